This is an optimization exercise on Yosys and OpenROAD, whose aim is a short achievable clock period and few clock cycles, not a production implementation.
RTL that was checked went through simulation tests only; none was proved equivalent to the original.
Order is by start time. A run may have started before the one above it ended, and the first run may already hold edits.
The series may have gaps, and a smaller design here may also do less where the tests do not look.
Function not checked in run 1: the RTL went through the layout flow alone.
The clock port is modelled as an ideal driver; clocking choices that lean on that would not hold on a real chip.
Power figures rest on the tool's default switching activity, not on a simulated workload.

## design.v

```verilog
package isa_pkg;
	localparam int xlen = 32;
	localparam int reg_count = 32;
	localparam int reg_addr_w = 5;
	typedef logic [xlen-1:0] word_t;
	typedef logic [reg_addr_w-1:0] reg_addr_t;
	typedef logic [31:0] instr_t;
	localparam logic [6:0] op_reg = 7'b0110011;
	localparam logic [6:0] op_imm = 7'b0010011;
	localparam logic [6:0] op_lui = 7'b0110111;
	localparam logic [6:0] op_auipc = 7'b0010111;
	localparam logic [6:0] op_jal = 7'b1101111;
	localparam logic [6:0] op_branch = 7'b1100011;
	localparam logic [2:0] f3_add = 3'b000;
	localparam logic [2:0] f3_sll = 3'b001;
	localparam logic [2:0] f3_slt = 3'b010;
	localparam logic [2:0] f3_sltu = 3'b011;
	localparam logic [2:0] f3_xor = 3'b100;
	localparam logic [2:0] f3_srl = 3'b101;
	localparam logic [2:0] f3_or = 3'b110;
	localparam logic [2:0] f3_and = 3'b111;
	localparam logic [2:0] f3_beq = 3'b000;
	localparam logic [2:0] f3_bne = 3'b001;
	localparam logic [2:0] f3_blt = 3'b100;
	localparam logic [2:0] f3_bge = 3'b101;
	localparam logic [2:0] f3_bltu = 3'b110;
	localparam logic [2:0] f3_bgeu = 3'b111;
	localparam int funct7_alt_pos = 5;
endpackage
package core_pkg;
	typedef enum logic [2:0] {
		cls_reg,
		cls_imm,
		cls_lui,
		cls_auipc,
		cls_jal,
		cls_branch,
		cls_none
	} op_class_t;
	localparam logic [31:0] reset_pc = 32'h0000_0000;
	localparam logic [31:0] pc_step = 32'd4;
endpackage
module riscv_core (
	input logic clk,
	input logic reset,
	output logic [31:0] o_pc_addr,
	output logic o_pc_rd,
	input logic [31:0] i_pc_rddata,
	output logic [1023:0] o_arch_regs
);
	logic run;
	logic [31:0] fpc;
	logic d_req;
	logic [31:0] d_pc;
	logic x_valid;
	logic x_we;
	logic [4:0] x_rd;
	logic x_jal;
	logic x_br;
	logic x_pred;
	logic [2:0] x_f3;
	logic x_sub;
	logic x_sra;
	logic x_use_imm;
	logic [31:0] x_imm_res;
	logic [31:0] x_a;
	logic [31:0] x_b;
	logic [31:0] x_target;
	logic [31:0] x_pc8;
	logic [31:0] regs [1:31];
	logic [31:0] sum;
	logic [31:0] alu;
	logic [32:0] sr;
	logic [31:0] x_result;
	logic eq;
	logic lt;
	logic ltu;
	logic cond;
	logic x_t;
	logic x_redirect;
	logic [31:0] x_redirect_pc;
	assign sum = x_sub ? (x_a - x_b) : (x_a + x_b);
	assign eq = (x_a == x_b);
	assign lt = ($signed(x_a) < $signed(x_b));
	assign ltu = (x_a < x_b);
	always_comb begin
		case (x_f3)
			3'b000: alu = sum;
			3'b001: alu = x_a << x_b[4:0];
			3'b010: alu = {31'b0, lt};
			3'b011: alu = {31'b0, ltu};
			3'b100: alu = x_a ^ x_b;
			3'b101: alu = sr[31:0];
			3'b110: alu = x_a | x_b;
			default: alu = x_a & x_b;
		endcase
	end
	assign sr = $signed({x_sra & x_a[31], x_a}) >>> x_b[4:0];
	assign x_result = x_use_imm ? x_imm_res : alu;
	always_comb begin
		case (x_f3)
			3'b000: cond = eq;
			3'b001: cond = !eq;
			3'b100: cond = lt;
			3'b101: cond = !lt;
			3'b110: cond = ltu;
			3'b111: cond = !ltu;
			default: cond = 1'b0;
		endcase
	end
	assign x_t = x_jal || (x_br && cond);
	assign x_redirect = x_valid && (x_t != x_pred);
	assign x_redirect_pc = x_t ? x_target : x_pc8;
	logic [31:0] w;
	logic [6:0] opcode;
	logic [4:0] rs1;
	logic [4:0] rs2;
	logic [4:0] rd;
	logic [2:0] f3;
	logic is_reg;
	logic is_imm;
	logic is_lui;
	logic is_auipc;
	logic is_jal;
	logic is_br;
	logic [31:0] imm_i;
	logic [31:0] imm_u;
	logic [31:0] imm_b;
	logic [31:0] imm_j;
	logic [31:0] d_target;
	logic pred_br;
	logic d_pred;
	logic d_live;
	logic [31:0] rv1;
	logic [31:0] rv2;
	logic [31:0] fwd1;
	logic [31:0] fwd2;
	assign w = i_pc_rddata;
	assign opcode = w[6:0];
	assign rs1 = w[19:15];
	assign rs2 = w[24:20];
	assign rd = w[11:7];
	assign f3 = w[14:12];
	assign is_reg = (opcode == 7'b0110011);
	assign is_imm = (opcode == 7'b0010011);
	assign is_lui = (opcode == 7'b0110111);
	assign is_auipc = (opcode == 7'b0010111);
	assign is_jal = (opcode == 7'b1101111);
	assign is_br = (opcode == 7'b1100011);
	assign imm_i = {{20{w[31]}}, w[31:20]};
	assign imm_u = {w[31:12], 12'b0};
	assign imm_b = {{19{w[31]}}, w[31], w[7], w[30:25], w[11:8], 1'b0};
	assign imm_j = {{11{w[31]}}, w[31], w[19:12], w[20], w[30:21], 1'b0};
	assign d_target = d_pc + (is_jal ? imm_j : imm_b);
	always_comb begin
		if (rs1 == rs2) begin
			pred_br = (f3 == 3'b000) || (f3 == 3'b101) || (f3 == 3'b111);
		end else if (f3 == 3'b110 && rs2 == 5'd0) begin
			pred_br = 1'b0;
		end else if (f3 == 3'b111 && rs1 == 5'd0) begin
			pred_br = 1'b0;
		end else begin
			pred_br = !((f3 == 3'b000) || (f3 == 3'b010) || (f3 == 3'b011));
		end
	end
	assign d_pred = is_jal || (is_br && pred_br);
	assign d_live = d_req && !(x_valid && x_t);
	assign rv1 = (rs1 == 5'd0) ? 32'd0 : regs[rs1];
	assign rv2 = (rs2 == 5'd0) ? 32'd0 : regs[rs2];
	assign fwd1 = (x_valid && x_we && x_rd == rs1) ? x_result : rv1;
	assign fwd2 = (x_valid && x_we && x_rd == rs2) ? x_result : rv2;
	always_ff @(posedge clk) begin
		if (reset) begin
			run <= 1'b0;
			fpc <= 32'd0;
			d_req <= 1'b0;
			x_valid <= 1'b0;
		end else begin
			run <= 1'b1;
			d_req <= run && !x_redirect;
			if (x_redirect) begin
				fpc <= x_redirect_pc;
			end else if (d_live && d_pred) begin
				fpc <= d_target;
			end else if (run) begin
				fpc <= fpc + 32'd4;
			end
			x_valid <= d_live;
		end
	end
	always_ff @(posedge clk) begin
		d_pc <= fpc;
		x_pred <= d_pred && !x_redirect;
		x_we <= (is_reg || is_imm || is_lui || is_auipc || is_jal) && (rd != 5'd0);
		x_rd <= rd;
		x_jal <= is_jal;
		x_br <= is_br;
		x_f3 <= f3;
		x_sub <= is_reg && w[30];
		x_sra <= w[30];
		x_use_imm <= is_lui || is_auipc || is_jal;
		x_imm_res <= is_lui ? imm_u : (is_auipc ? (d_pc + imm_u) : (d_pc + 32'd4));
		x_a <= fwd1;
		x_b <= (is_reg || is_br) ? fwd2 : imm_i;
		x_target <= d_target;
		x_pc8 <= d_pc + 32'd8;
	end
	always_ff @(posedge clk) begin
		if (reset) begin
			for (int i = 1; i < 32; i++) begin
				regs[i] <= 32'd0;
			end
		end else if (x_valid && x_we) begin
			regs[x_rd] <= x_result;
		end
	end
	assign o_pc_addr = fpc;
	assign o_pc_rd = run;
	always_comb begin
		o_arch_regs[31:0] = 32'd0;
		for (int i = 1; i < 32; i++) begin
			o_arch_regs[i*32 +: 32] = regs[i];
		end
	end
endmodule
```

## run.sh

```bash
#!/bin/bash
# synth_recipe.tcl (not shown) runs the flow's synth.tcl, then flattens the netlist and writes it again
# the make line also repeats each setting of config.mk as NAME=value (left out here)
make -C /OpenROAD-flow-scripts/flow DESIGN_CONFIG=/design/flow/config.mk WORK_HOME=/design/flow/orfs CLKGATE_MAP_FILE= SYNTH_SCRIPT=/design/flow/synth_recipe.tcl finish
```

## config.mk

```make
export PLATFORM = sky130hd
export DESIGN_NAME = riscv_core
export DESIGN_NICKNAME = riscv_core
export VERILOG_FILES = /design/flow/design.v
export SDC_FILE = /design/flow/constraint.sdc
export NUM_CORES = 4
export LEC_CHECK = 0
export ABC_AREA = 0
export ABC_CLOCK_PERIOD_IN_PS = 3000
export CAP_MARGIN = 20
export CORE_MARGIN = 2
export CORE_UTILIZATION = 40
export SETUP_SLACK_MARGIN = 5
export SLEW_MARGIN = 20
```

## constraint.sdc

```tcl
create_clock -name core_clock -period 9.0 [get_ports {clk}]
set_input_delay 1.8000 -clock core_clock [delete_from_list [all_inputs] [get_ports {clk}]]
set_output_delay 1.8000 -clock core_clock [all_outputs]
set_load 0.01 [all_outputs]
```

==> results of run 1 <==
==> synth_stat cells (all sizes together) (63+ instances only) <==
library cell  instances
edfxtp             1024
nor2               1277
o21ai               179
mux2i               136
nand2               330
buf                 155
xnor2                98
ha                  149
inv                 157
clkbuf              424
a21oi               211
nand3                63
dfxtp               241
mux4                663
==> state kept, by name, summed over array words and instances (netlist names), 3 cells and up <==
signal and cells:
x_pc8 32, x_b 32, x_a 32, x_rd 5
x_imm_res 32, regs 1024, x_f3 3, d_pc 32
fpc 32, x_target 31
==> repair_timing <==
item / CTS / global route
resized for setup: 465 / 535
endpoints found under the setup margin: 1128 / 679
setup buffers: 118 / 58
pin swaps: 150 / 211
cloned: 48 / 24
==> power groups by stage <==
stage | Combinational, mW | Sequential (mW) | Clock, mW
floorplan | 1.69 | 6.87 | 0
global placement | 3.31 | 6.91 | 0
detailed placement | 3.31 | 6.92 | 0
CTS | 3.89 | 6.80 | 6.23
global route | 4.42 | 6.82 | 6.45
finish | 4.42 | 6.82 | 6.26
==> cell families (layout without fill, tap and decap cells) <==
group | after synthesis | in the layout | synth area share, %
xor+xnor | 158 | 158 | 1.913
buf+inv | 739 | 1908 | 4.084
other cells | 1 | 45 | 0.005185
mux | 815 | 816 | 22.78
flops | 1265 | 1265 | 49.18
simple gates | 1948 | 1948 | 11.29
fa+ha+maj | 153 | 153 | 2.688
compound gates | 865 | 871 | 8.054
==> final timing paths <==
path	start	endpoint	slack [ps]	cells after the start
setup / recovery	x_a[0]$_DFF_P_	regs[16][30]$_SDFFCE_PN0P_	4470	20
hold / removal	fpc[1]$_SDFFE_PP0P_	d_pc[1]$_DFF_P_	370	0
setup reg to reg	x_a[0]$_DFF_P_	regs[16][30]$_SDFFCE_PN0P_	4470	20
hold reg to reg	fpc[1]$_SDFFE_PP0P_	d_pc[1]$_DFF_P_	370	0
==> metal layers <==
layer  vias to the layer above  wire (um)  GRT usage (%)
met5                         -          9              0
met4                         2      45980          35.83
met3                      1389      55670          13.49
met2                      5880     179400          63.78
met1                     33540     142900          53.82
li1                      24540          -              -
==> cell type report <==
type | instances | area, sq um | share of cell area [%]
antenna | 13 | 32.53 | 0.03324
multi-input combinational | 3978 | 37330 | 38.14
sequential | 1265 | 35640 | 36.42
inverter | 160 | 629.4 | 0.6432
tap | 2370 | 2965 | 3.030
clock buffer | 196 | 4141 | 4.232
clock inverter | 74 | 755.7 | 0.7723
timing repair buffer | 1478 | 16360 | 16.72
==> cell usage in the layout, fill, tap and decap left out, types with 30 or more instances in the layout <==
master,n
buf_4,205
buf_12,70
nand2_2,44
a21oi_2,31
nand3_1,59
o31ai_1,30
mux2i_1,130
edfxtp_1,1024
ha_1,113
inv_1,141
nand2b_1,32
buf_6,57
xor2_1,60
and3_1,35
nor2_4,178
conb_1,32
a211o_1,35
clkdlybuf4s50_1,1034
a21o_1,39
buf_16,42
nor3_1,50
clkinv_2,32
dfxtp_1,210
nand2_1,275
clkbuf_16,170
o21ai_0,137
a21oi_1,172
nor2_1,1084
a22o_1,53
mux4_2,663
xnor2_1,90
==> stage by stage <==
stage               setup WS, ps  utilization (%)  hold WS [ps]
floorplan                   4185                -         345.3
global placement            2820            47.56         370.5
detailed placement          2824            47.57         375.4
CTS                         4563            52.59         376.1
global route                4430            54.31         384.7
finish                      4473            54.32         371.1
==> impl_metrics.json, run 1 <==
{
  "status": "no timing/DRC/antenna violations",
  "ant_nets": 0,
  "dp_cells": 9003,
  "wl_per_cell_um": 44.47,
  "nNetsFinal": 7216,
  "cap_viol_max_count": 0,
  "tns_ps": 0,
  "internal_power_mw": 11.85,
  "io_pins": 1091,
  "dpl_cell_area_sq_um": 85700,
  "hold_path.class": "reg -> reg",
  "finClkSkew_ps": 37.46,
  "grt_max_degree": 90,
  "clockRootBuffer": "clkbuf_16",
  "crit_type": "reg -> reg",
  "vias": 65360,
  "critPathTopFamily": "compound AO/OA/AOI/OAI gates",
  "drt_iter0_drc": 10860,
  "critPathLaunchType": "flip-flop",
  "slowest_delay_ps": 470,
  "post-dp-hpwl_um": 281100,
  "syn_area_sq_um": 72330,
  "leakage_nw": 35.94,
  "yosys.area.top_type_share_pct": 42.51,
  "slew_viol_final": 0,
  "p_per_area_nw_per_um2": 178.9,
  "fill_cells": 15200,
  "rows": 156,
  "dieArea_sq_um": 184200,
  "grt_pass1_vias": 60130,
  "synthCells": 5944,
  "die_x_um": 429.2,
  "via_per_inst": 6.855,
  "synth-edff-count": 1024,
  "yosysWarnings": 1,
  "rsz0062_at_grt": "true",
  "ys_top_cells_by_area": "edfxtp_1, mux4_2, dfxtp_1",
  "net-switching-power_mw": 5.651,
  "cts_max_path_buffers": 3,
  "die_h_um": 429.2,
  "period_needed_ps": 4527,
  "finalWirelength_um": 424000,
  "clkSinkCount": 1265,
  "cts_buffers": 146,
  "swShare_pct": 32.29,
  "start_util_pct": 40.15,
  "ys_async_sr_fraction_pct": 0,
  "path_cells": "ha_4 -> fa_2 -> a21o_1 -> a21o_1 -> a2111o_1 -> a32o_2 -> nor4_4 -> buf_6 -> buf_12 -> o41ai_4 -> buf_4 -> a21o_1 -> a21oi_2 -> o41ai_2 -> and3_1 -> nor3_4 -> buf_12 -> buf_12 -> buf_16 -> nor2_1",
  "report.final.hold_viol_count": 0,
  "synth_top_area_cell": "edfxtp_1",
  "worst_ep_required_time_ps": 9550,
  "power.share.clock_pct": 35.8,
  "fin_crit_sh_pct": 50.30,
  "combPwrFrac_pct": 25.3,
  "drc": 0,
  "max_slew.worst_pin.slew_ps": 1223,
  "synth-seq-area-share_pct": 49.18,
  "finalNonFillerCells": 9534,
  "core_region_area_sq_um": 180200,
  "ir_drop_mv": 0.2107,
  "setup_viol": 0,
  "end_kind": "flip-flop",
  "fin_area_sq_um": 97850,
  "total_power_mw": 17.50,
  "clk_pin_slew_ps": 60,
  "htree_num_levels": 4,
  "synthDistinctLibCells": 88,
  "relSlewSlack_pct": 17.63,
  "cts_tree": "done",
  "finalWeightedCongestion": 1.053,
  "grtUsageTotal_pct": 43.88,
  "critPathBufInv": 6,
  "portBuffers": 1058,
  "grt_pass1_wl_um": 550200,
  "synth.avg_cell_area_sq_um": 12.17,
  "layout-drive-gt1-share_pct": 26.68,
  "grt.overflow.total": 0,
  "drt_first_pass_iters": 8,
  "cp_max_fo": 5,
  "cp.arrival_ps": 5070,
  "seq_power_share_pct": 39.0,
  "synth_ff_type": "edfxtp_1",
  "fmaxAchievable_ghz": 0.2209,
  "syn_to_final_growth_pct": 35.29,
  "insertion_delay_ps": 850,
  "ys_seq_elements": 1265,
  "cts_hold_buf": 0,
  "cp_slowest_cell": "a2111o_1",
  "antenna_found_initial": 10
}
==> run 2: changes to the inputs <==
--- a/design.v
+++ b/design.v
@@ -53,3 +53,11 @@
 	logic d_req;
+	logic d_btb;
+	logic d_known;
 	logic [31:0] d_pc;
+	logic [31:0] d_pc4;
+	logic [31:0] d_pc8;
+	logic [31:13] d_hb_p;
+	logic [31:13] d_hb_m;
+	logic [31:21] d_hj_p;
+	logic [31:21] d_hj_m;
 	logic x_valid;
@@ -60,5 +68,18 @@
 	logic x_pred;
-	logic [2:0] x_f3;
+	logic x_btb;
+	logic x_ins;
+	logic x_inv;
+	logic x_sel_eq;
+	logic x_sel_lt;
+	logic x_sel_ltu;
 	logic x_sub;
 	logic x_sra;
+	logic x_op_add;
+	logic x_op_sll;
+	logic x_op_slt;
+	logic x_op_sltu;
+	logic x_op_xor;
+	logic x_op_sr;
+	logic x_op_or;
+	logic x_op_and;
 	logic x_use_imm;
@@ -67,48 +88,42 @@
 	logic [31:0] x_b;
+	logic [31:0] x_pc;
 	logic [31:0] x_target;
-	logic [31:0] x_pc8;
+	logic [31:0] x_fall;
+	logic w_we;
+	logic [4:0] w_rd;
+	logic [31:0] w_data;
 	logic [31:0] regs [1:31];
+	localparam int btb_n = 8;
+	logic btb_v [btb_n];
+	logic [31:2] btb_tag [btb_n];
+	logic [31:2] btb_tgt [btb_n];
+	logic [2:0] btb_ptr;
 	logic [31:0] sum;
-	logic [31:0] alu;
+	logic [31:0] sl;
 	logic [32:0] sr;
-	logic [31:0] x_result;
-	logic eq;
+	logic ltu_low;
 	logic lt;
 	logic ltu;
+	logic eq;
 	logic cond;
+	logic [31:0] x_result;
 	logic x_t;
-	logic x_redirect;
-	logic [31:0] x_redirect_pc;
-	assign sum = x_sub ? (x_a - x_b) : (x_a + x_b);
+	assign sum = x_a + (x_b ^ {32{x_sub}}) + {31'b0, x_sub};
+	assign sl = x_a << x_b[4:0];
+	assign sr = $signed({x_sra & x_a[31], x_a}) >>> x_b[4:0];
 	assign eq = (x_a == x_b);
-	assign lt = ($signed(x_a) < $signed(x_b));
-	assign ltu = (x_a < x_b);
-	always_comb begin
-		case (x_f3)
-			3'b000: alu = sum;
-			3'b001: alu = x_a << x_b[4:0];
-			3'b010: alu = {31'b0, lt};
-			3'b011: alu = {31'b0, ltu};
-			3'b100: alu = x_a ^ x_b;
-			3'b101: alu = sr[31:0];
-			3'b110: alu = x_a | x_b;
-			default: alu = x_a & x_b;
-		endcase
-	end
-	assign sr = $signed({x_sra & x_a[31], x_a}) >>> x_b[4:0];
-	assign x_result = x_use_imm ? x_imm_res : alu;
-	always_comb begin
-		case (x_f3)
-			3'b000: cond = eq;
-			3'b001: cond = !eq;
-			3'b100: cond = lt;
-			3'b101: cond = !lt;
-			3'b110: cond = ltu;
-			3'b111: cond = !ltu;
-			default: cond = 1'b0;
-		endcase
-	end
+	assign ltu_low = (x_a[30:0] < x_b[30:0]);
+	assign lt = (x_a[31] != x_b[31]) ? x_a[31] : ltu_low;
+	assign ltu = (x_a[31] != x_b[31]) ? x_b[31] : ltu_low;
+	assign x_result =
+		({32{x_use_imm}} & x_imm_res) |
+		({32{x_op_add}} & sum) |
+		({32{x_op_sll}} & sl) |
+		{31'b0, (x_op_slt & lt) | (x_op_sltu & ltu)} |
+		({32{x_op_xor}} & (x_a ^ x_b)) |
+		({32{x_op_sr}} & sr[31:0]) |
+		({32{x_op_or}} & (x_a | x_b)) |
+		({32{x_op_and}} & (x_a & x_b));
+	assign cond = x_inv ^ ((x_sel_eq & eq) | (x_sel_lt & lt) | (x_sel_ltu & ltu));
 	assign x_t = x_jal || (x_br && cond);
-	assign x_redirect = x_valid && (x_t != x_pred);
-	assign x_redirect_pc = x_t ? x_target : x_pc8;
 	logic [31:0] w;
@@ -125,6 +140,9 @@
 	logic is_br;
+	logic is_alu;
 	logic [31:0] imm_i;
 	logic [31:0] imm_u;
-	logic [31:0] imm_b;
-	logic [31:0] imm_j;
+	logic [13:0] lo_b;
+	logic [21:0] lo_j;
+	logic [31:0] tgt_b;
+	logic [31:0] tgt_j;
 	logic [31:0] d_target;
@@ -132,3 +150,2 @@
 	logic d_pred;
-	logic d_live;
 	logic [31:0] rv1;
@@ -149,7 +166,22 @@
 	assign is_br = (opcode == 7'b1100011);
+	assign is_alu = is_reg || is_imm;
 	assign imm_i = {{20{w[31]}}, w[31:20]};
 	assign imm_u = {w[31:12], 12'b0};
-	assign imm_b = {{19{w[31]}}, w[31], w[7], w[30:25], w[11:8], 1'b0};
-	assign imm_j = {{11{w[31]}}, w[31], w[19:12], w[20], w[30:21], 1'b0};
-	assign d_target = d_pc + (is_jal ? imm_j : imm_b);
+	assign lo_b = {1'b0, d_pc[12:0]} + {1'b0, w[31], w[7], w[30:25], w[11:8], 1'b0};
+	assign lo_j = {1'b0, d_pc[20:0]} + {1'b0, w[31], w[19:12], w[20], w[30:21], 1'b0};
+	always_comb begin
+		tgt_b[12:0] = lo_b[12:0];
+		case ({w[31], lo_b[13]})
+			2'b01: tgt_b[31:13] = d_hb_p;
+			2'b10: tgt_b[31:13] = d_hb_m;
+			default: tgt_b[31:13] = d_pc[31:13];
+		endcase
+		tgt_j[20:0] = lo_j[20:0];
+		case ({w[31], lo_j[21]})
+			2'b01: tgt_j[31:21] = d_hj_p;
+			2'b10: tgt_j[31:21] = d_hj_m;
+			default: tgt_j[31:21] = d_pc[31:21];
+		endcase
+	end
+	assign d_target = is_jal ? tgt_j : tgt_b;
 	always_comb begin
@@ -166,7 +198,65 @@
 	assign d_pred = is_jal || (is_br && pred_br);
-	assign d_live = d_req && !(x_valid && x_t);
-	assign rv1 = (rs1 == 5'd0) ? 32'd0 : regs[rs1];
-	assign rv2 = (rs2 == 5'd0) ? 32'd0 : regs[rs2];
+	always_comb begin
+		if (rs1 == 5'd0) begin
+			rv1 = 32'd0;
+		end else if (w_we && w_rd == rs1) begin
+			rv1 = w_data;
+		end else begin
+			rv1 = regs[rs1];
+		end
+		if (rs2 == 5'd0) begin
+			rv2 = 32'd0;
+		end else if (w_we && w_rd == rs2) begin
+			rv2 = w_data;
+		end else begin
+			rv2 = regs[rs2];
+		end
+	end
 	assign fwd1 = (x_valid && x_we && x_rd == rs1) ? x_result : rv1;
 	assign fwd2 = (x_valid && x_we && x_rd == rs2) ? x_result : rv2;
+	logic [btb_n-1:0] btb_match;
+	logic btb_hit;
+	logic [31:2] btb_out;
+	logic kill_nr;
+	logic live_nr;
+	logic d_redir;
+	logic [31:0] next_nr;
+	logic [31:0] next_t;
+	logic [31:0] next_n;
+	logic redir_t;
+	logic redir_n;
+	logic kill_t;
+	logic kill_n;
+	logic x_redirect;
+	logic x_kill;
+	always_comb begin
+		btb_out = '0;
+		for (int i = 0; i < btb_n; i++) begin
+			btb_match[i] = btb_v[i] && (btb_tag[i] == fpc[31:2]);
+			btb_out = btb_out | ({30{btb_match[i]}} & btb_tgt[i]);
+		end
+	end
+	assign btb_hit = |btb_match;
+	assign kill_nr = x_valid && x_pred && !x_btb;
+	assign live_nr = d_req && !kill_nr;
+	assign d_redir = live_nr && d_pred && !d_btb;
+	always_comb begin
+		if (d_redir) begin
+			next_nr = d_target;
+		end else if (run && btb_hit) begin
+			next_nr = {btb_out, 2'b00};
+		end else if (run) begin
+			next_nr = fpc + 32'd4;
+		end else begin
+			next_nr = fpc;
+		end
+	end
+	assign redir_t = x_valid && !x_pred;
+	assign redir_n = x_valid && x_pred;
+	assign next_t = redir_t ? x_target : next_nr;
+	assign next_n = redir_n ? x_fall : next_nr;
+	assign kill_t = x_valid && !x_btb;
+	assign kill_n = x_valid && x_btb;
+	assign x_redirect = x_t ? redir_t : redir_n;
+	assign x_kill = x_t ? kill_t : kill_n;
 	always_ff @(posedge clk) begin
@@ -176,14 +266,12 @@
 			d_req <= 1'b0;
+			d_btb <= 1'b0;
 			x_valid <= 1'b0;
+			w_we <= 1'b0;
 		end else begin
 			run <= 1'b1;
+			fpc <= x_t ? next_t : next_n;
 			d_req <= run && !x_redirect;
-			if (x_redirect) begin
-				fpc <= x_redirect_pc;
-			end else if (d_live && d_pred) begin
-				fpc <= d_target;
-			end else if (run) begin
-				fpc <= fpc + 32'd4;
-			end
-			x_valid <= d_live;
+			d_btb <= run && btb_hit && !x_redirect && !d_redir;
+			x_valid <= d_req && !x_kill;
+			w_we <= x_valid && x_we;
 		end
@@ -192,16 +280,41 @@
 		d_pc <= fpc;
-		x_pred <= d_pred && !x_redirect;
-		x_we <= (is_reg || is_imm || is_lui || is_auipc || is_jal) && (rd != 5'd0);
+		d_known <= btb_hit;
+		x_pred <= (d_btb || d_pred) && !x_redirect;
+		x_btb <= d_btb && !x_redirect;
+		x_ins <= d_pred && !d_known;
+		x_we <= (is_alu || is_lui || is_auipc || is_jal) && (rd != 5'd0);
 		x_rd <= rd;
 		x_jal <= is_jal;
-		x_br <= is_br;
-		x_f3 <= f3;
+		x_br <= is_br && (f3[2:1] != 2'b01);
+		x_inv <= f3[0];
+		x_sel_eq <= (f3[2:1] == 2'b00);
+		x_sel_lt <= (f3[2:1] == 2'b10);
+		x_sel_ltu <= (f3[2:1] == 2'b11);
 		x_sub <= is_reg && w[30];
 		x_sra <= w[30];
+		x_op_add <= is_alu && (f3 == 3'b000);
+		x_op_sll <= is_alu && (f3 == 3'b001);
+		x_op_slt <= is_alu && (f3 == 3'b010);
+		x_op_sltu <= is_alu && (f3 == 3'b011);
+		x_op_xor <= is_alu && (f3 == 3'b100);
+		x_op_sr <= is_alu && (f3 == 3'b101);
+		x_op_or <= is_alu && (f3 == 3'b110);
+		x_op_and <= is_alu && (f3 == 3'b111);
 		x_use_imm <= is_lui || is_auipc || is_jal;
-		x_imm_res <= is_lui ? imm_u : (is_auipc ? (d_pc + imm_u) : (d_pc + 32'd4));
+		x_imm_res <= is_lui ? imm_u : (is_auipc ? (d_pc + imm_u) : d_pc4);
 		x_a <= fwd1;
 		x_b <= (is_reg || is_br) ? fwd2 : imm_i;
+		x_pc <= d_pc;
 		x_target <= d_target;
-		x_pc8 <= d_pc + 32'd8;
+		x_fall <= d_btb ? d_pc4 : d_pc8;
+		w_rd <= x_rd;
+		w_data <= x_result;
+	end
+	always_ff @(posedge clk) begin
+		d_pc4 <= fpc + 32'd4;
+		d_pc8 <= fpc + 32'd8;
+		d_hb_p <= fpc[31:13] + 19'd1;
+		d_hb_m <= fpc[31:13] - 19'd1;
+		d_hj_p <= fpc[31:21] + 11'd1;
+		d_hj_m <= fpc[31:21] - 11'd1;
 	end
@@ -212,4 +325,21 @@
 			end
-		end else if (x_valid && x_we) begin
-			regs[x_rd] <= x_result;
+		end else if (w_we) begin
+			regs[w_rd] <= w_data;
+		end
+	end
+	always_ff @(posedge clk) begin
+		if (reset) begin
+			for (int i = 0; i < btb_n; i++) begin
+				btb_v[i] <= 1'b0;
+			end
+			btb_ptr <= '0;
+		end else if (x_valid && x_ins) begin
+			btb_v[btb_ptr] <= 1'b1;
+			btb_ptr <= btb_ptr + 1'b1;
+		end
+	end
+	always_ff @(posedge clk) begin
+		if (x_valid && x_ins) begin
+			btb_tag[btb_ptr] <= x_pc[31:2];
+			btb_tgt[btb_ptr] <= x_target[31:2];
 		end
==> run 2 against run 1 <==
Design area rose by 29%. Hold slack gained 51 ps. Global-route usage fell by 3.8 points. Critical endpoint is now fpc[27]$_SDFF_PP0_. Largest power group unchanged.
==> impl_metrics.json, run 2 <==
{
  "synthCells": 7690,
  "r2r_slack_ps": 4960,
  "synth_top_area_cell": "edfxtp_1",
  "grt.overflow.total": 0,
  "tns_ps": 0,
  "netlist_top_cells_count": "edfxtp_1, and2_1, mux4_2, clkbuf_1, dfxtp_1",
  "met1_usage_pct": 48.03,
  "synth-seq-area-share_pct": 54.37,
  "cts_tree": "done",
  "setup_viol": 0,
  "ir_drop_mv": 0.1955,
  "dieArea_sq_um": 253200,
  "antenna_found_initial": 61,
  "grtUsageTotal_pct": 40.05,
  "finalWirelength_um": 525200,
  "rr_startpoint": "fpc[29]$_SDFF_PP0_",
  "syn_to_final_growth_pct": 26.35,
  "rows": 183,
  "status": "no timing/DRC/antenna violations",
  "drc": 0,
  "report.final.hold_viol_count": 0,
  "wl_per_cell_um": 42.80,
  "grt_max_degree": 93,
  "p_per_area_nw_per_um2": 181.6,
  "dpl_cell_area_sq_um": 114700,
  "busiest_layer": "met2",
  "min_from": "fpc[0]$_SDFF_PP0_",
  "fin_area_sq_um": 125900,
  "hold_end": "d_pc[0]$_DFF_P_",
  "slew_viol_final": 0,
  "critPathLaunchType": "input port",
  "drt_first_pass_iters": 7,
  "post-dp-hpwl_um": 355500,
  "synthDistinctLibCells": 84,
  "total_power_mw": 22.87,
  "cap_viol_max_count": 0,
  "ys_seq_elements": 1955,
  "yosys.area.top_type_share_pct": 45.31,
  "core_region_area_sq_um": 248200,
  "leakage_nw": 45.75,
  "final_common_cell": "edfxtp_1",
  "syn_area_sq_um": 99670,
  "cp_slowest_cell": "or3_4",
  "start_util_pct": 40.16,
  "insertion_delay_ps": 930,
  "ys_async_sr_fraction_pct": 0,
  "yosysWarnings": 1,
  "slowest_delay_ps": 400,
  "fin_crit_sh_pct": 49.23,
  "r2r.worst_path.cells": 13,
  "hold_path.class": "reg -> reg",
  "timing.rr.end": "fpc[22]$_SDFF_PP0_",
  "finalWeightedCongestion": 1.014,
  "cts_buffers": 212,
  "die_h_um": 503.2,
  "largest_reg_flops": 1024,
  "synth-edff-count": 1504,
  "portBuffers": 1058,
  "drt_iter0_drc": 12170,
  "vias": 79310,
  "synth.most_common_cell": "edfxtp_1",
  "clockRootBuffer": "clkbuf_16",
  "path_cells": "buf_12 -> ha_4 -> a21o_1 -> a221oi_4 -> a21oi_2 -> nand2b_4 -> a211o_1 -> a31o_2 -> a21o_1 -> a21o_4 -> ha_4 -> or3_4 -> buf_12 -> o221ai_4 -> mux2i_1 -> a221oi_1",
  "regMostFlops": "regs",
  "cp_max_fo": 6,
  "grt_use_met2_pct": 60.16,
  "hold-worst-slack_ps": 422.6,
  "synth.avg_cell_area_sq_um": 12.96,
  "ys_top_cells_by_area": "edfxtp_1, mux4_2, dfxtp_1",
  "holdPathStages": 0,
  "grt_pass1_vias": 74750,
  "cts_hold_buf": 0,
  "clkSinkCount": 1955,
  "period_needed_ps": 4431,
  "via_per_inst": 6.464,
  "synth_ff_type": "edfxtp_1",
  "fmaxAchievable_ghz": 0.2257,
  "end_kind": "flip-flop",
  "crit_type": "in -> reg",
  "final_util_pct": 50.74,
  "clk_pin_slew_ps": 60,
  "ant_nets": 0,
  "htree_num_levels": 4,
  "grt_pass1_wl_um": 685900,
  "layout_common_cells": "edfxtp_1, and2_1, clkdlybuf4s50_1",
  "worst_ep_required_time_ps": 9800,
  "rsz0062_at_grt": "true",
  "nNetsFinal": 8959,
  "io_pins": 1091,
  "cts_max_path_buffers": 3,
  "reg.largest.list": "regs: 1024 flops, btb_tag: 240 flops, btb_tgt: 240 flops",
  "fill_cells": 21440,
  "relSlewSlack_pct": 23.46,
  "cp.arrival_ps": 5230,
  "max_slew.worst_pin.slew_ps": 1147,
  "use_met3_pct": 14.21,
  "layout-drive-gt1-share_pct": 19.55,
  "finClkSkew_ps": 100.0,
  "die_x_um": 503.2
}
## run 2: changes by cell type in the layout (fill, tap and decap cells not counted), moves of 106 or more
cell	change
mux4_2	-116
a221oi_1	+113
xnor2_1	+231
nor2_4	-147
edfxtp_1	+480
nor2_1	-804
dfxtp_1	+205
a22oi_1	+118
mux2i_1	+106
and2_1	+988
o21ai_0	+123
## run 2: logic make-up (layout without fill, tap and decap cells)
kind of cell,Yosys count,after routing,share of synthesized area [%]
other,1,51,0.003762
xor gates and xnor gates,462,462,4.060
muxes,877,878,15.79
adders and majority gates,185,185,2.353
AOI/OAI and AO/OA,1216,1218,8.185
DFF,1955,1955,54.37
buffers and inverters,840,2036,3.433
and+or+nand+nor,2154,2154,11.80
## run 2: through the flow
stage               setup WS (ps)  cells
CTS                          4540  12190
finish                       4569  12270
floorplan                    3449   7721
detailed placement           2490  11660
global placement             2485  11660
global route                 4503  12250
## run 2: worst max-delay path: cells and delay by family
kind / cells / cell delay [ps]
buf+inv: 2 / 290
simple gates: 2 / 570
compound gates: 9 / 2040
mux: 1 / 90
fa+ha+maj: 2 / 430
## run 2: worst max-delay path by stage
stage / start / slack [ps] / depth (start not counted) / to
6_report: i_pc_rddata[26] / 4570 / 16 / fpc[27]$_SDFF_PP0_
5_1_grt: i_pc_rddata[26] / 4500 / 16 / fpc[27]$_SDFF_PP0_
4_1_cts: i_pc_rddata[28] / 4540 / 16 / fpc[27]$_SDFF_PP0_
3_5_place_dp: i_pc_rddata[26] / 2490 / 16 / fpc[21]$_SDFF_PP0_
3_3_place_gp: i_pc_rddata[26] / 2480 / 18 / fpc[21]$_SDFF_PP0_
2_1_floorplan: reset / 3450 / 7 / regs[28][0]$_SDFFCE_PN0P_
## run 2: repair_timing
action	in CTS	in global routing
setup buffers	109	52
setup endpoints to repair	283	116
cloned	19	11
resized for setup	356	122
pin swaps	53	45
## run 2: area by class of cell
cell class	count	area (sq um)	share of cell area, %
timing repair buffer	1498	15620	12.40
multi-input combinational	4929	44100	35.02
clock buffer	281	5841	4.638
clock inverter	113	1275	1.012
antenna	19	47.55	0.03776
timing repair inverter	2	17.52	0.01391
inverter	142	598.1	0.4749
tap	3330	4167	3.309
sequential	1955	54270	43.09
## run 2: layer usage
| metal | part of all wire (%) | vias up |
|---|---|---|
| li1 | - | 30990 |
| met1 | 34 | 40640 |
| met2 | 43 | 6168 |
| met3 | 13 | 1480 |
| met4 | 9.2 | 34 |
| met5 | 0.037 | - |
## run 2: power by group
part / internal (mW) / switching (mW) / leakage (nW)
registers: 10.0 / 0.396 / 18.7
clock network: 5.05 / 3.99 / 3.47
logic: 1.37 / 2.05 / 23.6
total: 16.4 / 6.43 / 45.7
Testbench counts for the RTL of run 2, summed over its fixed seeds: cycles 66,128.
==> run 3: changes to the inputs <==
==> design.v (replaced) <==
package isa_pkg;
	localparam int xlen = 32;
	localparam int reg_count = 32;
	localparam int reg_addr_w = 5;
	typedef logic [xlen-1:0] word_t;
	typedef logic [reg_addr_w-1:0] reg_addr_t;
	typedef logic [31:0] instr_t;
	localparam logic [6:0] op_reg = 7'b0110011;
	localparam logic [6:0] op_imm = 7'b0010011;
	localparam logic [6:0] op_lui = 7'b0110111;
	localparam logic [6:0] op_auipc = 7'b0010111;
	localparam logic [6:0] op_jal = 7'b1101111;
	localparam logic [6:0] op_branch = 7'b1100011;
	localparam logic [2:0] f3_add = 3'b000;
	localparam logic [2:0] f3_sll = 3'b001;
	localparam logic [2:0] f3_slt = 3'b010;
	localparam logic [2:0] f3_sltu = 3'b011;
	localparam logic [2:0] f3_xor = 3'b100;
	localparam logic [2:0] f3_srl = 3'b101;
	localparam logic [2:0] f3_or = 3'b110;
	localparam logic [2:0] f3_and = 3'b111;
	localparam logic [2:0] f3_beq = 3'b000;
	localparam logic [2:0] f3_bne = 3'b001;
	localparam logic [2:0] f3_blt = 3'b100;
	localparam logic [2:0] f3_bge = 3'b101;
	localparam logic [2:0] f3_bltu = 3'b110;
	localparam logic [2:0] f3_bgeu = 3'b111;
	localparam int funct7_alt_pos = 5;
endpackage
package core_pkg;
	typedef enum logic [2:0] {
		cls_reg,
		cls_imm,
		cls_lui,
		cls_auipc,
		cls_jal,
		cls_branch,
		cls_none
	} op_class_t;
	localparam logic [31:0] reset_pc = 32'h0000_0000;
	localparam logic [31:0] pc_step = 32'd4;
endpackage
module riscv_core (
	input logic clk,
	input logic reset,
	output logic [31:0] o_pc_addr,
	output logic o_pc_rd,
	input logic [31:0] i_pc_rddata,
	output logic [1023:0] o_arch_regs
);
	logic run;
	logic [31:0] fpc;
	logic d_req;
	logic d_btb;
	logic d_known;
	logic [31:0] d_pc;
	logic [31:0] d_pc4;
	logic [31:0] d_pc8;
	logic [31:13] d_hb_p;
	logic [31:13] d_hb_m;
	logic [31:21] d_hj_p;
	logic [31:21] d_hj_m;
	logic x_valid;
	logic x_we;
	logic [4:0] x_rd;
	logic x_jal;
	logic x_beq;
	logic x_bne;
	logic x_blt;
	logic x_bge;
	logic x_bltu;
	logic x_bgeu;
	logic x_pred;
	logic x_btb;
	logic x_ins;
	logic x_sub;
	logic x_sra;
	logic [8:0] x_op;
	logic [31:0] x_imm_res;
	logic [31:0] x_a;
	logic [31:0] x_b;
	logic [4:0] x_sh;
	logic [31:0] x_pc;
	logic [31:0] x_target;
	logic [31:0] x_fall;
	logic [31:0] regs [1:31];
	logic [32*32-1:0] regs_flat;
	localparam int btb_n = 8;
	logic btb_v [btb_n];
	logic [31:2] btb_tag [btb_n];
	logic [31:2] btb_tgt [btb_n];
	logic [2:0] btb_ptr;
	logic lt;
	logic ltu;
	logic x_t;
	logic [31:0] x_result;
	br_cmp u_cmp (
		.a (x_a),
		.b (x_b),
		.jal (x_jal),
		.beq (x_beq),
		.bne (x_bne),
		.blt (x_blt),
		.bge (x_bge),
		.bltu (x_bltu),
		.bgeu (x_bgeu),
		.lt (lt),
		.ltu (ltu),
		.t (x_t)
	);
	logic [31:0] x_sum;
	logic [31:0] x_rest;
	add32 u_add (
		.a (x_a),
		.b (x_b ^ {32{x_sub}}),
		.cin (x_sub),
		.s (x_sum)
	);
	alu_rest u_alu (
		.a (x_a),
		.b (x_b),
		.sh (x_sh),
		.sra (x_sra),
		.op (x_op),
		.imm_res (x_imm_res),
		.lt (lt),
		.ltu (ltu),
		.y (x_rest)
	);
	mux2w #(.w(32)) u_rmux (
		.sel (x_op[0]),
		.a (x_sum),
		.b (x_rest),
		.y (x_result)
	);
	logic [31:0] w;
	logic [6:0] opcode;
	logic [4:0] rs1;
	logic [4:0] rs2;
	logic [4:0] rd;
	logic [2:0] f3;
	logic is_reg;
	logic is_imm;
	logic is_lui;
	logic is_auipc;
	logic is_jal;
	logic is_br;
	logic is_alu;
	logic use_rs2;
	logic [31:0] imm_i;
	logic [31:0] imm_u;
	logic [31:0] d_target;
	logic pred_br;
	logic d_pred;
	logic selx1;
	logic selx2;
	logic [31:0] x_a_d;
	logic [31:0] x_b_d;
	assign w = i_pc_rddata;
	assign opcode = w[6:0];
	assign rs1 = w[19:15];
	assign rs2 = w[24:20];
	assign rd = w[11:7];
	assign f3 = w[14:12];
	assign is_reg = (opcode == 7'b0110011);
	assign is_imm = (opcode == 7'b0010011);
	assign is_lui = (opcode == 7'b0110111);
	assign is_auipc = (opcode == 7'b0010111);
	assign is_jal = (opcode == 7'b1101111);
	assign is_br = (opcode == 7'b1100011);
	assign is_alu = is_reg || is_imm;
	assign use_rs2 = is_reg || is_br;
	assign imm_i = {{20{w[31]}}, w[31:20]};
	assign imm_u = {w[31:12], 12'b0};
	tgt_calc u_tgt (
		.pc (d_pc),
		.hb_p (d_hb_p),
		.hb_m (d_hb_m),
		.hj_p (d_hj_p),
		.hj_m (d_hj_m),
		.w (w),
		.target (d_target)
	);
	always_comb begin
		if (rs1 == rs2) begin
			pred_br = (f3 == 3'b000) || (f3 == 3'b101) || (f3 == 3'b111);
		end else if (f3 == 3'b110 && rs2 == 5'd0) begin
			pred_br = 1'b0;
		end else if (f3 == 3'b111 && rs1 == 5'd0) begin
			pred_br = 1'b0;
		end else begin
			pred_br = !((f3 == 3'b000) || (f3 == 3'b010) || (f3 == 3'b011));
		end
	end
	assign d_pred = is_jal || (is_br && pred_br);
	opsel #(.has_imm(1'b0)) u_opa (
		.rs (rs1),
		.regs (regs_flat),
		.use_rf (1'b1),
		.imm (32'd0),
		.sel_r (selx1),
		.r (x_rest),
		.sel_s (selx1 && x_op[0]),
		.s (x_sum),
		.y (x_a_d)
	);
	opsel #(.has_imm(1'b1)) u_opb (
		.rs (rs2),
		.regs (regs_flat),
		.use_rf (use_rs2),
		.imm (imm_i),
		.sel_r (selx2),
		.r (x_rest),
		.sel_s (selx2 && x_op[0]),
		.s (x_sum),
		.y (x_b_d)
	);
	assign selx1 = x_valid && x_we && x_rd == rs1;
	assign selx2 = use_rs2 && x_valid && x_we && x_rd == rs2;
	logic [btb_n-1:0] btb_match;
	logic btb_hit;
	logic [31:2] btb_out;
	logic kill_nr;
	logic live_nr;
	logic d_redir;
	logic [31:0] next_seq;
	logic [31:0] rest_t;
	logic [31:0] rest_n;
	logic [31:0] rest;
	logic use_d_t;
	logic use_d_n;
	logic use_d;
	logic redir_t;
	logic redir_n;
	logic kill_t;
	logic kill_n;
	logic x_redirect;
	logic x_kill;
	logic [31:0] fpc_next;
	always_comb begin
		btb_out = '0;
		for (int i = 0; i < btb_n; i++) begin
			btb_match[i] = btb_v[i] && (btb_tag[i] == fpc[31:2]);
			btb_out = btb_out | ({30{btb_match[i]}} & btb_tgt[i]);
		end
	end
	assign btb_hit = |btb_match;
	assign kill_nr = x_valid && x_pred && !x_btb;
	assign live_nr = d_req && !kill_nr;
	assign d_redir = live_nr && d_pred && !d_btb;
	always_comb begin
		if (!run) begin
			next_seq = 32'd0;
		end else if (btb_hit) begin
			next_seq = {btb_out, 2'b00};
		end else begin
			next_seq = fpc + 32'd4;
		end
	end
	assign redir_t = x_valid && !x_pred;
	assign redir_n = x_valid && x_pred;
	assign rest_t = redir_t ? x_target : next_seq;
	assign rest_n = redir_n ? x_fall : next_seq;
	assign use_d_t = d_redir && !redir_t;
	assign use_d_n = d_redir && !redir_n;
	assign use_d = x_t ? use_d_t : use_d_n;
	assign kill_t = x_valid && !x_btb;
	assign kill_n = x_valid && x_btb;
	assign x_redirect = x_t ? redir_t : redir_n;
	assign x_kill = x_t ? kill_t : kill_n;
	mux2w #(.w(32)) u_rest_mux (
		.sel (x_t),
		.a (rest_t),
		.b (rest_n),
		.y (rest)
	);
	mux2w #(.w(32)) u_fpc_mux (
		.sel (use_d),
		.a (d_target),
		.b (rest),
		.y (fpc_next)
	);
	always_ff @(posedge clk) begin
		if (reset) begin
			run <= 1'b0;
			d_req <= 1'b0;
			d_btb <= 1'b0;
			x_valid <= 1'b0;
		end else begin
			run <= 1'b1;
			d_req <= run && !x_redirect;
			d_btb <= run && btb_hit && !x_redirect && !d_redir;
			x_valid <= d_req && !x_kill;
		end
	end
	always_ff @(posedge clk) begin
		fpc <= fpc_next;
	end
	always_ff @(posedge clk) begin
		d_pc <= fpc;
		d_known <= btb_hit;
		x_pred <= (d_btb || d_pred) && !x_redirect;
		x_btb <= d_btb && !x_redirect;
		x_ins <= d_pred && !d_known;
		x_we <= (is_alu || is_lui || is_auipc || is_jal) && (rd != 5'd0);
		x_rd <= rd;
		x_jal <= is_jal;
		x_beq <= is_br && (f3 == 3'b000);
		x_bne <= is_br && (f3 == 3'b001);
		x_blt <= is_br && (f3 == 3'b100);
		x_bge <= is_br && (f3 == 3'b101);
		x_bltu <= is_br && (f3 == 3'b110);
		x_bgeu <= is_br && (f3 == 3'b111);
		x_sub <= is_reg && w[30];
		x_sra <= w[30];
		for (int i = 0; i < 8; i++) begin
			x_op[i] <= is_alu && (f3 == 3'(i));
		end
		x_op[8] <= is_lui || is_auipc || is_jal;
		x_imm_res <= is_lui ? imm_u : (is_auipc ? (d_pc + imm_u) : d_pc4);
		x_a <= x_a_d;
		x_b <= x_b_d;
		x_sh <= x_b_d[4:0] & {5{is_alu && f3[1:0] == 2'b01}};
		x_pc <= d_pc;
		x_target <= d_target;
		x_fall <= d_btb ? d_pc4 : d_pc8;
	end
	always_ff @(posedge clk) begin
		d_pc4 <= fpc + 32'd4;
		d_pc8 <= fpc + 32'd8;
		d_hb_p <= fpc[31:13] + 19'd1;
		d_hb_m <= fpc[31:13] - 19'd1;
		d_hj_p <= fpc[31:21] + 11'd1;
		d_hj_m <= fpc[31:21] - 11'd1;
	end
	always_ff @(posedge clk) begin
		if (reset) begin
			for (int i = 1; i < 32; i++) begin
				regs[i] <= 32'd0;
			end
		end else if (x_valid && x_we) begin
			regs[x_rd] <= x_result;
		end
	end
	always_ff @(posedge clk) begin
		if (reset) begin
			for (int i = 0; i < btb_n; i++) begin
				btb_v[i] <= 1'b0;
			end
			btb_ptr <= '0;
		end else if (x_valid && x_ins) begin
			btb_v[btb_ptr] <= 1'b1;
			btb_ptr <= btb_ptr + 1'b1;
		end
	end
	always_ff @(posedge clk) begin
		if (x_valid && x_ins) begin
			btb_tag[btb_ptr] <= x_pc[31:2];
			btb_tgt[btb_ptr] <= x_target[31:2];
		end
	end
	assign o_pc_addr = fpc;
	assign o_pc_rd = run;
	always_comb begin
		regs_flat[31:0] = 32'd0;
		for (int i = 1; i < 32; i++) begin
			regs_flat[i*32 +: 32] = regs[i];
		end
	end
	assign o_arch_regs = regs_flat;
endmodule
module alu_rest (
	input logic [31:0] a,
	input logic [31:0] b,
	input logic [4:0] sh,
	input logic sra,
	input logic [8:0] op,
	input logic [31:0] imm_res,
	input logic lt,
	input logic ltu,
	output logic [31:0] y
);
	logic [31:0] sl;
	logic [32:0] sr;
	assign sl = a << sh;
	assign sr = $signed({sra & a[31], a}) >>> sh;
	assign y =
		({32{op[1]}} & sl) |
		{31'b0, (op[2] & lt) | (op[3] & ltu)} |
		({32{op[4]}} & (a ^ b)) |
		({32{op[5]}} & sr[31:0]) |
		({32{op[6]}} & (a | b)) |
		({32{op[7]}} & (a & b)) |
		({32{op[8]}} & imm_res);
endmodule
module add32 (
	input logic [31:0] a,
	input logic [31:0] b,
	input logic cin,
	output logic [31:0] s
);
	logic [7:0] s0 [4];
	logic [7:0] s1 [4];
	logic [3:0] c0;
	logic [3:0] c1;
	logic [4:0] c;
	for (genvar k = 0; k < 4; k++) begin : g_blk
		add8 u_blk (
			.a (a[8*k +: 8]),
			.b (b[8*k +: 8]),
			.s0 (s0[k]),
			.s1 (s1[k]),
			.c0 (c0[k]),
			.c1 (c1[k])
		);
	end
	assign c[0] = cin;
	assign c[1] = c0[0] | (c1[0] & c[0]);
	assign c[2] = c0[1] | (c1[1] & c0[0]) | (c1[1] & c1[0] & c[0]);
	assign c[3] = c0[2] | (c1[2] & c0[1]) | (c1[2] & c1[1] & c0[0]) |
		(c1[2] & c1[1] & c1[0] & c[0]);
	for (genvar k = 0; k < 4; k++) begin : g_sel
		assign s[8*k +: 8] = c[k] ? s1[k] : s0[k];
	end
endmodule
module add8 (
	input logic [7:0] a,
	input logic [7:0] b,
	output logic [7:0] s0,
	output logic [7:0] s1,
	output logic c0,
	output logic c1
);
	logic [7:0] p;
	logic [7:0] gg;
	logic [7:0] pp;
	always_comb begin
		p = a ^ b;
		gg = a & b;
		pp = p;
		for (int d = 1; d < 8; d = d * 2) begin
			for (int i = 7; i >= d; i--) begin
				gg[i] = gg[i] | (pp[i] & gg[i-d]);
				pp[i] = pp[i] & pp[i-d];
			end
		end
	end
	assign s0 = p ^ {gg[6:0], 1'b0};
	assign s1 = p ^ {gg[6:0] | pp[6:0], 1'b1};
	assign c0 = gg[7];
	assign c1 = gg[7] | pp[7];
endmodule
module addcs #(
	parameter int w = 8
) (
	input logic [w-1:0] a,
	input logic [w-1:0] b,
	output logic [w-1:0] s0,
	output logic [w-1:0] s1,
	output logic c0,
	output logic c1
);
	logic [w-1:0] p;
	logic [w-1:0] gg;
	logic [w-1:0] pp;
	always_comb begin
		p = a ^ b;
		gg = a & b;
		pp = p;
		for (int d = 1; d < w; d = d * 2) begin
			for (int i = w - 1; i >= d; i--) begin
				gg[i] = gg[i] | (pp[i] & gg[i-d]);
				pp[i] = pp[i] & pp[i-d];
			end
		end
	end
	assign s0 = p ^ {gg[w-2:0], 1'b0};
	assign s1 = p ^ {gg[w-2:0] | pp[w-2:0], 1'b1};
	assign c0 = gg[w-1];
	assign c1 = gg[w-1] | pp[w-1];
endmodule
module tgt_calc (
	input logic [31:0] pc,
	input logic [31:13] hb_p,
	input logic [31:13] hb_m,
	input logic [31:21] hj_p,
	input logic [31:21] hj_m,
	input logic [31:0] w,
	output logic [31:0] target
);
	logic [6:0] bl_s;
	logic bl_c;
	logic [5:0] bh_s0;
	logic [5:0] bh_s1;
	logic bh_c0;
	logic bh_c1;
	logic [10:0] jl_s;
	logic jl_c;
	logic [9:0] jh_s0;
	logic [9:0] jh_s1;
	logic jh_c0;
	logic jh_c1;
	logic [31:13] bu0;
	logic [31:13] bu1;
	logic [31:21] ju0;
	logic [31:21] ju1;
	logic [31:0] tgt_b;
	logic [31:0] tgt_j;
	logic sgn;
	assign sgn = w[31];
	addcs #(.w(7)) u_bl (
		.a (pc[6:0]),
		.b ({w[26:25], w[11:8], 1'b0}),
		.s0 (bl_s),
		.s1 (),
		.c0 (bl_c),
		.c1 ()
	);
	addcs #(.w(6)) u_bh (
		.a (pc[12:7]),
		.b ({w[31], w[7], w[30:27]}),
		.s0 (bh_s0),
		.s1 (bh_s1),
		.c0 (bh_c0),
		.c1 (bh_c1)
	);
	addcs #(.w(11)) u_jl (
		.a (pc[10:0]),
		.b ({w[30:21], 1'b0}),
		.s0 (jl_s),
		.s1 (),
		.c0 (jl_c),
		.c1 ()
	);
	addcs #(.w(10)) u_jh (
		.a (pc[20:11]),
		.b ({w[31], w[19:12], w[20]}),
		.s0 (jh_s0),
		.s1 (jh_s1),
		.c0 (jh_c0),
		.c1 (jh_c1)
	);
	always_comb begin
		bu0 = sgn ? (bh_c0 ? pc[31:13] : hb_m) : (bh_c0 ? hb_p : pc[31:13]);
		bu1 = sgn ? (bh_c1 ? pc[31:13] : hb_m) : (bh_c1 ? hb_p : pc[31:13]);
		ju0 = sgn ? (jh_c0 ? pc[31:21] : hj_m) : (jh_c0 ? hj_p : pc[31:21]);
		ju1 = sgn ? (jh_c1 ? pc[31:21] : hj_m) : (jh_c1 ? hj_p : pc[31:21]);
	end
	assign tgt_b = bl_c ? {bu1, bh_s1, bl_s} : {bu0, bh_s0, bl_s};
	assign tgt_j = jl_c ? {ju1, jh_s1, jl_s} : {ju0, jh_s0, jl_s};
	assign target = (w[6:0] == 7'b1101111) ? tgt_j : tgt_b;
endmodule
module opsel #(
	parameter bit has_imm = 1'b1
) (
	input logic [4:0] rs,
	input logic [32*32-1:0] regs,
	input logic use_rf,
	input logic [31:0] imm,
	input logic sel_r,
	input logic [31:0] r,
	input logic sel_s,
	input logic [31:0] s,
	output logic [31:0] y
);
	logic [31:0] rf;
	always_comb begin
		rf = 32'd0;
		for (int i = 1; i < 32; i++) begin
			rf = rf | ({32{rs == 5'(i)}} & regs[i*32 +: 32]);
		end
	end
	always_comb begin
		if (sel_s) begin
			y = s;
		end else if (sel_r) begin
			y = r;
		end else if (use_rf || !has_imm) begin
			y = rf;
		end else begin
			y = imm;
		end
	end
endmodule
module br_cmp (
	input logic [31:0] a,
	input logic [31:0] b,
	input logic jal,
	input logic beq,
	input logic bne,
	input logic blt,
	input logic bge,
	input logic bltu,
	input logic bgeu,
	output logic lt,
	output logic ltu,
	output logic t
);
	logic [3:0] lt8;
	logic [3:0] eq8;
	logic eq;
	for (genvar k = 0; k < 4; k++) begin : g_blk
		cmp8 u_blk (
			.a (a[8*k +: 8]),
			.b (b[8*k +: 8]),
			.lt (lt8[k]),
			.eq (eq8[k])
		);
	end
	assign eq = &eq8;
	assign ltu = lt8[3] | (eq8[3] & lt8[2]) | (eq8[3] & eq8[2] & lt8[1]) |
		(eq8[3] & eq8[2] & eq8[1] & lt8[0]);
	assign lt = (a[31] != b[31]) ? a[31] : ltu;
	assign t = jal | (beq & eq) | (bne & !eq) | (blt & lt) | (bge & !lt) |
		(bltu & ltu) | (bgeu & !ltu);
endmodule
module cmp8 (
	input logic [7:0] a,
	input logic [7:0] b,
	output logic lt,
	output logic eq
);
	assign lt = (a < b);
	assign eq = (a == b);
endmodule
module mux2w #(
	parameter int w = 32
) (
	input logic sel,
	input logic [w-1:0] a,
	input logic [w-1:0] b,
	output logic [w-1:0] y
);
	assign y = sel ? a : b;
endmodule
module ks_add #(
	parameter int w = 32,
	parameter bit cin = 1'b0
) (
	input logic [w-1:0] a,
	input logic [w-1:0] b,
	output logic [w-1:0] s,
	output logic cout
);
	logic [w-1:0] g;
	logic [w-1:0] p;
	logic [w-1:0] gg;
	logic [w-1:0] pp;
	always_comb begin
		g = a & b;
		p = a ^ b;
		gg = g;
		pp = p;
		gg[0] = g[0] | (p[0] & cin);
		for (int d = 1; d < w; d = d * 2) begin
			for (int i = w - 1; i >= d; i--) begin
				gg[i] = gg[i] | (pp[i] & gg[i-d]);
				pp[i] = pp[i] & pp[i-d];
			end
		end
	end
	assign s = p ^ {gg[w-2:0], cin};
	assign cout = gg[w-1];
endmodule
==> flow/run.sh (new file) <==
#!/bin/bash
# The standard layout (standard.sh, unchanged synthesis and steps), with a
# hook that sets the setup margin the repair steps aim for.
set -euo pipefail
here=$(pwd)
export PRE_FLOORPLAN_TCL=$here/flow/margin.tcl
export PRE_CTS_TCL=$here/flow/margin.tcl
export PRE_GLOBAL_ROUTE_TCL=$here/flow/margin.tcl
bash standard.sh > standard.log 2>&1
==> flow/margin.tcl (new file) <==
set ::env(SETUP_SLACK_MARGIN) 6.0
==> standard.sh (new file) <==
#!/bin/bash
# synth_recipe.tcl (not shown) runs the flow's synth.tcl, then flattens the netlist and writes it again
# the make line also repeats each setting of config.mk as NAME=value (left out here)
make -C /OpenROAD-flow-scripts/flow DESIGN_CONFIG=/design/flow/config.mk WORK_HOME=/design/flow/orfs CLKGATE_MAP_FILE= SYNTH_SCRIPT=/design/flow/synth_recipe.tcl "${@:-finish}"
--- a/config.mk
+++ b/config.mk
@@ -7,4 +7,2 @@
 export LEC_CHECK = 0
-export ABC_AREA = 0
-export ABC_CLOCK_PERIOD_IN_PS = 3000
 export CAP_MARGIN = 20
@@ -14 +12,2 @@
 export SLEW_MARGIN = 20
+export SYNTH_HIERARCHICAL = 1
removed: run.sh
==> run 3 against run 2 <==
The run now fails in global routing (5_1_grt). Synthesized area rose by 0.33%. Synthesized cell count rose by 15%.
==> impl_metrics.json, run 3 <==
{
  "rows": 183,
  "synth.avg_cell_area_sq_um": 11.33,
  "cts_hold_buf": 0,
  "finalWeightedCongestion": 1.129,
  "syn_area_sq_um": 99990,
  "error": "[ERROR GRT-0232] Routing congestion too high. Check the congestion heatmap in the GUI.",
  "clkSinkCount": 1891,
  "die_x_um": 504.0,
  "io_pins": 1091,
  "status": "did not finish",
  "die_h_um": 504.0,
  "portBuffers": 1058,
  "grt.overflow.total": 2,
  "haltStage": "global routing (5_1_grt)",
  "start_util_pct": 40.21,
  "synthCells": 8823,
  "cts_buffers": 207,
  "grt_max_degree": 95,
  "grtUsageTotal_pct": 58.64,
  "yosysWarnings": 18,
  "post-dp-hpwl_um": 469000
}
==> run 3: worst max path at each step <==
stage | startpoint | endpoint | slack, ps | depth (start not counted)
3_3_place_gp | i_pc_rddata[3] | x_b[27]$_DFF_P_ | 2710 | 9
2_1_floorplan | i_pc_rddata[28] | fpc[23]$_DFF_P_ | 4750 | 12
4_1_cts | x_sub$_DFF_P_ | regs[1][27]$_SDFFCE_PN0P_ | 5080 | 15
3_5_place_dp | i_pc_rddata[4] | x_b[7]$_DFF_P_ | 2710 | 9
==> run 3: power by group through the flow <==
| stage | sequential (mW) | combinational [mW] | clock [mW] |
|---|---|---|---|
| after global placement | 10.9 | 3.62 | 0 |
| after CTS | 10.5 | 5.16 | 9.13 |
| after floorplan | 10.4 | 2.02 | 0 |
| after detailed placement | 10.9 | 3.66 | 0 |
==> run 3: timing repair <==
action	4_1_cts
setup buffers	1561
gates resized for setup	6482
pin swaps	247
cloned	147
setup endpoints to repair	3227
==> run 3: metal layers <==
layer / global-route usage (%) / overflow
met5: 21.21 / 0
met4: 49.77 / 0
met2: 70.32 / 1
met1: 65.60 / 0
met3: 42.89 / 1
==> run 3: stage by stage <==
step | instances | worst slack, ps | hold WS [ps] | instance area (sq um) | utilization [%]
global placement | 12750 | 2713 | 389.8 | 115400 | 46.43
CTS | 14850 | 5082 | 428.5 | 141800 | 57.03
floorplan | 8857 | 4755 | 367.4 | 102600 | -
detailed placement | 12750 | 2715 | 390.1 | 115500 | 46.44
Testbench counts for the RTL of run 3, summed over its fixed seeds: cycles 66,104.
==> run 4: changes to the inputs <==
--- a/design.v
+++ b/design.v
@@ -81,2 +81,3 @@
 	logic [31:0] x_b;
+	logic [31:0] x_bn;
 	logic [4:0] x_sh;
@@ -89,5 +90,21 @@
 	logic btb_v [btb_n];
-	logic [31:2] btb_tag [btb_n];
-	logic [31:2] btb_tgt [btb_n];
+	logic [11:2] btb_tag [btb_n];
+	logic [11:2] btb_lo [btb_n];
 	logic [2:0] btb_ptr;
+	logic [3:0] lp_cnt [btb_n];
+	logic [3:0] lp_last [btb_n];
+	logic lp_lv [btb_n];
+	logic lp_br [btb_n];
+	logic [btb_n-1:0] lp_exit;
+	logic btb_exit;
+	logic d_noredir;
+	logic x_isbr;
+	logic u_valid;
+	logic u_t;
+	logic [2:0] u_idx;
+	logic [2:0] d_hidx;
+	logic [2:0] x_hidx;
+	logic x_known;
+	logic [31:0] x_ftgt;
+	logic x_mism;
 	logic lt;
@@ -110,3 +127,5 @@
 	);
-	logic [31:0] x_sum;
+	logic [31:0] x_s0;
+	logic [31:0] x_s1;
+	logic [31:0] x_cw;
 	logic [31:0] x_rest;
@@ -114,5 +133,7 @@
 		.a (x_a),
-		.b (x_b ^ {32{x_sub}}),
+		.b (x_bn),
 		.cin (x_sub),
-		.s (x_sum)
+		.s0 (x_s0),
+		.s1 (x_s1),
+		.cw (x_cw)
 	);
@@ -129,6 +150,8 @@
 	);
-	mux2w #(.w(32)) u_rmux (
+	csel u_rsel (
+		.cw (x_cw),
 		.sel (x_op[0]),
-		.a (x_sum),
-		.b (x_rest),
+		.s0 (x_s0),
+		.s1 (x_s1),
+		.other (x_rest),
 		.y (x_result)
@@ -195,7 +218,19 @@
 	assign d_pred = is_jal || (is_br && pred_br);
-	opsel #(.has_imm(1'b0)) u_opa (
-		.rs (rs1),
+	logic [31:0] rf1;
+	logic [31:0] rf2;
+	logic [31:0] x_bn_d;
+	rf_read u_rd1 (
+		.sel (rs1),
 		.regs (regs_flat),
-		.use_rf (1'b1),
+		.y (rf1)
+	);
+	rf_read u_rd2 (
+		.sel (rs2),
+		.regs (regs_flat),
+		.y (rf2)
+	);
+	opmux u_opa (
+		.rf (rf1),
 		.imm (32'd0),
+		.use_rf (1'b1),
 		.sel_r (selx1),
@@ -203,10 +238,13 @@
 		.sel_s (selx1 && x_op[0]),
-		.s (x_sum),
-		.y (x_a_d)
+		.cw (x_cw),
+		.s0 (x_s0),
+		.s1 (x_s1),
+		.inv (1'b0),
+		.y (x_a_d),
+		.yn ()
 	);
-	opsel #(.has_imm(1'b1)) u_opb (
-		.rs (rs2),
-		.regs (regs_flat),
-		.use_rf (use_rs2),
+	opmux u_opb (
+		.rf (rf2),
 		.imm (imm_i),
+		.use_rf (use_rs2),
 		.sel_r (selx2),
@@ -214,4 +252,8 @@
 		.sel_s (selx2 && x_op[0]),
-		.s (x_sum),
-		.y (x_b_d)
+		.cw (x_cw),
+		.s0 (x_s0),
+		.s1 (x_s1),
+		.inv (is_reg && w[30]),
+		.y (x_b_d),
+		.yn (x_bn_d)
 	);
@@ -239,13 +281,18 @@
 	logic [31:0] fpc_next;
+	logic [2:0] btb_idx;
 	always_comb begin
 		btb_out = '0;
+		btb_idx = '0;
 		for (int i = 0; i < btb_n; i++) begin
-			btb_match[i] = btb_v[i] && (btb_tag[i] == fpc[31:2]);
-			btb_out = btb_out | ({30{btb_match[i]}} & btb_tgt[i]);
+			btb_match[i] = btb_v[i] && (btb_tag[i] == fpc[11:2]);
+			lp_exit[i] = lp_br[i] && lp_lv[i] && (lp_cnt[i] == lp_last[i]);
+			btb_out = btb_out | ({30{btb_match[i]}} & {fpc[31:12], btb_lo[i]});
+			btb_idx = btb_idx | ({3{btb_match[i]}} & 3'(i));
 		end
 	end
-	assign btb_hit = |btb_match;
+	assign btb_exit = |(btb_match & lp_exit);
+	assign btb_hit = |(btb_match & ~lp_exit);
 	assign kill_nr = x_valid && x_pred && !x_btb;
 	assign live_nr = d_req && !kill_nr;
-	assign d_redir = live_nr && d_pred && !d_btb;
+	assign d_redir = live_nr && d_pred && !d_btb && !d_noredir;
 	always_comb begin
@@ -259,3 +306,3 @@
 	end
-	assign redir_t = x_valid && !x_pred;
+	assign redir_t = x_valid && (!x_pred || x_mism);
 	assign redir_n = x_valid && x_pred;
@@ -266,4 +313,5 @@
 	assign use_d = x_t ? use_d_t : use_d_n;
-	assign kill_t = x_valid && !x_btb;
+	assign kill_t = x_valid && (!x_btb || x_mism);
 	assign kill_n = x_valid && x_btb;
+	assign x_mism = x_btb && (x_ftgt != x_target);
 	assign x_redirect = x_t ? redir_t : redir_n;
@@ -287,2 +335,4 @@
 			d_btb <= 1'b0;
+			d_noredir <= 1'b0;
+			u_valid <= 1'b0;
 			x_valid <= 1'b0;
@@ -292,2 +342,4 @@
 			d_btb <= run && btb_hit && !x_redirect && !d_redir;
+			d_noredir <= run && btb_exit && !x_redirect && !d_redir;
+			u_valid <= x_valid && x_known && x_isbr;
 			x_valid <= d_req && !x_kill;
@@ -300,6 +352,13 @@
 		d_pc <= fpc;
-		d_known <= btb_hit;
-		x_pred <= (d_btb || d_pred) && !x_redirect;
+		d_known <= |btb_match;
+		u_t <= x_t;
+		u_idx <= x_hidx;
+		x_isbr <= is_br;
+		d_hidx <= btb_idx;
+		x_known <= d_known;
+		x_hidx <= d_hidx;
+		x_ftgt <= fpc;
+		x_pred <= (d_btb || (d_pred && !d_noredir)) && !x_redirect;
 		x_btb <= d_btb && !x_redirect;
-		x_ins <= d_pred && !d_known;
+		x_ins <= d_pred;
 		x_we <= (is_alu || is_lui || is_auipc || is_jal) && (rd != 5'd0);
@@ -322,2 +381,3 @@
 		x_b <= x_b_d;
+		x_bn <= x_bn_d;
 		x_sh <= x_b_d[4:0] & {5{is_alu && f3[1:0] == 2'b01}};
@@ -344,2 +404,7 @@
 	end
+	logic btb_wr;
+	logic [2:0] btb_wi;
+	assign btb_wr = x_valid && x_ins && (!x_known || x_mism) &&
+		(x_target[31:12] == x_pc[31:12]);
+	assign btb_wi = x_known ? x_hidx : btb_ptr;
 	always_ff @(posedge clk) begin
@@ -350,5 +415,13 @@
 			btb_ptr <= '0;
-		end else if (x_valid && x_ins) begin
-			btb_v[btb_ptr] <= 1'b1;
-			btb_ptr <= btb_ptr + 1'b1;
+		end else if (btb_wr) begin
+			btb_v[btb_wi] <= 1'b1;
+			if (!x_known) begin
+				btb_ptr <= btb_ptr + 1'b1;
+			end
+		end
+	end
+	always_ff @(posedge clk) begin
+		if (btb_wr) begin
+			btb_tag[btb_wi] <= x_pc[11:2];
+			btb_lo[btb_wi] <= x_target[11:2];
 		end
@@ -356,5 +429,19 @@
 	always_ff @(posedge clk) begin
-		if (x_valid && x_ins) begin
-			btb_tag[btb_ptr] <= x_pc[31:2];
-			btb_tgt[btb_ptr] <= x_target[31:2];
+		for (int i = 0; i < btb_n; i++) begin
+			if (btb_wr && !x_known && btb_wi == 3'(i)) begin
+				lp_br[i] <= x_isbr;
+				lp_cnt[i] <= {3'b0, x_t};
+				lp_last[i] <= 4'd0;
+				lp_lv[i] <= !x_t;
+			end else if (u_valid && u_idx == 3'(i)) begin
+				if (u_t) begin
+					if (lp_cnt[i] != 4'd15) begin
+						lp_cnt[i] <= lp_cnt[i] + 4'd1;
+					end
+				end else begin
+					lp_last[i] <= lp_cnt[i];
+					lp_lv[i] <= 1'b1;
+					lp_cnt[i] <= 4'd0;
+				end
+			end
 		end
@@ -399,15 +486,15 @@
 	input logic cin,
-	output logic [31:0] s
+	output logic [31:0] s0,
+	output logic [31:0] s1,
+	output logic [31:0] cw
 );
-	logic [7:0] s0 [4];
-	logic [7:0] s1 [4];
 	logic [3:0] c0;
 	logic [3:0] c1;
-	logic [4:0] c;
+	logic [3:0] c;
 	for (genvar k = 0; k < 4; k++) begin : g_blk
-		add8 u_blk (
+		addcs #(.w(8)) u_blk (
 			.a (a[8*k +: 8]),
 			.b (b[8*k +: 8]),
-			.s0 (s0[k]),
-			.s1 (s1[k]),
+			.s0 (s0[8*k +: 8]),
+			.s1 (s1[8*k +: 8]),
 			.c0 (c0[k]),
@@ -421,32 +508,21 @@
 		(c1[2] & c1[1] & c1[0] & c[0]);
-	for (genvar k = 0; k < 4; k++) begin : g_sel
-		assign s[8*k +: 8] = c[k] ? s1[k] : s0[k];
+	for (genvar k = 0; k < 4; k++) begin : g_cw
+		assign cw[8*k +: 8] = {8{c[k]}};
 	end
 endmodule
-module add8 (
-	input logic [7:0] a,
-	input logic [7:0] b,
-	output logic [7:0] s0,
-	output logic [7:0] s1,
-	output logic c0,
-	output logic c1
+module csel (
+	input logic [31:0] cw,
+	input logic sel,
+	input logic [31:0] s0,
+	input logic [31:0] s1,
+	input logic [31:0] other,
+	output logic [31:0] y
 );
-	logic [7:0] p;
-	logic [7:0] gg;
-	logic [7:0] pp;
-	always_comb begin
-		p = a ^ b;
-		gg = a & b;
-		pp = p;
-		for (int d = 1; d < 8; d = d * 2) begin
-			for (int i = 7; i >= d; i--) begin
-				gg[i] = gg[i] | (pp[i] & gg[i-d]);
-				pp[i] = pp[i] & pp[i-d];
-			end
-		end
+	logic [31:0] y0;
+	logic [31:0] y1;
+	assign y0 = sel ? s0 : other;
+	assign y1 = sel ? s1 : other;
+	for (genvar i = 0; i < 32; i++) begin : g_bit
+		assign y[i] = cw[i] ? y1[i] : y0[i];
 	end
-	assign s0 = p ^ {gg[6:0], 1'b0};
-	assign s1 = p ^ {gg[6:0] | pp[6:0], 1'b1};
-	assign c0 = gg[7];
-	assign c1 = gg[7] | pp[7];
 endmodule
@@ -552,33 +628,46 @@
 endmodule
-module opsel #(
-	parameter bit has_imm = 1'b1
-) (
-	input logic [4:0] rs,
+module rf_read (
+	input logic [4:0] sel,
 	input logic [32*32-1:0] regs,
-	input logic use_rf,
-	input logic [31:0] imm,
-	input logic sel_r,
-	input logic [31:0] r,
-	input logic sel_s,
-	input logic [31:0] s,
 	output logic [31:0] y
 );
-	logic [31:0] rf;
 	always_comb begin
-		rf = 32'd0;
+		y = 32'd0;
 		for (int i = 1; i < 32; i++) begin
-			rf = rf | ({32{rs == 5'(i)}} & regs[i*32 +: 32]);
+			y = y | ({32{sel == 5'(i)}} & regs[i*32 +: 32]);
 		end
 	end
+endmodule
+module opmux (
+	input logic [31:0] rf,
+	input logic [31:0] imm,
+	input logic use_rf,
+	input logic sel_r,
+	input logic [31:0] r,
+	input logic sel_s,
+	input logic [31:0] cw,
+	input logic [31:0] s0,
+	input logic [31:0] s1,
+	input logic inv,
+	output logic [31:0] y,
+	output logic [31:0] yn
+);
+	logic [31:0] other;
 	always_comb begin
-		if (sel_s) begin
-			y = s;
-		end else if (sel_r) begin
-			y = r;
-		end else if (use_rf || !has_imm) begin
-			y = rf;
+		if (sel_r) begin
+			other = r;
+		end else if (use_rf) begin
+			other = rf;
 		end else begin
-			y = imm;
+			other = imm;
+		end
+		for (int i = 0; i < 32; i++) begin
+			if (sel_s) begin
+				y[i] = cw[i] ? s1[i] : s0[i];
+			end else begin
+				y[i] = other[i];
+			end
 		end
 	end
+	assign yn = y ^ {32{inv}};
 endmodule
@@ -635,30 +724 @@
 endmodule
-module ks_add #(
-	parameter int w = 32,
-	parameter bit cin = 1'b0
-) (
-	input logic [w-1:0] a,
-	input logic [w-1:0] b,
-	output logic [w-1:0] s,
-	output logic cout
-);
-	logic [w-1:0] g;
-	logic [w-1:0] p;
-	logic [w-1:0] gg;
-	logic [w-1:0] pp;
-	always_comb begin
-		g = a & b;
-		p = a ^ b;
-		gg = g;
-		pp = p;
-		gg[0] = g[0] | (p[0] & cin);
-		for (int d = 1; d < w; d = d * 2) begin
-			for (int i = w - 1; i >= d; i--) begin
-				gg[i] = gg[i] | (pp[i] & gg[i-d]);
-				pp[i] = pp[i] & pp[i-d];
-			end
-		end
-	end
-	assign s = p ^ {gg[w-2:0], cin};
-	assign cout = gg[w-1];
-endmodule
==> run.sh (new file) <==
#!/bin/bash
# synth_recipe.tcl (not shown) runs the flow's synth.tcl, then flattens the netlist and writes it again
# the make line also repeats each setting of config.mk as NAME=value (left out here)
make -C /OpenROAD-flow-scripts/flow DESIGN_CONFIG=/design/flow/config.mk WORK_HOME=/design/flow/orfs CLKGATE_MAP_FILE= SYNTH_SCRIPT=/design/flow/synth_recipe.tcl finish
--- a/config.mk
+++ b/config.mk
@@ -9,3 +9,3 @@
 export CORE_MARGIN = 2
-export CORE_UTILIZATION = 40
+export CORE_UTILIZATION = 35
 export SETUP_SLACK_MARGIN = 5
removed: flow/run.sh
removed: flow/margin.tcl
removed: standard.sh
==> run 4 against run 3 <==
Now clean on timing, DRC and antenna. Synthesized cell count up 1.5%. Synthesized area down 3.3%.
==> impl_metrics.json, run 4 <==
{
  "final_util_pct": 45.64,
  "finClkSkew_ps": 119.5,
  "synth.avg_cell_area_sq_um": 10.80,
  "total_power_mw": 22.20,
  "ir_drop_mv": 0.1674,
  "post-dp-hpwl_um": 450200,
  "critPathLaunchType": "input port",
  "via_per_inst": 6.609,
  "layout-drive-gt1-share_pct": 18.07,
  "htree_num_levels": 4,
  "regMostFlops": "regs",
  "cts_tree": "done",
  "drt_first_pass_iters": 10,
  "grt.overflow.total": 0,
  "max_slew.worst_pin.slew_ps": 1333,
  "die_h_um": 529.6,
  "grt_pass1_vias": 82740,
  "die_x_um": 529.6,
  "ant_nets": 0,
  "nNetsFinal": 10400,
  "largest_reg_flops": 992,
  "grt_max_degree": 73,
  "cts_hold_buf": 0,
  "fin_ws_ps": 4737,
  "worst_ep_required_time_ps": 9710,
  "vias": 92870,
  "finalWeightedCongestion": 1.044,
  "reg.largest.list": "regs: 992 flops, btb_lo: 80 flops, btb_tag: 80 flops",
  "layout_common_cells": "edfxtp_1, and2_1, clkdlybuf4s50_1",
  "synthCells": 8952,
  "drc": 0,
  "clk_pin_slew_ps": 60,
  "rsz0062_at_grt": "true",
  "rr_startpoint": "x_a[25]$_DFF_P_",
  "cp.arrival_ps": 4970,
  "fin_crit_sh_pct": 47.37,
  "combPwrFrac_pct": 19.6,
  "net-switching-power_mw": 6.877,
  "slew_viol_final": 0,
  "cts_max_path_buffers": 4,
  "fmaxAchievable_ghz": 0.2346,
  "holdPathStages": 0,
  "crit_start": "i_pc_rddata[23]",
  "grtUsageTotal_pct": 42.26,
  "wl_per_cell_um": 44.74,
  "leakage_nw": 48.40,
  "relSlewSlack_pct": 10.22,
  "power.share.clock_pct": 37.7,
  "timing.rr.end": "regs[20][0]$_SDFFCE_PN0P_",
  "clkSinkCount": 1697,
  "yosysWarnings": 19,
  "syn_to_final_growth_pct": 29.39,
  "r2r.worst_path.cells": 18,
  "tns_ps": 0,
  "portBuffers": 1058,
  "dieArea_sq_um": 280400,
  "finalWirelength_um": 628700,
  "swShare_pct": 30.98,
  "crit_type": "in -> reg",
  "seq_power_share_pct": 42.6,
  "drt_iter0_drc": 16500,
  "pre_cts_slack_ps": 2359,
  "report.final.hold_viol_count": 0,
  "cp_max_fo": 17,
  "core_region_area_sq_um": 274100,
  "p_per_area_nw_per_um2": 177.5,
  "internal_power_mw": 15.32,
  "r2r_slack_ps": 5010,
  "end_kind": "flip-flop",
  "endpoint": "x_bn[11]$_DFF_P_",
  "io_pins": 1091,
  "setup_viol": 0,
  "rows": 192,
  "status": "no timing/DRC/antenna violations",
  "syn_area_sq_um": 96680,
  "clockRootBuffer": "clkbuf_16",
  "antenna_found_initial": 116,
  "hold_path.class": "reg -> reg",
  "grt_pass1_wl_um": 797700,
  "cts_buffers": 201,
  "insertion_delay_ps": 940,
  "final_common_cell": "edfxtp_1",
  "start_util_pct": 35.27,
  "cap_viol_max_count": 0,
  "period_needed_ps": 4263
}
## run 4: power by group through the flow
stage          combinational (mW)  sequential (mW)  clock (mW)
2_1_floorplan                2.16             9.29           0
3_3_place_gp                 3.67             9.62           0
3_5_place_dp                 3.70             9.62           0
4_1_cts                      4.00             9.43        8.36
5_1_grt                      4.47             9.46        8.63
6_report                     4.36             9.47        8.37
## run 4: what timing repair did
| item | CTS | global route |
|---|---|---|
| setup buffers | 185 | 122 |
| gates resized for setup | 474 | 230 |
| pin swaps | 53 | 49 |
| endpoints found under the setup margin | 2180 | 881 |
| cloned | 21 | 29 |
## run 4: layer usage
metal | vias to the layer above | part of all wire, % | track usage (%)
met5 | - | 0.11 | 0.6496
met4 | 60 | 9.9 | 30.91
met3 | 2101 | 14 | 16.90
met2 | 8540 | 39 | 58.27
met1 | 46510 | 37 | 52.87
li1 | 35660 | - | -
## run 4: per-stage QoR
stage,instances,hold slack [ps],instance area (sq um)
after floorplan,9018,309.6,97230
after global placement,13270,311.2,111500
after detailed placement,13270,314.4,111500
after CTS,13840,328.8,122200
after global routing,14000,337.5,125000
final,14050,327.0,125100
## run 4: worst min path at each step
stage | from | to | slack (ps)
finish | d_known$_DFF_P_ | x_known$_DFF_P_ | 330
global route | d_hidx[2]$_DFF_P_ | x_hidx[2]$_DFF_P_ | 340
CTS | d_known$_DFF_P_ | x_known$_DFF_P_ | 330
detailed placement | d_known$_DFF_P_ | x_known$_DFF_P_ | 310
global placement | d_known$_DFF_P_ | x_known$_DFF_P_ | 310
floorplan | d_hidx[0]$_DFF_P_ | x_hidx[0]$_DFF_P_ | 310
## run 4: worst max-delay path: stages
cell and delay [ps]:
buf_6 160, nand4bb_2 610, o22ai_1 1050, a21oi_1 90, nand4b_1 340, or3_1 300
mux2i_1 180, a211oi_1 330, nor3b_2 80
## run 4: area by class of cell
type	instances	area (sq um)
fill	25200	149000
tap	3686	4612
inverter	215	832.0
clock buffer	267	5622
multi-input combinational	6314	48990
clock inverter	88	908.4
antenna	65	162.7
timing repair buffer	1721	18120
sequential	1697	45840
Testbench counts for the RTL of run 4, summed over its fixed seeds: cycles 62,473.

==> re-timing with driven ports <==
How much do the figures lean on ideal ports? The routed layouts below were timed once more, with nothing changed but the port constraints.
Step 1, drivers: a clkbuf_16 drives clk and a buf_2 each remaining input, both assumed.
Step 2 adds t to the input delays and takes it off the output delays; t is the mean of the earliest and latest rising clock arrival at the registers after step 1. Input paths then give back, and output paths get back, about the clock's delay inside the block.
a / b / c = ideal / step 1 / step 2; a / b = the first two.
run	t (ns)	setup slack, ns	worst setup path after step 2
run 1	0.934	4.473 / 4.473 / 3.703	input to register
run 2	0.991	4.569 / 4.402 / 3.412	input to register
run 4	0.989	4.737 / 4.459 / 3.470	input to register
After both steps setup and hold are still met in every run listed. For run 4, which loses most, drivers alone change the setup slack by -0.278 ns; drivers and shift together by -1.267 ns.
